Context: an optimization exercise on an open-source flow, tuned for a short achievable clock period and few clock cycles. The choices shown serve that exercise and are no tape-out recipe.
The RTL was checked by simulation tests, not by an equivalence proof against the original design.
The runs stand in the order in which they began. Some may have run side by side, so a run need not build on the results above it, and the first need not be the original design.
The series may have gaps, and a smaller design here may also do less where the tests do not look.
Power is estimated from default activity; no workload was simulated.

### flow/design.v
package arm_pkg;
    typedef union packed {
        struct packed {
            logic [3:0]             cond;
            logic [1:0]             cls;
            logic                   i;
            logic [3:0]             opcode;
            logic                   s;
            logic [4-1:0]     rn;
            logic [4-1:0]     rd;
            logic [11:0]            operand2;
        } dp;
        struct packed {
            logic [3:0]             cond;
            logic [1:0]             cls;
            logic                   i;
            logic                   p;
            logic                   u;
            logic                   b;
            logic                   w;
            logic                   l;
            logic [4-1:0]     rn;
            logic [4-1:0]     rd;
            logic [11:0]            offset12;
        } mem;
    } inst_u;
    typedef struct packed {
        logic n;
        logic z;
        logic c;
        logic v;
    } flags_t;
    typedef struct packed {
        logic [32-1:0]       op_a;
        logic [32-1:0]       op_b;
        logic [3:0]                 opcode;
        logic                       set_flags;
        logic [4-1:0]         rd;
        logic                       rd_we;
        logic                       is_load;
        logic                       is_store;
        logic [32-1:0]       store_data;
        logic                       mem_up;
    } dec_t;
    typedef struct packed {
        logic                       we;
        logic [4-1:0]         rd;
        logic                       from_mem;
        logic [32-1:0]       result;
    } wb_t;
    typedef struct packed {
        logic                       we;
        logic [4-1:0]         rd;
        logic [32-1:0]       value;
    } fwd_src_t;
endpackage
`timescale 1ns/1ps
module arm_fetch (
    input  logic                    clk,
    input  logic                    i_arst_n,
    input  logic                    i_en,
    input  logic                    i_stall,
    input  logic                    i_redirect,
    input  logic [32-1:0]    i_target,
    output logic                    o_rom_en,
    output logic [32-1:0]    o_rom_addr,
    output logic [32-1:0]    o_pc_id
);
    logic [32-1:0] pc;
    assign o_rom_en = i_en;
    assign o_rom_addr = i_stall ? o_pc_id : pc;
    always_ff @(posedge clk or negedge i_arst_n) begin
        if (!i_arst_n) begin
            pc      <= 32'h0000_0000;
            o_pc_id <= 32'h0000_0000;
        end else if (i_en && !i_stall) begin
            o_pc_id <= pc;
            if (i_redirect) begin
                pc <= i_target;
            end else begin
                pc <= pc + 32'd4;
            end
        end
    end
endmodule
`timescale 1ns/1ps
module arm_regfile (
    input  logic                    clk,
    input  logic                    i_arst_n,
    input  logic [4-1:0]      i_ra,
    input  logic [4-1:0]      i_rb,
    input  logic [4-1:0]      i_rc,
    output logic [32-1:0]    o_a,
    output logic [32-1:0]    o_b,
    output logic [32-1:0]    o_c,
    input  arm_pkg::fwd_src_t       i_wr
);
    logic [32-1:0] regs [15];
    assign o_a = (i_ra < 15) ? regs[i_ra] : '0;
    assign o_b = (i_rb < 15) ? regs[i_rb] : '0;
    assign o_c = (i_rc < 15) ? regs[i_rc] : '0;
    always_ff @(posedge clk or negedge i_arst_n) begin
        if (!i_arst_n) begin
            for (int k = 0; k < 15; k++) begin
                regs[k] <= '0;
            end
        end else if (i_wr.we && i_wr.rd < 15) begin
            regs[i_wr.rd] <= i_wr.value;
        end
    end
endmodule
`timescale 1ns/1ps
module arm_decode (
    input  logic                    i_vld,
    input  arm_pkg::inst_u          i_inst,
    input  logic [32-1:0]    i_pc,
    input  arm_pkg::flags_t         i_flags,
    output logic [4-1:0]      o_ra,
    output logic [4-1:0]      o_rb,
    output logic [4-1:0]      o_rc,
    output logic                    o_use_a,
    output logic                    o_use_b,
    output logic                    o_use_c,
    input  logic [32-1:0]    i_a,
    input  logic [32-1:0]    i_b,
    input  logic [32-1:0]    i_c,
    output arm_pkg::dec_t           o_dec,
    output logic                    o_redirect,
    output logic [32-1:0]    o_target
);
    logic                   is_dp;
    logic                   is_mem;
    logic                   is_br;
    logic                   is_cmp;
    logic                   is_mov;
    logic                   rd_we;
    logic                   bad_reg;
    logic                   ok;
    logic [2*32-1:0] rot;
    logic [23:0]            br_off;
    function automatic logic cond_pass(input logic [3:0] cond, input logic [3:0] f_nzcv);
        logic n, z, c, v;
        {n, z, c, v} = f_nzcv;
        case (cond)
            4'h0: cond_pass = z;
            4'h1: cond_pass = !z;
            4'h2: cond_pass = c;
            4'h3: cond_pass = !c;
            4'h4: cond_pass = n;
            4'h5: cond_pass = !n;
            4'h6: cond_pass = v;
            4'h7: cond_pass = !v;
            4'h8: cond_pass = c && !z;
            4'h9: cond_pass = !c || z;
            4'ha: cond_pass = n == v;
            4'hb: cond_pass = n != v;
            4'hc: cond_pass = !z && (n == v);
            4'hd: cond_pass = z || (n != v);
            4'he: cond_pass = 1'b1;
            default:      cond_pass = 1'b0;
        endcase
    endfunction
    assign is_cmp = i_inst.dp.opcode[3:2] == 2'b10;
    assign is_mov = i_inst.dp.opcode[3:2] == 2'b11 && i_inst.dp.opcode[0];
    assign is_dp  = i_inst.dp.cls == 2'b00
                  && (i_inst.dp.i || i_inst.dp.operand2[11:4] == 8'h00)
                  && !(is_cmp && !i_inst.dp.s);
    assign is_mem = i_inst.mem.cls == 2'b01 && !i_inst.mem.i && i_inst.mem.p
                  && !i_inst.mem.b && !i_inst.mem.w;
    assign is_br  = i_inst.dp.cls == 2'b10 && i_inst.dp.i && !i_inst.dp.opcode[3];
    assign o_ra    = i_inst.dp.rn;
    assign o_rb    = i_inst.dp.operand2[4-1:0];
    assign o_rc    = i_inst.dp.rd;
    assign o_use_a = i_vld && ((is_dp && !is_mov) || is_mem);
    assign o_use_b = i_vld && is_dp && !i_inst.dp.i;
    assign o_use_c = i_vld && is_mem && !i_inst.mem.l;
    assign rd_we   = (is_dp && !is_cmp) || (is_mem && i_inst.mem.l);
    assign bad_reg = (o_use_a && o_ra == 4'hf) || (o_use_b && o_rb == 4'hf)
                   || ((rd_we || o_use_c) && o_rc == 4'hf);
    assign ok      = i_vld && cond_pass(i_inst.dp.cond, i_flags) && !bad_reg;
    assign rot = {24'h0, i_inst.dp.operand2[7:0], 24'h0, i_inst.dp.operand2[7:0]}
                 >> {i_inst.dp.operand2[11:8], 1'b0};
    always_comb begin
        o_dec = '0;
        if (ok && (is_dp || is_mem)) begin
            o_dec.op_a       = i_a;
            if (is_mem) begin
                o_dec.op_b = {20'h0, i_inst.mem.offset12};
            end else if (i_inst.dp.i) begin
                o_dec.op_b = rot[32-1:0];
            end else begin
                o_dec.op_b = i_b;
            end
            o_dec.opcode     = i_inst.dp.opcode;
            o_dec.set_flags  = is_dp && i_inst.dp.s;
            o_dec.rd         = i_inst.dp.rd;
            o_dec.rd_we      = rd_we;
            o_dec.is_load    = is_mem && i_inst.mem.l;
            o_dec.is_store   = is_mem && !i_inst.mem.l;
            o_dec.store_data = i_c;
            o_dec.mem_up     = i_inst.mem.u;
        end
    end
    assign br_off     = i_inst[23:0];
    assign o_redirect = ok && is_br;
    assign o_target   = i_pc + 32'd8 + {{6{br_off[23]}}, br_off, 2'b00};
endmodule
`timescale 1ns/1ps
module arm_hazard_fwd (
    input  logic [4-1:0]      i_ra,
    input  logic [4-1:0]      i_rb,
    input  logic [4-1:0]      i_rc,
    input  logic                    i_use_a,
    input  logic                    i_use_b,
    input  logic                    i_use_c,
    input  logic [32-1:0]    i_reg_a,
    input  logic [32-1:0]    i_reg_b,
    input  logic [32-1:0]    i_reg_c,
    input  arm_pkg::fwd_src_t       i_ex,
    input  logic                    i_ex_load,
    input  arm_pkg::fwd_src_t       i_wb,
    output logic [32-1:0]    o_a,
    output logic [32-1:0]    o_b,
    output logic [32-1:0]    o_c,
    output logic                    o_stall
);
    function automatic logic hit(input logic [4-1:0] code, input logic we,
                                 input logic [4-1:0] rd);
        hit = we && rd == code;
    endfunction
    function automatic logic [32-1:0] pick(
        input logic [4-1:0]   code,
        input logic [32-1:0] rf,
        input logic                 ex_we,
        input logic [4-1:0]   ex_rd,
        input logic [32-1:0] ex_value,
        input logic                 wb_we,
        input logic [4-1:0]   wb_rd,
        input logic [32-1:0] wb_value
    );
        if (hit(code, ex_we, ex_rd)) begin
            pick = ex_value;
        end else if (hit(code, wb_we, wb_rd)) begin
            pick = wb_value;
        end else begin
            pick = rf;
        end
    endfunction
    assign o_a = pick(i_ra, i_reg_a, i_ex.we, i_ex.rd, i_ex.value, i_wb.we, i_wb.rd, i_wb.value);
    assign o_b = pick(i_rb, i_reg_b, i_ex.we, i_ex.rd, i_ex.value, i_wb.we, i_wb.rd, i_wb.value);
    assign o_c = pick(i_rc, i_reg_c, i_ex.we, i_ex.rd, i_ex.value, i_wb.we, i_wb.rd, i_wb.value);
    assign o_stall = i_ex_load && ((i_use_a && hit(i_ra, i_ex.we, i_ex.rd))
                                || (i_use_b && hit(i_rb, i_ex.we, i_ex.rd))
                                || (i_use_c && hit(i_rc, i_ex.we, i_ex.rd)));
endmodule
`timescale 1ns/1ps
module arm_execute (
    input  arm_pkg::dec_t           i_dec,
    input  arm_pkg::flags_t         i_flags,
    output arm_pkg::flags_t         o_flags_next,
    output arm_pkg::wb_t            o_wb,
    output logic                    o_ram_en,
    output logic                    o_ram_wr,
    output logic [32-1:0]    o_ram_addr,
    output logic [32-1:0]    o_ram_wdata
);
    logic [32-1:0]   x;
    logic [32-1:0]   y;
    logic [32-1:0]   lres;
    logic [32-1:0]   res;
    logic [32:0]     sum;
    logic                   cin;
    logic                   arith;
    arm_pkg::flags_t        alu_flags;
    always_comb begin
        x     = i_dec.op_a;
        y     = i_dec.op_b;
        cin   = 1'b0;
        arith = 1'b0;
        lres  = '0;
        case (i_dec.opcode)
            4'h0, 4'h8: lres = i_dec.op_a & i_dec.op_b;
            4'h1, 4'h9: lres = i_dec.op_a ^ i_dec.op_b;
            4'hc:              lres = i_dec.op_a | i_dec.op_b;
            4'hd:              lres = i_dec.op_b;
            4'he:              lres = i_dec.op_a & ~i_dec.op_b;
            4'hf:              lres = ~i_dec.op_b;
            4'h4, 4'hb: arith = 1'b1;
            4'h5: begin
                arith = 1'b1;
                cin   = i_flags.c;
            end
            4'h2, 4'ha: begin
                arith = 1'b1;
                y     = ~i_dec.op_b;
                cin   = 1'b1;
            end
            4'h6: begin
                arith = 1'b1;
                y     = ~i_dec.op_b;
                cin   = i_flags.c;
            end
            4'h3: begin
                arith = 1'b1;
                x     = ~i_dec.op_a;
                cin   = 1'b1;
            end
            4'h7: begin
                arith = 1'b1;
                x     = ~i_dec.op_a;
                cin   = i_flags.c;
            end
        endcase
    end
    assign sum = {1'b0, x} + {1'b0, y} + {{32{1'b0}}, cin};
    assign res = arith ? sum[32-1:0] : lres;
    always_comb begin
        alu_flags   = i_flags;
        alu_flags.n = res[32-1];
        alu_flags.z = res == '0;
        if (arith) begin
            alu_flags.c = sum[32];
            alu_flags.v = (x[32-1] == y[32-1])
                        && (sum[32-1] != x[32-1]);
        end
    end
    assign o_flags_next = i_dec.set_flags ? alu_flags : i_flags;
    assign o_wb.we       = i_dec.rd_we;
    assign o_wb.rd       = i_dec.rd;
    assign o_wb.from_mem = i_dec.is_load;
    assign o_wb.result   = res;
    assign o_ram_en    = i_dec.is_load || i_dec.is_store;
    assign o_ram_wr    = i_dec.is_store;
    assign o_ram_addr  = i_dec.mem_up ? i_dec.op_a + i_dec.op_b : i_dec.op_a - i_dec.op_b;
    assign o_ram_wdata = i_dec.store_data;
endmodule
`timescale 1ns/1ps
module arm_core (
    input  logic                    clk,
    input  logic                    i_arst_n,
    input  logic                    i_en,
    output logic                    o_rom_en,
    output logic [32-1:0]    o_rom_addr,
    input  logic [32-1:0]    i_rom_data,
    output logic                    o_ram_en,
    output logic                    o_ram_wr,
    output logic [32-1:0]    o_ram_addr,
    input  logic [32-1:0]    i_ram_rdata,
    output logic [32-1:0]    o_ram_wdata
);
    logic                   id_vld;
    logic [32-1:0]   pc_id;
    arm_pkg::inst_u         id_inst;
    logic                   stall;
    logic                   redirect;
    logic [32-1:0]   target;
    logic [4-1:0]     ra;
    logic [4-1:0]     rb;
    logic [4-1:0]     rc;
    logic                   use_a;
    logic                   use_b;
    logic                   use_c;
    logic [32-1:0]   reg_a;
    logic [32-1:0]   reg_b;
    logic [32-1:0]   reg_c;
    logic [32-1:0]   fwd_a;
    logic [32-1:0]   fwd_b;
    logic [32-1:0]   fwd_c;
    arm_pkg::dec_t          dec_d;
    arm_pkg::dec_t          ex_q;
    arm_pkg::wb_t           ex_wb_d;
    arm_pkg::wb_t           wb_q;
    arm_pkg::flags_t        flags_q;
    arm_pkg::flags_t        flags_next;
    arm_pkg::fwd_src_t      ex_src;
    arm_pkg::fwd_src_t      wb_src;
    arm_pkg::fwd_src_t      rf_wr;
    logic                   ex_ram_en;
    logic                   ex_ram_wr;
    assign id_inst = i_rom_data;
    arm_fetch fetch_0 (
        .clk        (clk        ),
        .i_arst_n   (i_arst_n   ),
        .i_en       (i_en       ),
        .i_stall    (stall      ),
        .i_redirect (redirect   ),
        .i_target   (target     ),
        .o_rom_en   (o_rom_en   ),
        .o_rom_addr (o_rom_addr ),
        .o_pc_id    (pc_id      )
    );
    arm_regfile regfile_0 (
        .clk        (clk        ),
        .i_arst_n   (i_arst_n   ),
        .i_ra       (ra         ),
        .i_rb       (rb         ),
        .i_rc       (rc         ),
        .o_a        (reg_a      ),
        .o_b        (reg_b      ),
        .o_c        (reg_c      ),
        .i_wr       (rf_wr      )
    );
    arm_decode decode_0 (
        .i_vld      (id_vld     ),
        .i_inst     (id_inst    ),
        .i_pc       (pc_id      ),
        .i_flags    (flags_next ),
        .o_ra       (ra         ),
        .o_rb       (rb         ),
        .o_rc       (rc         ),
        .o_use_a    (use_a      ),
        .o_use_b    (use_b      ),
        .o_use_c    (use_c      ),
        .i_a        (fwd_a      ),
        .i_b        (fwd_b      ),
        .i_c        (fwd_c      ),
        .o_dec      (dec_d      ),
        .o_redirect (redirect   ),
        .o_target   (target     )
    );
    arm_hazard_fwd hazard_fwd_0 (
        .i_ra       (ra         ),
        .i_rb       (rb         ),
        .i_rc       (rc         ),
        .i_use_a    (use_a      ),
        .i_use_b    (use_b      ),
        .i_use_c    (use_c      ),
        .i_reg_a    (reg_a      ),
        .i_reg_b    (reg_b      ),
        .i_reg_c    (reg_c      ),
        .i_ex       (ex_src     ),
        .i_ex_load  (ex_q.is_load),
        .i_wb       (wb_src     ),
        .o_a        (fwd_a      ),
        .o_b        (fwd_b      ),
        .o_c        (fwd_c      ),
        .o_stall    (stall      )
    );
    arm_execute execute_0 (
        .i_dec        (ex_q       ),
        .i_flags      (flags_q    ),
        .o_flags_next (flags_next ),
        .o_wb         (ex_wb_d    ),
        .o_ram_en     (ex_ram_en  ),
        .o_ram_wr     (ex_ram_wr  ),
        .o_ram_addr   (o_ram_addr ),
        .o_ram_wdata  (o_ram_wdata)
    );
    assign o_ram_en = ex_ram_en & i_en;
    assign o_ram_wr = ex_ram_wr & i_en;
    assign ex_src.we    = ex_wb_d.we;
    assign ex_src.rd    = ex_wb_d.rd;
    assign ex_src.value = ex_wb_d.result;
    assign wb_src.we    = wb_q.we;
    assign wb_src.rd    = wb_q.rd;
    assign wb_src.value = wb_q.from_mem ? i_ram_rdata : wb_q.result;
    assign rf_wr.we     = wb_q.we & i_en;
    assign rf_wr.rd     = wb_q.rd;
    assign rf_wr.value  = wb_src.value;
    always_ff @(posedge clk or negedge i_arst_n) begin
        if (!i_arst_n) begin
            id_vld  <= 1'b0;
            ex_q    <= '0;
            wb_q    <= '0;
            flags_q <= '0;
        end else if (i_en) begin
            if (stall) begin
                ex_q <= '0;
            end else begin
                id_vld <= o_rom_en & ~redirect;
                ex_q   <= dec_d;
            end
            wb_q    <= ex_wb_d;
            flags_q <= flags_next;
        end
    end
endmodule
### flow/run.sh
#!/bin/bash
# synth_recipe.tcl (not shown) runs the flow's synth.tcl, then flattens the netlist and writes it again
# the make line also repeats each setting of config.mk as NAME=value (left out here)
make -C /OpenROAD-flow-scripts/flow DESIGN_CONFIG=/design/flow/config.mk WORK_HOME=/design/flow/orfs CLKGATE_MAP_FILE= SYNTH_SCRIPT=/design/flow/synth_recipe.tcl finish
### flow/config.mk
export PLATFORM = sky130hd
export DESIGN_NAME = arm_core
export DESIGN_NICKNAME = arm_core
export VERILOG_FILES = /design/flow/design.v
export SDC_FILE = /design/flow/constraint.sdc
export NUM_CORES = 8
export LEC_CHECK = 0
export CAP_MARGIN = 20
export CORE_MARGIN = 2
export CORE_UTILIZATION = 40
export SLEW_MARGIN = 20
### flow/constraint.sdc
create_clock -name core_clock -period 7.5 [get_ports {clk}]
set_input_delay 1.5000 -clock core_clock [delete_from_list [all_inputs] [get_ports {clk}]]
set_output_delay 1.5000 -clock core_clock [all_outputs]
set_load 0.01 [all_outputs]
==> results of run 1 <==
metal layers:
| layer | track usage (%) | wire length [um] |
|---|---|---|
| met4 | 22.1 | 17800 |
| met1 | 47.0 | 85500 |
| met5 | 0.280 | 153 |
| met3 | 14.5 | 32300 |
| met2 | 51.9 | 92600 |
what timing repair did:
| action | 4_1_cts | 5_1_grt |
|---|---|---|
| resized for setup | 18 | 11 |
| hold endpoints to repair | 0 | 0 |
| setup endpoints to repair | 5 | 4 |
| pin swaps | 2 | 5 |
| setup buffers | 2 | 4 |
cells in the final DEF (no fill, tap or decap), types with 152 or more instances in the layout:
cell             Yosys  routed
clkdlybuf4s50_1      0     160
mux2i_1            168     168
a21oi_1            593     590
nand2_1            447     443
a22oi_1            501     501
ha_1               153     152
nor2_1             512     478
buf_4               35     209
o21ai_0            385     382
xnor2_1            155     155
dfrtp_1            695     689
cells by family after synthesis:
| kind of cell | synth area share [%] |
|---|---|
| compound gates | 30.3 |
| simple gates | 14.3 |
| flops | 37.1 |
| buf+inv | 5.56 |
| mux | 5.08 |
| xor+xnor | 3.44 |
| fa+ha+maj | 4.26 |
worst paths after layout:
kind,from,to,slack [ns],cells past startpoint
worst max-delay path,ex_q[46]$_DFFE_PN0P_,o_ram_addr[28],0.22,21
worst min-delay path,ex_q[3]$_DFFE_PN0P_,ex_q[3]$_DFFE_PN0P_,0.48,1
worst max register to register,ex_q[44]$_DFFE_PN0P_,ex_q[64]$_DFFE_PN0P_,0.37,22
worst min register to register,ex_q[3]$_DFFE_PN0P_,ex_q[3]$_DFFE_PN0P_,0.48,1
max in group asynchronous,i_arst_n,regfile_0.regs[9][5]$_DFFE_PN0P_,5.31,2
min in group asynchronous,i_arst_n,fetch_0.pc[28]$_DFFE_PN0P_,0.81,1
power by group through the flow:
stage | Clock (uW) | Sequential, uW | Combinational (uW)
after floorplan | 0 | 4030 | 1030
final | 4130 | 4030 | 1880
after global placement | 0 | 4080 | 1790
after global routing | 4300 | 4040 | 2000
after CTS | 4150 | 4020 | 1820
after detailed placement | 0 | 4090 | 1800
critical path: stages, from the launching register on:
cell             delay (ns)
dfrtp_2                0.46
inv_1                  0.13
ha_2                   0.28
mux2_2                 0.30
fa_1                   0.41
a21o_1                 0.19
a21oi_2                0.16
o21ai_0                0.11
a21oi_2                0.18
o21bai_1               0.12
a41o_1                 0.29
o221ai_4               0.22
o21ai_2                0.14
a41o_1                 0.28
or4_1                  0.42
a31oi_1                0.17
buf_4                  0.17
nor2b_1                0.06
o21ai_2                0.15
nor2b_1                0.18
xnor2_1                0.13
clkdlybuf4s50_1        0.55
per-stage QoR:
step                      cells  hold WS (ns)
after global placement     6909         0.466
after detailed placement   6909         0.472
after CTS                  7056         0.487
final                      7073         0.485
after global routing       7065         0.499
after floorplan            5513         0.449
cell type report:
type / count / area, sq um / share of cell area (%)
diodes: 12 / 30.0 / 0.0563
clock buffers: 115 / 2380 / 4.46
clock inverters: 30 / 310 / 0.582
inverters: 134 / 503 / 0.943
multi-input cells: 4177 / 27400 / 51.3
flip-flops and latches: 695 / 17400 / 32.6
well taps: 1524 / 1910 / 3.57
repair buffers: 386 / 3470 / 6.50
registers in the layout (all words and copies together) (netlist names):
signal,flops
ex_q,108
fetch_0.o_pc_id,32
fetch_0.pc,32
flags_q,4
id_vld,1
regfile_0.regs,480
wb_q,38
==> impl_metrics.py, run 1 <==
metrics = {
    "placed_design": {
        "place_congestion": 0.991,
        "io_buffers": 165,
        "dpl_cell_area_sq_mm": 0.0505,
        "dp_slack_ns": -0.0740,
        "dp.final_hpwl_mm": 141,
    },
    "sta": {
        "min_period_ns": 7.28,
        "finalHoldViolCount": 0,
        "final.period_utilization_pct": 97.0,
        "timing.setup.tns_ns": 0,
        "drv_slew": 0,
        "worst_pin_slew_ns": 1.29,
        "fin_ws_ns": 0.222,
        "setup_viol": 0,
        "rsz0062_at_grt": "no",
        "relSlewSlack_pct": 13.1,
        "max_freq_mhz": 137,
        "skew_ns": 0.0309,
    },
    "synthesis": {
        "synth.top_cell.area_share_pct": 37.1,
        "synth_most_common_cell": "dfrtp_1",
        "ys_types": 98,
        "synth.area.top_cells": "dfrtp_1, a22oi_1, a21oi_1",
        "yosysSeqAreaShare_pct": 37.1,
        "synth-main-ff-cell": "dfrtp_1",
        "yosys_warnings": 7,
        "ys_ff_latch": 695,
        "synth_edf_count": 0,
        "syn_avg_cell_area_sq_um": 8.50,
        "syn_inst": 5513,
        "ys_top_cells_by_count": "dfrtp_1, a21oi_1, nor2_1, a22oi_1, nand2_1",
        "async_flop_share_pct": 100,
        "synth_largest_area_cell": "dfrtp_1",
        "netlist_area_sq_mm": 0.0468,
    },
    "final_layout": {
        "drive_gt1_share_pct": 10.3,
        "area_delta_synth_final_pct": 13.9,
        "layout.nets": 5700,
        "fill_cells": 11300,
        "final_util_pct": 45.9,
        "final_area_sq_mm": 0.0533,
    },
    "run_status": {
        "outcome": "complete, no violations",
    },
    "clock_tree": {
        "cts_root_buf": "clkbuf_16",
        "clkSlewWorstSetupHoldPaths_ns": 0.06,
        "cts_tree": "built",
        "cts.sinks": 695,
        "clock_latency_ns": 0.68,
        "htree_levels": 3,
        "hold_buffers": 0,
        "cts_buffer_depth": 3,
        "tritoncts.num_buffers": 82,
    },
    "global_route": {
        "first_global_vias": 46200,
        "grt_max_degree": 148,
        "grt_first_pass_wirelength_mm": 328,
        "antenna_found_initial": 17,
        "overflow": 0,
        "grt_usage_pct": 36.8,
    },
    "worst_setup_path": {
        "cp.required_ns": 6.00,
        "crit_path_max_fanout": 8,
        "worst-endpoint-arrival_ns": 5.78,
        "start_kind": "register",
        "critPathKind": "reg2out",
        "critPathCaptureType": "primary output",
    },
    "routing": {
        "vias": 49400,
        "dr.pass1.iters": 14,
        "routed_wl_mm": 228,
        "drtIter0Drc": 10100,
        "ant_nets": 0,
        "drcViolationCount": 0,
        "vias_per_cell": 6.99,
        "avgRoutedWirePerCell_um": 32.3,
    },
    "die": {
        "die_y_um": 346,
        "die-area_sq_mm": 0.120,
        "pin_count": 166,
        "rows": 125,
        "coreArea_sq_mm": 0.116,
        "fp.dieW_um": 346,
        "initial_utilization_pct": 40.3,
    },
    "power_and_ir_drop": {
        "p_seq_share_pct": 40.1,
        "pwr-share-clk_pct": 41.2,
        "p_sw_share_pct": 30.9,
        "max-vdd-ir-drop_uv": 148,
        "powerDensity_mw_per_mm2": 188,
        "p_total_uw": 10000,
        "combPwrFrac_pct": 18.7,
        "power.leakage_uw": 0.0221,
        "power.internal_uw": 6940,
        "p_switching_uw": 3100,
    },
    "worst_hold_path": {
        "hold_path.class": "reg2reg",
    },
    "run": {
        "cap_violations": 0,
    },
}
Testbench counts, summed over its fixed seeds: cycles 26,255.
==> run 2, diff against run 1 <==
==> flow/design.v (replaced) <==
package arm_pkg;
    typedef union packed {
        struct packed {
            logic [3:0]             cond;
            logic [1:0]             cls;
            logic                   i;
            logic [3:0]             opcode;
            logic                   s;
            logic [4-1:0]     rn;
            logic [4-1:0]     rd;
            logic [11:0]            operand2;
        } dp;
        struct packed {
            logic [3:0]             cond;
            logic [1:0]             cls;
            logic                   i;
            logic                   p;
            logic                   u;
            logic                   b;
            logic                   w;
            logic                   l;
            logic [4-1:0]     rn;
            logic [4-1:0]     rd;
            logic [11:0]            offset12;
        } mem;
    } inst_u;
    typedef struct packed {
        logic n;
        logic z;
        logic c;
        logic v;
    } flags_t;
    typedef struct packed {
        logic [32-1:0]       op_a;
        logic [32-1:0]       op_b;
        logic [3:0]                 opcode;
        logic                       set_flags;
        logic [4-1:0]         rd;
        logic                       rd_we;
        logic                       is_load;
        logic                       is_store;
        logic [32-1:0]       store_data;
        logic                       mem_up;
    } dec_t;
    typedef struct packed {
        logic                       we;
        logic [4-1:0]         rd;
        logic                       from_mem;
        logic [32-1:0]       result;
    } wb_t;
    typedef struct packed {
        logic                       we;
        logic [4-1:0]         rd;
        logic [32-1:0]       value;
    } fwd_src_t;
endpackage
`timescale 1ns/1ps
module arm_fetch #(
    parameter int N = 4      
) (
    input  logic            clk,
    input  logic            i_arst_n,
    input  logic            i_en,
    input  logic [29:0]     i_addr,
    output logic            o_hit,
    output logic            o_taken,
    output logic [29:0]     o_tgt,
    input  logic            i_upd,
    input  logic [29:0]     i_upc,
    input  logic            i_utaken,
    input  logic [29:0]     i_utgt
);
    localparam int PW = 2;
    logic [N-1:0]   vld;
    logic [N-1:0]   tkn;
    logic [29:0]    tag [N];
    logic [29:0]    tgt [N];
    logic [PW-1:0]  ptr;
    logic [N-1:0]   lhit;
    logic [N-1:0]   uhit;
    for (genvar k = 0; k < N; k++) begin : g_cmp
        assign lhit[k] = vld[k] && tag[k] == i_addr;
        assign uhit[k] = vld[k] && tag[k] == i_upc;
    end
    always_comb begin
        o_tgt   = '0;
        o_taken = 1'b0;
        for (int k = 0; k < N; k++) begin
            o_tgt   = o_tgt | ({30{lhit[k]}} & tgt[k]);
            o_taken = o_taken | (lhit[k] & tkn[k]);
        end
    end
    assign o_hit = |lhit;
    always_ff @(posedge clk or negedge i_arst_n) begin
        if (!i_arst_n) begin
            vld <= '0;
            tkn <= '0;
            ptr <= '0;
            for (int k = 0; k < N; k++) begin
                tag[k] <= '0;
                tgt[k] <= '0;
            end
        end else if (i_en && i_upd) begin
            if (|uhit) begin
                for (int k = 0; k < N; k++) begin
                    if (uhit[k]) begin
                        tkn[k] <= i_utaken;
                    end
                end
            end else if (i_utaken) begin
                vld[ptr] <= 1'b1;
                tkn[ptr] <= 1'b1;
                tag[ptr] <= i_upc;
                tgt[ptr] <= i_utgt;
                ptr      <= ptr + 1'b1;
            end
        end
    end
endmodule
`timescale 1ns/1ps
module arm_regfile (
    input  logic                    clk,
    input  logic                    i_arst_n,
    input  logic                    i_en,
    input  logic [4-1:0]      i_ra,
    input  logic [4-1:0]      i_rb,
    input  logic [4-1:0]      i_rc,
    output logic [32-1:0]    o_a,
    output logic [32-1:0]    o_b,
    output logic [32-1:0]    o_c,
    input  logic                    i_we,
    input  logic [4-1:0]      i_wa,
    input  logic [32-1:0]    i_wd
);
    logic [32-1:0] regs [15];
    assign o_a = (i_ra < 15) ? regs[i_ra] : '0;
    assign o_b = (i_rb < 15) ? regs[i_rb] : '0;
    assign o_c = (i_rc < 15) ? regs[i_rc] : '0;
    always_ff @(posedge clk or negedge i_arst_n) begin
        if (!i_arst_n) begin
            for (int k = 0; k < 15; k++) begin
                regs[k] <= '0;
            end
        end else if (i_en && i_we && i_wa < 15) begin
            regs[i_wa] <= i_wd;
        end
    end
endmodule
`timescale 1ns/1ps
module arm_cond (
    input  logic [3:0]  i_cond,
    input  logic [3:0]  i_nzcv,
    output logic        o_pass
);
    logic n, z, c, v;
    assign {n, z, c, v} = i_nzcv;
    always_comb begin
        case (i_cond)
            4'h0: o_pass = z;
            4'h1: o_pass = !z;
            4'h2: o_pass = c;
            4'h3: o_pass = !c;
            4'h4: o_pass = n;
            4'h5: o_pass = !n;
            4'h6: o_pass = v;
            4'h7: o_pass = !v;
            4'h8: o_pass = c && !z;
            4'h9: o_pass = !c || z;
            4'ha: o_pass = n == v;
            4'hb: o_pass = n != v;
            4'hc: o_pass = !z && (n == v);
            4'hd: o_pass = z || (n != v);
            4'he: o_pass = 1'b1;
            default:      o_pass = 1'b0;
        endcase
    end
endmodule
`timescale 1ns/1ps
module arm_hazard_fwd (
    input  logic [4-1:0]  i_r,
    input  logic                i_use,
    input  logic                i_e_we,
    input  logic [4-1:0]  i_e_rd,
    input  logic                i_e_ld,
    input  logic                i_m_we,
    input  logic [4-1:0]  i_m_rd,
    input  logic                i_m_ld,
    input  logic                i_w_we,
    input  logic [4-1:0]  i_w_rd,
    output logic                o_fwd,
    output logic [1:0]          o_pend,
    output logic [1:0]          o_vsel
);
    logic he, hm, hw;
    assign he = i_use && i_e_we && i_e_rd == i_r;
    assign hm = i_use && i_m_we && i_m_rd == i_r;
    assign hw = i_use && i_w_we && i_w_rd == i_r;
    assign o_fwd  = he && !i_e_ld;
    assign o_pend = (he && i_e_ld) ? 2'd2 : (!he && hm && i_m_ld) ? 2'd1 : 2'd0;
    assign o_vsel = hm ? 2'd1 : hw ? 2'd2 : 2'd0;
endmodule
module arm_fwd_mux (
    input  logic [1:0]              i_sel,
    input  logic [32-1:0]    i_rf,
    input  logic [32-1:0]    i_m,
    input  logic [32-1:0]    i_w,
    output logic [32-1:0]    o_v
);
    always_comb begin
        case (i_sel)
            2'd1:    o_v = i_m;
            2'd2:    o_v = i_w;
            default: o_v = i_rf;
        endcase
    end
endmodule
`timescale 1ns/1ps
module arm_execute (
    input  logic [31:0] i_x,
    input  logic [31:0] i_y,
    input  logic        i_arith,
    input  logic        i_cin,
    input  logic [3:0]  i_lsel,      
    output logic [31:0] o_res,
    output logic        o_n,
    output logic        o_z,
    output logic        o_c,
    output logic        o_v
);
    logic [33:0] t;
    logic [31:0] sum;
    logic [31:0] lres;
    logic        z_arith;
    assign t   = {1'b0, i_x, 1'b1} + {1'b0, i_y, i_cin};
    assign sum = t[32:1];
    assign lres = ({32{i_lsel[0]}} & (i_x & i_y))
                | ({32{i_lsel[1]}} & (i_x ^ i_y))
                | ({32{i_lsel[2]}} & (i_x | i_y))
                | ({32{i_lsel[3]}} & i_y);
    assign z_arith = &(~((i_x ^ i_y) ^ {i_x[30:0] | i_y[30:0], i_cin}));
    assign o_res = i_arith ? sum : lres;
    assign o_n   = o_res[31];
    assign o_z   = i_arith ? z_arith : (lres == 32'h0);
    assign o_c   = t[33];
    assign o_v   = (i_x[31] == i_y[31]) && (sum[31] != i_x[31]);
endmodule
`timescale 1ns/1ps
module arm_core (
    input  logic                    clk,
    input  logic                    i_arst_n,
    input  logic                    i_en,
    output logic                    o_rom_en,
    output logic [32-1:0]    o_rom_addr,
    input  logic [32-1:0]    i_rom_data,
    output logic                    o_ram_en,
    output logic                    o_ram_wr,
    output logic [32-1:0]    o_ram_addr,
    input  logic [32-1:0]    i_ram_rdata,
    output logic [32-1:0]    o_ram_wdata
);
    logic [29:0]    fa;
    logic [29:0]    fa_inc;
    logic [29:0]    fa_inc2;
    logic           bt_hit;
    logic           bt_taken;
    logic [29:0]    bt_tgt;
    logic [29:0]    fa_pred;
    logic [29:0]    fa_next;
    logic           bv;
    logic [29:0]    ba1;
    logic [29:0]    ba2;
    logic           bh;
    logic           bp;
    logic [29:0]    ba;
    logic           ev;
    logic [1:0]     escnt;
    logic [29:0]    ep;
    logic [29:0]    ep1;
    logic [29:0]    etgt;
    logic           e_nt;
    logic           e_ns;
    logic [3:0]     econd;
    logic           e_ld;
    logic           e_st;
    logic           e_br;
    logic           e_we;
    logic [3:0]     e_rd;
    logic           e_setf;
    logic           e_arith;
    logic           e_inva;
    logic           e_invb;
    logic           e_cin1;
    logic           e_cinc;
    logic [3:0]     e_lsel;
    logic [31:0]    e_opa;
    logic [31:0]    e_opb;
    logic [31:0]    e_opc;
    logic           e_fwa;
    logic           e_fwb;
    logic           e_fwc;
    logic [1:0]     e_pa;
    logic [1:0]     e_pb;
    logic [1:0]     e_pc;
    logic           mwe;
    logic [3:0]     mrd;
    logic           mld;
    logic           mwr;
    logic [31:0]    mres;
    logic [31:0]    msd;
    logic           wwe;
    logic [3:0]     wrd;
    logic           wld;
    logic [31:0]    wres;
    logic [31:0]    wv;
    logic [3:0]     flags;
    assign o_rom_en    = i_en;
    assign o_rom_addr  = {fa, 2'b00};
    assign o_ram_en    = i_en;
    assign o_ram_wr    = mwr;
    assign o_ram_addr  = mres;
    assign o_ram_wdata = msd;
    logic           exec;
    logic           eok;
    arm_fetch #(.N(4)) btb_0 (
        .clk      (clk         ),
        .i_arst_n (i_arst_n    ),
        .i_en     (i_en        ),
        .i_addr   (fa          ),
        .o_hit    (bt_hit      ),
        .o_taken  (bt_taken    ),
        .o_tgt    (bt_tgt      ),
        .i_upd    (exec && e_br),
        .i_upc    (ep          ),
        .i_utaken (eok         ),
        .i_utgt   (etgt        )
    );
    assign fa_inc  = fa + 30'd1;
    assign fa_inc2 = fa + 30'd2;
    assign fa_pred = (bt_hit && bt_taken) ? bt_tgt : fa_inc;
    logic [31:0]    inst;
    logic [3:0]     d_cond;
    logic [3:0]     d_opc;
    logic           d_i;
    logic           d_s;
    logic           d_l;
    logic           d_u;
    logic [3:0]     d_rn;
    logic [3:0]     d_rd;
    logic [3:0]     d_rm;
    logic           is_cmp;
    logic           is_mov;
    logic           is_dp;
    logic           is_mem;
    logic           is_br;
    logic           use_a;
    logic           use_b;
    logic           use_c;
    logic           rd_we;
    logic           bad;
    logic           dk_dp;
    logic           dk_mem;
    logic           dv;
    logic           ua;
    logic           ub;
    logic           uc;
    logic [63:0]    rot;
    logic [31:0]    d_imm;
    logic [31:0]    rf_a;
    logic [31:0]    rf_b;
    logic [31:0]    rf_c;
    assign inst   = i_rom_data;
    assign d_cond = inst[31:28];
    assign d_i    = inst[25];
    assign d_opc  = inst[24:21];
    assign d_s    = inst[20];
    assign d_l    = inst[20];
    assign d_u    = inst[23];
    assign d_rn   = inst[19:16];
    assign d_rd   = inst[15:12];
    assign d_rm   = inst[3:0];
    assign is_cmp = d_opc[3:2] == 2'b10;
    assign is_mov = d_opc[3:2] == 2'b11 && d_opc[0];
    assign is_dp  = inst[27:26] == 2'b00 && (d_i || inst[11:4] == 8'h00) && !(is_cmp && !d_s);
    assign is_mem = inst[27:26] == 2'b01 && !inst[25] && inst[24] && !inst[22] && !inst[21];
    assign is_br  = inst[27:25] == 3'b101 && !inst[24];
    assign use_a  = (is_dp && !is_mov) || is_mem;
    assign use_b  = is_dp && !d_i;
    assign use_c  = is_mem && !d_l;
    assign rd_we  = (is_dp && !is_cmp) || (is_mem && d_l);
    assign bad    = (use_a && d_rn == 4'hf) || (use_b && d_rm == 4'hf)
                  || ((rd_we || use_c) && d_rd == 4'hf);
    assign dk_dp  = is_dp && !bad;
    assign dk_mem = is_mem && !bad;
    assign ua = (inst[27:26] == 2'b00 && !is_mov) || inst[27:26] == 2'b01;
    assign ub = inst[27:26] == 2'b00 && !d_i;
    assign uc = inst[27:26] == 2'b01 && !d_l;
    assign rot   = {24'h0, inst[7:0], 24'h0, inst[7:0]} >> {inst[11:8], 1'b0};
    assign d_imm = is_mem ? {20'h0, inst[11:0]} : rot[31:0];
    arm_regfile regfile_0 (
        .clk      (clk      ),
        .i_arst_n (i_arst_n ),
        .i_en     (i_en     ),
        .i_ra     (d_rn     ),
        .i_rb     (d_rm     ),
        .i_rc     (d_rd     ),
        .o_a      (rf_a     ),
        .o_b      (rf_b     ),
        .o_c      (rf_c     ),
        .i_we     (wwe      ),
        .i_wa     (wrd      ),
        .i_wd     (wv       )
    );
    logic           e_wnow;
    logic           fw_a;
    logic           fw_b;
    logic           fw_c;
    logic [1:0]     pd_a;
    logic [1:0]     pd_b;
    logic [1:0]     pd_c;
    logic [1:0]     vs_a;
    logic [1:0]     vs_b;
    logic [1:0]     vs_c;
    logic [31:0]    v_a;
    logic [31:0]    v_b;
    logic [31:0]    v_c;
    logic [1:0]     d_wait;
    logic           stall_start;
    logic           hold;
    assign e_wnow = exec && eok && e_we;
    arm_hazard_fwd hz_a (
        .i_r (d_rn), .i_use (ua),
        .i_e_we (e_wnow), .i_e_rd (e_rd), .i_e_ld (e_ld),
        .i_m_we (mwe), .i_m_rd (mrd), .i_m_ld (mld),
        .i_w_we (wwe), .i_w_rd (wrd),
        .o_fwd (fw_a), .o_pend (pd_a), .o_vsel (vs_a)
    );
    arm_hazard_fwd hz_b (
        .i_r (d_rm), .i_use (ub),
        .i_e_we (e_wnow), .i_e_rd (e_rd), .i_e_ld (e_ld),
        .i_m_we (mwe), .i_m_rd (mrd), .i_m_ld (mld),
        .i_w_we (wwe), .i_w_rd (wrd),
        .o_fwd (fw_b), .o_pend (pd_b), .o_vsel (vs_b)
    );
    arm_hazard_fwd hz_c (
        .i_r (d_rd), .i_use (uc),
        .i_e_we (e_wnow), .i_e_rd (e_rd), .i_e_ld (e_ld),
        .i_m_we (mwe), .i_m_rd (mrd), .i_m_ld (mld),
        .i_w_we (wwe), .i_w_rd (wrd),
        .o_fwd (fw_c), .o_pend (pd_c), .o_vsel (vs_c)
    );
    arm_fwd_mux byp_a (.i_sel (vs_a), .i_rf (rf_a), .i_m (mres), .i_w (wv), .o_v (v_a));
    arm_fwd_mux byp_b (.i_sel (vs_b), .i_rf (rf_b), .i_m (mres), .i_w (wv), .o_v (v_b));
    arm_fwd_mux byp_c (.i_sel (vs_c), .i_rf (rf_c), .i_m (mres), .i_w (wv), .o_v (v_c));
    always_comb begin
        d_wait = 2'd0;
        if (pd_a > d_wait) d_wait = pd_a;
        if (pd_b > d_wait) d_wait = pd_b;
        if (pd_c == 2'd2 && d_wait == 2'd0) d_wait = 2'd1;
    end
    assign stall_start = dv && d_wait != 2'd0;
    assign hold = stall_start || (ev && escnt == 2'd2);
    logic           fin;
    logic           d_pass;
    logic           d_taken;
    logic           redirect_d;
    logic [29:0]    tgt_d;
    logic [29:0]    fix_d;
    logic           off_m1;
    arm_cond cond_d (.i_cond (d_cond), .i_nzcv (flags), .o_pass (d_pass));
    assign fin = !(exec && eok && e_setf);
    always_comb begin
        if (fin || d_cond == 4'he || d_cond == 4'hf) begin
            d_taken = d_pass;
        end else begin
            d_taken = bh ? bp : 1'b1;
        end
    end
    assign tgt_d      = ba2 + {{6{inst[23]}}, inst[23:0]};
    assign fix_d      = d_taken ? tgt_d : ba1;
    assign redirect_d = dv && is_br && (d_taken != bp);
    assign off_m1     = inst[23:0] == 24'hffffff;
    logic [31:0]    x;
    logic [31:0]    y;
    logic [31:0]    sd;
    logic           cin;
    logic [31:0]    res;
    logic           f_n;
    logic           f_z;
    logic           f_c;
    logic           f_v;
    logic           taken_e;
    logic [29:0]    real_npc;
    logic           redirect_e;
    assign exec = ev && escnt == 2'd0;
    arm_cond cond_e (.i_cond (econd), .i_nzcv (flags), .o_pass (eok));
    assign x   = e_fwa ? (mres ^ {32{e_inva}}) : e_opa;
    assign y   = e_fwb ? (mres ^ {32{e_invb}}) : e_opb;
    assign sd  = e_fwc ? mres : (e_pc == 2'd1) ? i_ram_rdata : e_opc;
    assign cin = e_cin1 || (e_cinc && flags[1]);
    arm_execute alu_0 (
        .i_x     (x       ),
        .i_y     (y       ),
        .i_arith (e_arith ),
        .i_cin   (cin     ),
        .i_lsel  (e_lsel  ),
        .o_res   (res     ),
        .o_n     (f_n     ),
        .o_z     (f_z     ),
        .o_c     (f_c     ),
        .o_v     (f_v     )
    );
    assign taken_e    = e_br && eok;
    assign real_npc   = taken_e ? etgt : ep1;
    assign redirect_e = exec && (taken_e ? !e_nt : !e_ns);
    assign dv = bv && !redirect_e;
    always_comb begin
        if (redirect_e) begin
            fa_next = real_npc;
        end else if (redirect_d) begin
            fa_next = fix_d;
        end else if (hold) begin
            fa_next = fa;
        end else begin
            fa_next = fa_pred;
        end
    end
    assign wv = wld ? i_ram_rdata : wres;
    logic           c_arith;
    logic           c_inva;
    logic           c_invb;
    logic           c_cin1;
    logic           c_cinc;
    logic [3:0]     c_lsel;
    always_comb begin
        c_arith = 1'b0;
        c_inva  = 1'b0;
        c_invb  = 1'b0;
        c_cin1  = 1'b0;
        c_cinc  = 1'b0;
        c_lsel  = 4'b0;
        if (is_mem) begin
            c_arith = 1'b1;
            c_invb  = !d_u;
            c_cin1  = !d_u;
        end else begin
            case (d_opc)
                4'h0, 4'h8: c_lsel = 4'b0001;
                4'h1, 4'h9: c_lsel = 4'b0010;
                4'hc:              c_lsel = 4'b0100;
                4'hd:              c_lsel = 4'b1000;
                4'he: begin
                    c_lsel = 4'b0001;
                    c_invb = 1'b1;
                end
                4'hf: begin
                    c_lsel = 4'b1000;
                    c_invb = 1'b1;
                end
                4'h4, 4'hb: c_arith = 1'b1;
                4'h5: begin
                    c_arith = 1'b1;
                    c_cinc  = 1'b1;
                end
                4'h2, 4'ha: begin
                    c_arith = 1'b1;
                    c_invb  = 1'b1;
                    c_cin1  = 1'b1;
                end
                4'h6: begin
                    c_arith = 1'b1;
                    c_invb  = 1'b1;
                    c_cinc  = 1'b1;
                end
                4'h3: begin
                    c_arith = 1'b1;
                    c_inva  = 1'b1;
                    c_cin1  = 1'b1;
                end
                default: begin  
                    c_arith = 1'b1;
                    c_inva  = 1'b1;
                    c_cinc  = 1'b1;
                end
            endcase
        end
    end
    function automatic logic [1:0] dec2(input logic [1:0] v);
        dec2 = (v == 2'd0) ? 2'd0 : v - 2'd1;
    endfunction
    always_ff @(posedge clk or negedge i_arst_n) begin
        if (!i_arst_n) begin
            fa      <= '0;
            bv      <= 1'b0;
            ba      <= '0;
            ba1     <= '0;
            ba2     <= '0;
            bh      <= 1'b0;
            bp      <= 1'b0;
            ev      <= 1'b0;
            escnt   <= '0;
            ep      <= '0;
            ep1     <= '0;
            etgt    <= '0;
            e_nt    <= 1'b0;
            e_ns    <= 1'b0;
            econd   <= '0;
            e_ld    <= 1'b0;
            e_st    <= 1'b0;
            e_br    <= 1'b0;
            e_we    <= 1'b0;
            e_rd    <= '0;
            e_setf  <= 1'b0;
            e_arith <= 1'b0;
            e_inva  <= 1'b0;
            e_invb  <= 1'b0;
            e_cin1  <= 1'b0;
            e_cinc  <= 1'b0;
            e_lsel  <= '0;
            e_opa   <= '0;
            e_opb   <= '0;
            e_opc   <= '0;
            e_fwa   <= 1'b0;
            e_fwb   <= 1'b0;
            e_fwc   <= 1'b0;
            e_pa    <= '0;
            e_pb    <= '0;
            e_pc    <= '0;
            mwe     <= 1'b0;
            mrd     <= '0;
            mld     <= 1'b0;
            mwr     <= 1'b0;
            mres    <= '0;
            msd     <= '0;
            wwe     <= 1'b0;
            wrd     <= '0;
            wld     <= 1'b0;
            wres    <= '0;
            flags   <= '0;
        end else if (i_en) begin
            fa  <= fa_next;
            bv  <= !(redirect_e || redirect_d || hold);
            ba  <= fa;
            ba1 <= fa_inc;
            ba2 <= fa_inc2;
            bh  <= bt_hit;
            bp  <= bt_hit && bt_taken;
            if (ev && escnt != 2'd0) begin
                escnt <= escnt - 2'd1;
                e_opa <= (e_pa == 2'd1) ? (i_ram_rdata ^ {32{e_inva}}) : x;
                e_opb <= (e_pb == 2'd1) ? (i_ram_rdata ^ {32{e_invb}}) : y;
                e_opc <= sd;
                e_fwa <= 1'b0;
                e_fwb <= 1'b0;
                e_fwc <= 1'b0;
                e_pa  <= dec2(e_pa);
                e_pb  <= dec2(e_pb);
                e_pc  <= dec2(e_pc);
            end else begin
                ev      <= dv;
                escnt   <= dv ? d_wait : 2'd0;
                ep      <= ba;
                ep1     <= ba1;
                etgt    <= tgt_d;
                if (redirect_d) begin
                    e_nt <= d_taken || off_m1;
                    e_ns <= !d_taken || off_m1;
                end else begin
                    e_nt <= fa == tgt_d;
                    e_ns <= fa == ba1;
                end
                econd   <= d_cond;
                e_ld    <= dv && dk_mem && d_l;
                e_st    <= dv && dk_mem && !d_l;
                e_br    <= dv && is_br;
                e_we    <= dv && !bad && rd_we;
                e_rd    <= d_rd;
                e_setf  <= dv && dk_dp && d_s;
                e_arith <= c_arith;
                e_inva  <= c_inva;
                e_invb  <= c_invb;
                e_cin1  <= c_cin1;
                e_cinc  <= c_cinc;
                e_lsel  <= c_lsel;
                e_opa   <= v_a ^ {32{c_inva}};
                e_opb   <= ((is_mem || d_i) ? d_imm : v_b) ^ {32{c_invb}};
                e_opc   <= v_c;
                e_fwa   <= fw_a;
                e_fwb   <= fw_b;
                e_fwc   <= fw_c;
                e_pa    <= pd_a;
                e_pb    <= pd_b;
                e_pc    <= pd_c;
            end
            mwe  <= exec && eok && e_we;
            mrd  <= e_rd;
            mld  <= exec && eok && e_ld;
            mwr  <= exec && eok && e_st;
            mres <= res;
            msd  <= sd;
            if (exec && eok && e_setf) begin
                flags[3] <= f_n;
                flags[2] <= f_z;
                if (e_arith) begin
                    flags[1] <= f_c;
                    flags[0] <= f_v;
                end
            end
            wwe  <= mwe;
            wrd  <= mrd;
            wld  <= mld;
            wres <= mres;
        end
    end
endmodule
--- a/flow/config.mk
+++ b/flow/config.mk
@@ -10,2 +10,3 @@
 export CORE_UTILIZATION = 40
+export SETUP_SLACK_MARGIN = 4
 export SLEW_MARGIN = 20
==> run 2 against run 1 <==
Effect of this change:
- cell count up 54%
- power increased to 3.0 times the previous value
- wire length is 53% higher
- core utilization grew 4.7 points
- clock skew increased by 0.020 ns
- setup slack improved by 3.4 ns
- sequential power up 120%
- worst hold slack worse by 0.026 ns
- clock power rose by 72%
- critical path depth shrank 5
- first-iteration DRC count is 35% higher
- combinational power increased to 7.2 times the previous value
- critical path type is now in2reg
==> impl_metrics.py, run 2 <==
metrics = {
    "synthesis": {
        "syn_avg_cell_area_sq_um": 8.82,
        "ys_ff_latch": 1187,
        "yosysSeqAreaShare_pct": 41.3,
        "netlist_area_sq_mm": 0.0720,
        "synth_most_common_cell": "dfrtp_1",
        "ys_types": 82,
        "yosys_warnings": 8,
        "synth_edf_count": 0,
        "synth.area.top_cells": "dfrtp_1, mux2_2, a21oi_1",
        "ys_top_cells_by_count": "dfrtp_1, nand2_1, nor2_1, a21oi_1, clkbuf_1",
        "async_flop_share_pct": 100,
        "synth.top_cell.area_share_pct": 41.3,
        "synth_largest_area_cell": "dfrtp_1",
        "synth-main-ff-cell": "dfrtp_1",
        "syn_inst": 8160,
    },
    "sta": {
        "worst_pin_slew_ns": 1.23,
        "setup_viol": 0,
        "skew_ns": 0.0511,
        "relSlewSlack_pct": 17.4,
        "drv_slew": 0,
        "finalHoldViolCount": 0,
        "rsz0062_at_grt": "yes",
        "fin_ws_ns": 3.63,
        "min_period_ns": 3.87,
        "final.period_utilization_pct": 51.6,
        "max_freq_mhz": 258,
        "hold_ws_ns": 0.459,
        "timing.setup.tns_ns": 0,
    },
    "die": {
        "die-area_sq_mm": 0.183,
        "fp.dieW_um": 428,
        "initial_utilization_pct": 40.3,
        "pin_count": 166,
        "die_y_um": 428,
        "coreArea_sq_mm": 0.179,
        "rows": 155,
    },
    "placed_design": {
        "io_buffers": 163,
        "place_congestion": 0.996,
        "dp_slack_ns": 1.54,
        "dpl_cell_area_sq_mm": 0.0761,
        "dp.final_hpwl_mm": 202,
    },
    "routing": {
        "vias": 72800,
        "routed_wl_mm": 350,
        "drtIter0Drc": 13600,
        "dr.pass1.iters": 17,
        "ant_nets": 0,
        "drcViolationCount": 0,
        "vias_per_cell": 6.71,
        "avgRoutedWirePerCell_um": 32.2,
    },
    "global_route": {
        "antenna_found_initial": 33,
        "first_global_vias": 67300,
        "grt_first_pass_wirelength_mm": 488,
        "overflow": 0,
        "grt_usage_pct": 36.0,
        "grt_max_degree": 184,
    },
    "clock_tree": {
        "tritoncts.num_buffers": 140,
        "hold_buffers": 0,
        "clkSlewWorstSetupHoldPaths_ns": 0.06,
        "cts.sinks": 1187,
        "htree_levels": 4,
        "cts_buffer_depth": 3,
        "cts_tree": "built",
        "cts_root_buf": "clkbuf_16",
        "clock_latency_ns": 0.88,
    },
    "worst_setup_path": {
        "worstPathCellList": "buf_12 > buf_16 > nor4bb_4 > buf_4 > buf_6 > buf_12 > buf_12 > a222oi_1 > nand3_1 > nor3_2 > or3_4 > o211ai_1 > o21a_1 > a222oi_1 > mux2i_1 > o221ai_1",
        "max_stage_delay_ns": 0.58,
        "r2r_setup_slack_ns": 3.67,
        "cp-startpoint": "i_rom_data[2]",
        "crit_path_max_fanout": 5,
        "crit_buf_inv": 6,
        "reg2reg_depth": 16,
        "critPathCaptureType": "register",
        "crit_family": "compound AO/OA/AOI/OAI gates",
        "start_kind": "primary input",
        "worst-endpoint-arrival_ns": 4.57,
        "cp_common_cell": "buf_12",
        "r2r_end": "fa[3]$_DFFE_PN0P_",
        "critPathKind": "in2reg",
        "cp.required_ns": 8.20,
        "worstReg2RegStart": "flags[3]$_DFFE_PN0P_",
        "cp_slowest_cell": "a222oi_1",
    },
    "final_layout": {
        "final_common_cell": "dfrtp_1",
        "top_register": "regfile_0.regs",
        "final_area_sq_mm": 0.0904,
        "largest_reg_flops": 480,
        "layout.nets": 8558,
        "drive_gt1_share_pct": 24.0,
        "reg_top3": "regfile_0.regs: 480 flops, btb_0.tag: 120 flops, btb_0.tgt: 120 flops",
        "area_delta_synth_final_pct": 25.6,
        "layout_common_cells": "dfrtp_1, nand2_1, nor2_1",
        "final_util_pct": 50.6,
    },
    "worst_hold_path": {
        "holdPathEnd": "ep[17]$_DFFE_PN0P_",
        "hold_path.class": "reg2reg",
        "whs_path_depth": 2,
        "holdCritStartpoint": "ba[17]$_DFFE_PN0P_",
    },
    "run_status": {
        "outcome": "complete, no violations",
    },
    "power_and_ir_drop": {
        "power.leakage_uw": 0.0384,
        "powerDensity_mw_per_mm2": 329,
        "max-vdd-ir-drop_uv": 286,
    },
    "run": {
        "cap_violations": 0,
    },
}
==> run 2: cell count changes in the layout (fill, tap and decap cells not counted), moves of 91 or more <==
cell / change
ha_1: -91
mux2_2: +339
buf_12: +106
xnor2_1: +248
nor2_1: +312
a21oi_2: +97
buf_4: +232
dfrtp_1: +425
a21oi_1: +97
xor2_1: +138
nand2_1: +393
==> run 2: logic make-up (layout without fill, tap and decap cells) <==
group	Yosys count	after routing	synth area share [%]
AOI/OAI and AO/OA	2385	2392	21.3
xor gates and xnor gates	599	599	7.35
DFF	1187	1187	41.3
other	1	19	0.00521
buffers and inverters	939	1247	5.00
muxes	566	566	8.59
and+or+nand+nor	2374	2387	14.5
adders and majority gates	109	109	1.92
==> run 2: worst max-delay path by stage <==
stage	slack [ns]	cells after the start	to
after floorplan	3.53	14	fa[22]$_DFFE_PN0P_
after global placement	1.51	14	fa[1]$_DFFE_PN0P_
after detailed placement	1.54	14	fa[11]$_DFFE_PN0P_
after CTS	3.74	16	fa[19]$_DFFE_PN0P_
after global routing	3.53	16	fa[3]$_DFFE_PN0P_
final	3.63	16	e_opb[1]$_DFFE_PN0P_
==> run 2: area by class of cell <==
cell class,instances,area (sq um)
Tap cell,2355,2950
Timing Repair inverter,1,3.75
Fill cell,16300,88200
Clock buffer,196,3950
Antenna cell,17,42.5
Timing Repair Buffer,827,9210
Clock inverter,53,709
Inverter,170,651
Multi-Input combinational cell,6055,43100
Sequential cell,1187,29800
==> run 2: per-layer routing <==
metal | vias up | wire [um] | GRT usage (%) | part of all wire, %
li1 | 29900 | - | - | -
met5 | - | 493 | 0.286 | 0.14
met3 | 1661 | 51900 | 14.7 | 15
met2 | 5803 | 140000 | 49.9 | 40
met1 | 35400 | 131000 | 46.7 | 37
met4 | 30 | 27100 | 21.4 | 7.7
==> run 2: what timing repair did <==
item / 4_1_cts / 5_1_grt
cloned: 39 / 13
resized for setup: 755 / 463
setup buffers: 243 / 169
endpoints found under the setup margin: 564 / 313
pin swaps: 134 / 244
==> run 2: power by group <==
| group | total, uW | internal, uW | leakage [uW] | switching, uW |
|---|---|---|---|---|
| Combinational | 13600 | 5420 | 0.0204 | 8190 |
| Clock | 7100 | 4030 | 0.00227 | 3070 |
| Sequential | 8990 | 7540 | 0.0158 | 1450 |
| Total | 29700 | 17000 | 0.0384 | 12700 |
==> run 2: through the flow <==
step,power (uW),cells
after global routing,30700,10900
after global placement,19500,10100
after floorplan,15400,8161
after CTS,28300,10700
final,29700,10900
after detailed placement,19600,10100
==> run 2: tightest hold or removal path, delay by kind of cell (launching register included) <==
family	cells	cell delay, ns
and+or+nand+nor	2	0.10
DFF	1	0.34
Testbench counts for the RTL of run 2, summed over its fixed seeds: cycles 25,867.
==> run 3, diff against run 2 <==
--- a/flow/design.v
+++ b/flow/design.v
@@ -229,18 +229,40 @@
 );
-    logic [33:0] t;
-    logic [31:0] sum;
+    logic [31:0] p;
     logic [31:0] lres;
+    logic [31:0] r0;
+    logic [31:0] r1;
+    logic [32:0] c;
     logic        z_arith;
-    assign t   = {1'b0, i_x, 1'b1} + {1'b0, i_y, i_cin};
-    assign sum = t[32:1];
+    logic [31:0] gg [6];
+    logic [31:0] pp [6];
+    assign p = i_x ^ i_y;
+    always_comb begin
+        pp[0]     = p;
+        gg[0]     = i_x & i_y;
+        gg[0][0]  = (i_x[0] & i_y[0]) | (p[0] & i_cin);
+    end
+    for (genvar l = 0; l < 5; l++) begin : g_lvl
+        for (genvar i = 0; i < 32; i++) begin : g_bit
+            if (i >= (1 << l)) begin : g_comb
+                assign gg[l+1][i] = gg[l][i] | (pp[l][i] & gg[l][i - (1 << l)]);
+                assign pp[l+1][i] = pp[l][i] & pp[l][i - (1 << l)];
+            end else begin : g_pass
+                assign gg[l+1][i] = gg[l][i];
+                assign pp[l+1][i] = pp[l][i];
+            end
+        end
+    end
+    assign c = {gg[5], i_cin};
     assign lres = ({32{i_lsel[0]}} & (i_x & i_y))
-                | ({32{i_lsel[1]}} & (i_x ^ i_y))
+                | ({32{i_lsel[1]}} & p)
                 | ({32{i_lsel[2]}} & (i_x | i_y))
                 | ({32{i_lsel[3]}} & i_y);
-    assign z_arith = &(~((i_x ^ i_y) ^ {i_x[30:0] | i_y[30:0], i_cin}));
-    assign o_res = i_arith ? sum : lres;
-    assign o_n   = o_res[31];
-    assign o_z   = i_arith ? z_arith : (lres == 32'h0);
-    assign o_c   = t[33];
-    assign o_v   = (i_x[31] == i_y[31]) && (sum[31] != i_x[31]);
+    assign r0    = i_arith ? p : lres;
+    assign r1    = i_arith ? ~p : lres;
+    assign o_res = (r1 & c[31:0]) | (r0 & ~c[31:0]);
+    assign z_arith = &(~(p ^ {i_x[30:0] | i_y[30:0], i_cin}));
+    assign o_n = o_res[31];
+    assign o_z = i_arith ? z_arith : (lres == 32'h0);
+    assign o_c = c[32];
+    assign o_v = (i_x[31] == i_y[31]) && (p[31] ^ c[31]) != i_x[31];
 endmodule
@@ -279,5 +301,8 @@
     logic [29:0]    etgt;
+    logic           e_rdd;
     logic           e_nt;
     logic           e_ns;
-    logic [3:0]     econd;
+    logic [29:0]    enpc;
+    logic [7:0]     ect;         
+    logic           ecinv;       
     logic           e_ld;
@@ -291,4 +316,3 @@
     logic           e_invb;
-    logic           e_cin1;
-    logic           e_cinc;
+    logic           e_cin;
     logic [3:0]     e_lsel;
@@ -297,5 +321,2 @@
     logic [31:0]    e_opc;
-    logic           e_fwa;
-    logic           e_fwb;
-    logic           e_fwc;
     logic [1:0]     e_pa;
@@ -460,3 +481,14 @@
     assign stall_start = dv && d_wait != 2'd0;
-    assign hold = stall_start || (ev && escnt == 2'd2);
+    logic           hz_e;
+    logic           hz_m;
+    logic           hold_f;
+    assign hz_e   = e_ld && ((ua && d_rn == e_rd) || (ub && d_rm == e_rd) || (uc && d_rd == e_rd));
+    assign hz_m   = mld && ((ua && d_rn == mrd) || (ub && d_rm == mrd));
+    assign hold_f = (bv && (hz_e || hz_m)) || (ev && escnt == 2'd2);
+    assign hold   = stall_start || (ev && escnt == 2'd2);
+    logic [7:0]     d_ct;
+    always_comb begin
+        d_ct = '0;
+        d_ct[d_cond[3:1]] = 1'b1;
+    end
     logic           fin;
@@ -466,6 +498,5 @@
     logic [29:0]    tgt_d;
-    logic [29:0]    fix_d;
     logic           off_m1;
     arm_cond cond_d (.i_cond (d_cond), .i_nzcv (flags), .o_pass (d_pass));
-    assign fin = !(exec && eok && e_setf);
+    assign fin = !e_setf;
     always_comb begin
@@ -478,4 +509,5 @@
     assign tgt_d      = ba2 + {{6{inst[23]}}, inst[23:0]};
-    assign fix_d      = d_taken ? tgt_d : ba1;
     assign redirect_d = dv && is_br && (d_taken != bp);
+    logic           redirect_df;
+    assign redirect_df = bv && is_br && (d_taken != bp);
     assign off_m1     = inst[23:0] == 24'hffffff;
@@ -494,7 +526,12 @@
     assign exec = ev && escnt == 2'd0;
-    arm_cond cond_e (.i_cond (econd), .i_nzcv (flags), .o_pass (eok));
-    assign x   = e_fwa ? (mres ^ {32{e_inva}}) : e_opa;
-    assign y   = e_fwb ? (mres ^ {32{e_invb}}) : e_opb;
-    assign sd  = e_fwc ? mres : (e_pc == 2'd1) ? i_ram_rdata : e_opc;
-    assign cin = e_cin1 || (e_cinc && flags[1]);
+    logic fl_n, fl_z, fl_c, fl_v;
+    assign {fl_n, fl_z, fl_c, fl_v} = flags;
+    assign eok = ecinv ^ ((ect[0] && fl_z) || (ect[1] && fl_c) || (ect[2] && fl_n)
+                       || (ect[3] && fl_v) || (ect[4] && fl_c && !fl_z)
+                       || (ect[5] && fl_n == fl_v) || (ect[6] && !fl_z && fl_n == fl_v)
+                       || ect[7]);
+    assign x   = e_opa;
+    assign y   = e_opb;
+    assign sd  = (e_pc == 2'd1) ? i_ram_rdata : e_opc;
+    assign cin = e_cin;
     arm_execute alu_0 (
@@ -512,16 +549,22 @@
     assign taken_e    = e_br && eok;
+    logic           c_next;
+    assign c_next = (exec && eok && e_setf && e_arith) ? f_c : flags[1];
     assign real_npc   = taken_e ? etgt : ep1;
-    assign redirect_e = exec && (taken_e ? !e_nt : !e_ns);
+    assign redirect_e = exec && (taken_e ? !(e_rdd ? e_nt : enpc == etgt) : !e_ns);
     assign dv = bv && !redirect_e;
+    logic           sel_tgt;
+    logic [29:0]    fa_other;
+    assign sel_tgt = !redirect_e && redirect_df && d_taken;
     always_comb begin
         if (redirect_e) begin
-            fa_next = real_npc;
-        end else if (redirect_d) begin
-            fa_next = fix_d;
-        end else if (hold) begin
-            fa_next = fa;
+            fa_other = real_npc;
+        end else if (redirect_df) begin
+            fa_other = ba1;
+        end else if (hold_f) begin
+            fa_other = fa;
         end else begin
-            fa_next = fa_pred;
+            fa_other = fa_pred;
         end
     end
+    assign fa_next = sel_tgt ? tgt_d : fa_other;
     assign wv = wld ? i_ram_rdata : wres;
@@ -603,5 +646,8 @@
             etgt    <= '0;
+            e_rdd   <= 1'b0;
             e_nt    <= 1'b0;
             e_ns    <= 1'b0;
-            econd   <= '0;
+            enpc    <= '0;
+            ect     <= '0;
+            ecinv   <= 1'b1;
             e_ld    <= 1'b0;
@@ -615,4 +661,3 @@
             e_invb  <= 1'b0;
-            e_cin1  <= 1'b0;
-            e_cinc  <= 1'b0;
+            e_cin   <= 1'b0;
             e_lsel  <= '0;
@@ -621,5 +666,2 @@
             e_opc   <= '0;
-            e_fwa   <= 1'b0;
-            e_fwb   <= 1'b0;
-            e_fwc   <= 1'b0;
             e_pa    <= '0;
@@ -640,3 +682,3 @@
             fa  <= fa_next;
-            bv  <= !(redirect_e || redirect_d || hold);
+            bv  <= !(redirect_e || redirect_df || hold_f);
             ba  <= fa;
@@ -648,8 +690,5 @@
                 escnt <= escnt - 2'd1;
-                e_opa <= (e_pa == 2'd1) ? (i_ram_rdata ^ {32{e_inva}}) : x;
-                e_opb <= (e_pb == 2'd1) ? (i_ram_rdata ^ {32{e_invb}}) : y;
-                e_opc <= sd;
-                e_fwa <= 1'b0;
-                e_fwb <= 1'b0;
-                e_fwc <= 1'b0;
+                if (e_pa == 2'd1) e_opa <= i_ram_rdata ^ {32{e_inva}};
+                if (e_pb == 2'd1) e_opb <= i_ram_rdata ^ {32{e_invb}};
+                if (e_pc == 2'd1) e_opc <= i_ram_rdata;
                 e_pa  <= dec2(e_pa);
@@ -663,10 +702,8 @@
                 etgt    <= tgt_d;
-                if (redirect_d) begin
-                    e_nt <= d_taken || off_m1;
-                    e_ns <= !d_taken || off_m1;
-                end else begin
-                    e_nt <= fa == tgt_d;
-                    e_ns <= fa == ba1;
-                end
-                econd   <= d_cond;
+                e_rdd   <= redirect_d;
+                e_nt    <= d_taken || off_m1;
+                e_ns    <= redirect_d ? (!d_taken || off_m1) : fa == ba1;
+                enpc    <= fa;
+                ect     <= d_ct;
+                ecinv   <= d_cond[0];
                 e_ld    <= dv && dk_mem && d_l;
@@ -680,11 +717,7 @@
                 e_invb  <= c_invb;
-                e_cin1  <= c_cin1;
-                e_cinc  <= c_cinc;
+                e_cin   <= c_cin1 || (c_cinc && c_next);
                 e_lsel  <= c_lsel;
-                e_opa   <= v_a ^ {32{c_inva}};
-                e_opb   <= ((is_mem || d_i) ? d_imm : v_b) ^ {32{c_invb}};
-                e_opc   <= v_c;
-                e_fwa   <= fw_a;
-                e_fwb   <= fw_b;
-                e_fwc   <= fw_c;
+                e_opa   <= (fw_a ? res : v_a) ^ {32{c_inva}};
+                e_opb   <= ((is_mem || d_i) ? d_imm : fw_b ? res : v_b) ^ {32{c_invb}};
+                e_opc   <= fw_c ? res : v_c;
                 e_pa    <= pd_a;
--- a/flow/config.mk
+++ b/flow/config.mk
@@ -10,3 +10,3 @@
 export CORE_UTILIZATION = 40
-export SETUP_SLACK_MARGIN = 4
+export SETUP_SLACK_MARGIN = 4.5
 export SLEW_MARGIN = 20
==> run 3 against run 2 <==
Effect of this change:
- clock power up 4.5%
- area after synthesis shrank 0.52%
- first-iteration DRC count increased by 17%
- die area down 0.52%
- sequential power about the same
- wire length is 16% higher
- register-to-register slack improved by 0.40 ns
- still clean
- clock skew fell by 0.0082 ns
- highest routed layer unchanged
- critical path type unchanged
- maximum frequency increased by 5.9%
- largest power group unchanged
- cell count is 3.0% higher
==> impl_metrics.py, run 3 <==
metrics = {
    "sta": {
        "timing.setup.tns_ns": 0,
        "relSlewSlack_pct": 14.4,
        "finalHoldViolCount": 0,
        "max_freq_mhz": 274,
        "final.period_utilization_pct": 48.7,
        "rsz0062_at_grt": "yes",
        "min_period_ns": 3.65,
        "drv_slew": 0,
        "setup_viol": 0,
        "skew_ns": 0.0429,
        "worst_pin_slew_ns": 1.28,
    },
    "global_route": {
        "overflow": 0,
        "antenna_found_initial": 37,
        "grt_usage_pct": 41.4,
        "first_global_vias": 71000,
        "grt_first_pass_wirelength_mm": 542,
        "grt_max_degree": 162,
    },
    "synthesis": {
        "synth.area.top_cells": "dfrtp_1, mux2_2, nand2_1",
        "ys_top_cells_by_count": "dfrtp_1, nand2_1, nor2_1, a21oi_1, clkbuf_1",
        "synth-main-ff-cell": "dfrtp_1",
        "yosys_warnings": 331,
        "async_flop_share_pct": 100,
        "ys_types": 100,
        "synth_most_common_cell": "dfrtp_1",
        "ys_ff_latch": 1219,
        "syn_avg_cell_area_sq_um": 9.01,
        "synth_edf_count": 0,
        "netlist_area_sq_mm": 0.0716,
        "synth_largest_area_cell": "dfrtp_1",
        "yosysSeqAreaShare_pct": 42.6,
        "syn_inst": 7941,
        "synth.top_cell.area_share_pct": 42.6,
    },
    "die": {
        "pin_count": 166,
        "fp.dieW_um": 427,
        "initial_utilization_pct": 40.2,
        "rows": 155,
        "die_y_um": 427,
        "coreArea_sq_mm": 0.178,
        "die-area_sq_mm": 0.182,
    },
    "final_layout": {
        "drive_gt1_share_pct": 31.0,
        "layout.nets": 8858,
        "reg_top3": "regfile_0.regs: 480 flops, btb_0.tag: 120 flops, btb_0.tgt: 120 flops",
        "fill_cells": 15200,
        "layout_common_cells": "dfrtp_1, nand2_1, nor2_1",
        "area_delta_synth_final_pct": 37.3,
        "final_area_sq_mm": 0.0983,
        "top_register": "regfile_0.regs",
        "largest_reg_flops": 480,
        "final_common_cell": "dfrtp_1",
    },
    "worst_setup_path": {
        "r2r_setup_slack_ns": 4.07,
        "cp.required_ns": 8.19,
        "worstReg2RegStart": "e_cin$_DFFE_PN0P_",
        "worst-endpoint-arrival_ns": 4.35,
        "crit_path_max_fanout": 11,
        "critPathCaptureType": "register",
        "reg2reg_depth": 15,
        "critPathKind": "in2reg",
        "r2r_end": "e_opc[24]$_DFFE_PN0P_",
        "start_kind": "primary input",
    },
    "placed_design": {
        "dp.final_hpwl_mm": 217,
        "place_congestion": 1.02,
        "io_buffers": 163,
        "dpl_cell_area_sq_mm": 0.0765,
    },
    "clock_tree": {
        "clkSlewWorstSetupHoldPaths_ns": 0.06,
        "cts.sinks": 1219,
        "tritoncts.num_buffers": 144,
        "htree_levels": 4,
        "cts_tree": "built",
        "hold_buffers": 0,
        "cts_buffer_depth": 3,
        "clock_latency_ns": 0.85,
        "cts_root_buf": "clkbuf_16",
    },
    "run_status": {
        "outcome": "complete, no violations",
    },
    "routing": {
        "drcViolationCount": 0,
        "ant_nets": 0,
        "avgRoutedWirePerCell_um": 36.2,
        "routed_wl_mm": 405,
        "vias": 77800,
        "vias_per_cell": 6.95,
        "dr.pass1.iters": 17,
        "drtIter0Drc": 16000,
    },
    "worst_hold_path": {
        "hold_path.class": "reg2reg",
        "whs_path_depth": 2,
        "holdCritStartpoint": "ba[29]$_DFFE_PN0P_",
        "holdPathEnd": "ep[29]$_DFFE_PN0P_",
    },
    "power_and_ir_drop": {
        "max-vdd-ir-drop_uv": 232,
        "powerDensity_mw_per_mm2": 268,
        "power.leakage_uw": 0.0414,
    },
    "run": {
        "cap_violations": 0,
    },
}
==> run 3: power by group <==
| part | internal, uW | switching (uW) | total (uW) |
|---|---|---|---|
| Combinational | 4190 | 5770 | 9960 |
| Sequential | 7540 | 1420 | 8970 |
| Clock | 4310 | 3110 | 7420 |
| Total | 16000 | 10300 | 26300 |
==> run 3: timing repair <==
item                                     CTS  global route
setup buffers                            552           219
cloned                                    80            32
endpoints found under the setup margin   809           648
resized for setup                       1707           481
pin swaps                                430           439
==> run 3: layer usage <==
| metal | up-vias | global-route usage [%] | wire [um] |
|---|---|---|---|
| li1 | 30500 | - | - |
| met1 | 37900 | 52.4 | 146000 |
| met2 | 7029 | 55.6 | 156000 |
| met3 | 2324 | 19.4 | 65200 |
| met4 | 28 | 26.8 | 36900 |
| met5 | - | 3.60 | 1060 |
==> run 3: cell families (layout without fill, tap and decap cells) <==
family,after synthesis,after routing,share of synthesized area [%]
and+or+nand+nor,2406,2441,15.2
AOI/OAI and AO/OA,2387,2389,22.0
DFF,1219,1219,42.6
buffers and inverters,821,1640,4.65
xor gates and xnor gates,568,568,6.96
muxes,427,427,6.58
adders and majority gates,112,112,1.98
other,1,35,0.00524
==> run 3: critical path, cell delays in order <==
cell and delay, ns:
buf_16 0.13, buf_6 0.13, and4bb_4 0.51, buf_8 0.25, a22oi_1 0.11, nand4_1 0.18, o221ai_4 0.18, o211ai_1 0.51
o21ai_1 0.18, o221ai_2 0.25, a41oi_2 0.07, mux2i_1 0.22, o211ai_1 0.10
==> run 3: cell type report <==
class	instances	area [sq um]	area share [%]
multi-input combinational	5939	44500	45.2
sequential	1219	30600	31.2
timing repair buffer	1265	14800	15.1
clock buffer	216	4320	4.39
tap	2355	2950	3.00
clock inverter	49	581	0.591
inverter	110	447	0.455
antenna	33	82.6	0.0840
==> run 3: worst max-delay path by stage <==
stage / depth (start not counted) / to / startpoint
floorplan: 15 / fa[26]$_DFFE_PN0P_ / i_rom_data[1]
global placement: 11 / e_opc[29]$_DFFE_PN0P_ / i_rom_data[14]
detailed placement: 11 / e_opc[29]$_DFFE_PN0P_ / i_rom_data[14]
CTS: 15 / fa[26]$_DFFE_PN0P_ / i_rom_data[0]
global route: 15 / fa[26]$_DFFE_PN0P_ / i_rom_data[0]
finish: 13 / e_opb[31]$_DFFE_PN0P_ / i_rom_data[0]
==> run 3: per-stage QoR <==
stage,instances,utilization (%),total power [uW],hold WS [ns],setup WS (ns)
6_report,11200,55.1,26300,0.457,3.85
4_1_cts,10900,52.3,25100,0.460,4.01
5_1_grt,11200,55.1,27000,0.484,3.81
2_1_floorplan,7942,-,12700,0.435,3.50
3_3_place_gp,10000,42.9,15600,0.440,1.66
3_5_place_dp,10000,42.9,15700,0.454,1.66
Testbench counts for the RTL of run 3, summed over its fixed seeds: cycles 26,002.
==> run 4, diff against run 3 <==
--- a/flow/design.v
+++ b/flow/design.v
@@ -58,17 +58,36 @@
 module arm_fetch #(
-    parameter int N = 4      
+    parameter int N  = 4,    
+    parameter int PW = 2     
 ) (
-    input  logic            clk,
-    input  logic            i_arst_n,
-    input  logic            i_en,
-    input  logic [29:0]     i_addr,
-    output logic            o_hit,
-    output logic            o_taken,
-    output logic [29:0]     o_tgt,
-    input  logic            i_upd,
-    input  logic [29:0]     i_upc,
-    input  logic            i_utaken,
-    input  logic [29:0]     i_utgt
+    input  logic                clk,
+    input  logic                i_arst_n,
+    input  logic                i_en,
+    input  logic [29:0]         i_fa,
+    input  logic [N-1:0]        i_m1,
+    input  logic [N-1:0]        i_m2,
+    output logic                o_hit,
+    output logic                o_taken,
+    output logic [29:0]         o_tgt,
+    output logic                o_hit2,
+    output logic                o_taken2,
+    output logic [29:0]         o_tgt2,
+    output logic [3:0]          o_cond2,
+    output logic [N-1:0]        o_p1a,       
+    output logic [N-1:0]        o_p1b,
+    output logic [N-1:0]        o_p2a,       
+    output logic [N-1:0]        o_p2b,
+    output logic [N-1:0]        o_ta,        
+    output logic [N-1:0]        o_tb,
+    output logic [N-1:0]        o_t2a,       
+    output logic [N-1:0]        o_t2b,
+    output logic [N-1:0]        o_wmask,     
+    input  logic                i_upd,
+    input  logic [29:0]         i_upc,
+    input  logic                i_utaken,
+    input  logic [29:0]         i_utgt,
+    input  logic [3:0]          i_ucond,
+    input  logic                i_fupd,
+    input  logic [29:0]         i_fupc,
+    input  logic                i_ftaken
 );
-    localparam int PW = 2;
     logic [N-1:0]   vld;
@@ -76,19 +95,70 @@
     logic [29:0]    tag [N];
+    logic [29:0]    tagm1 [N];   
     logic [29:0]    tgt [N];
+    logic [3:0]     cnd [N];
     logic [PW-1:0]  ptr;
-    logic [N-1:0]   lhit;
     logic [N-1:0]   uhit;
+    logic [N-1:0]   fhit;
+    logic [29:0]    fa_p1;
+    logic [29:0]    fa_p2;
+    logic           q_upd;
+    logic [29:0]    q_upc;
+    logic           q_utaken;
+    logic [29:0]    q_utgt;
+    logic [3:0]     q_ucond;
+    logic           q_fupd;
+    logic [29:0]    q_fupc;
+    logic           q_ftaken;
+    logic           alloc;
+    assign fa_p1 = i_fa + 30'd1;
+    assign fa_p2 = i_fa + 30'd2;
     for (genvar k = 0; k < N; k++) begin : g_cmp
-        assign lhit[k] = vld[k] && tag[k] == i_addr;
-        assign uhit[k] = vld[k] && tag[k] == i_upc;
+        assign uhit[k]  = vld[k] && tag[k] == q_upc;
+        assign fhit[k]  = vld[k] && tag[k] == q_fupc;
+        assign o_p1b[k] = vld[k] && tagm1[k] == fa_p1;
+        assign o_p2b[k] = vld[k] && tagm1[k] == fa_p2;
+    end
+    for (genvar k = 0; k < N; k++) begin : g_p1a
+        assign o_p1a[k] = vld[k] && tagm1[k] == i_fa;
+    end
+    assign o_p2a = o_p1b;
+    logic [N-1:0]   tt_a [N];
+    logic [N-1:0]   tt_b [N];
+    for (genvar i = 0; i < N; i++) begin : g_tti
+        for (genvar j = 0; j < N; j++) begin : g_ttj
+            assign tt_a[i][j] = vld[j] && tag[j] == tgt[i];
+            assign tt_b[i][j] = vld[j] && tagm1[j] == tgt[i];
+        end
     end
     always_comb begin
-        o_tgt   = '0;
-        o_taken = 1'b0;
+        o_tgt    = '0;
+        o_taken  = 1'b0;
+        o_tgt2   = '0;
+        o_taken2 = 1'b0;
+        o_cond2  = '0;
+        o_ta     = '0;
+        o_tb     = '0;
+        o_t2a    = '0;
+        o_t2b    = '0;
         for (int k = 0; k < N; k++) begin
-            o_tgt   = o_tgt | ({30{lhit[k]}} & tgt[k]);
-            o_taken = o_taken | (lhit[k] & tkn[k]);
+            o_tgt    = o_tgt | ({30{i_m1[k]}} & tgt[k]);
+            o_taken  = o_taken | (i_m1[k] & tkn[k]);
+            o_tgt2   = o_tgt2 | ({30{i_m2[k]}} & tgt[k]);
+            o_taken2 = o_taken2 | (i_m2[k] & tkn[k]);
+            o_cond2  = o_cond2 | ({4{i_m2[k]}} & cnd[k]);
+            o_ta     = o_ta | ({N{i_m1[k]}} & tt_a[k]);
+            o_tb     = o_tb | ({N{i_m1[k]}} & tt_b[k]);
+            o_t2a    = o_t2a | ({N{i_m2[k]}} & tt_a[k]);
+            o_t2b    = o_t2b | ({N{i_m2[k]}} & tt_b[k]);
+        end
+    end
+    assign o_hit  = |i_m1;
+    assign o_hit2 = |i_m2;
+    assign alloc = q_upd && !(|uhit) && q_utaken;
+    always_comb begin
+        o_wmask = '0;
+        if (alloc) begin
+            o_wmask[ptr] = 1'b1;
         end
     end
-    assign o_hit = |lhit;
     always_ff @(posedge clk or negedge i_arst_n) begin
@@ -98,19 +168,48 @@
             ptr <= '0;
+            q_upd    <= 1'b0;
+            q_upc    <= '0;
+            q_utaken <= 1'b0;
+            q_utgt   <= '0;
+            q_ucond  <= '0;
+            q_fupd   <= 1'b0;
+            q_fupc   <= '0;
+            q_ftaken <= 1'b0;
             for (int k = 0; k < N; k++) begin
-                tag[k] <= '0;
-                tgt[k] <= '0;
+                tag[k]   <= '0;
+                tagm1[k] <= '0;
+                tgt[k]   <= '0;
+                cnd[k]   <= '0;
             end
-        end else if (i_en && i_upd) begin
-            if (|uhit) begin
+        end else if (i_en) begin
+            q_upd    <= i_upd;
+            q_upc    <= i_upc;
+            q_utaken <= i_utaken;
+            q_utgt   <= i_utgt;
+            q_ucond  <= i_ucond;
+            q_fupd   <= i_fupd;
+            q_fupc   <= i_fupc;
+            q_ftaken <= i_ftaken;
+            if (q_fupd) begin
                 for (int k = 0; k < N; k++) begin
-                    if (uhit[k]) begin
-                        tkn[k] <= i_utaken;
+                    if (fhit[k]) begin
+                        tkn[k] <= q_ftaken;
+                    end
+                end
+            end
+            if (q_upd) begin
+                if (|uhit) begin
+                    for (int k = 0; k < N; k++) begin
+                        if (uhit[k]) begin
+                            tkn[k] <= q_utaken;
+                        end
                     end
+                end else if (q_utaken) begin
+                    vld[ptr]   <= 1'b1;
+                    tkn[ptr]   <= 1'b1;
+                    tag[ptr]   <= q_upc;
+                    tagm1[ptr] <= q_upc - 30'd1;
+                    tgt[ptr]   <= q_utgt;
+                    cnd[ptr]   <= q_ucond;
+                    ptr        <= ptr + 1'b1;
                 end
-            end else if (i_utaken) begin
-                vld[ptr] <= 1'b1;
-                tkn[ptr] <= 1'b1;
-                tag[ptr] <= i_upc;
-                tgt[ptr] <= i_utgt;
-                ptr      <= ptr + 1'b1;
             end
@@ -177,2 +276,43 @@
 endmodule
+module arm_dsel (
+    input  logic        i_z,         
+    input  logic        i_fin,       
+    input  logic        i_bv,
+    input  logic        i_is_br,
+    input  logic        i_bh,        
+    input  logic        i_bp,        
+    input  logic [3:0]  i_cond,
+    input  logic        i_pass,      
+    input  logic        i_fv,        
+    input  logic [3:0]  i_fcond,
+    input  logic        i_fpass,     
+    input  logic        i_fdir,      
+    output logic        o_taken,     
+    output logic        o_fknown,    
+    output logic        o_fp,        
+    output logic        o_fbad,      
+    output logic        o_rdd        
+);
+    always_comb begin
+        if (i_fin || i_cond == 4'he || i_cond == 4'hf) begin
+            o_taken = i_pass;
+        end else if (i_cond[3:1] == 3'b000) begin
+            o_taken = i_z ^ i_cond[0];
+        end else begin
+            o_taken = i_bh ? i_bp : 1'b1;
+        end
+        if (i_fin || i_fcond == 4'he || i_fcond == 4'hf) begin
+            o_fknown = 1'b1;
+            o_fp     = i_fpass;
+        end else if (i_fcond[3:1] == 3'b000) begin
+            o_fknown = 1'b1;
+            o_fp     = i_z ^ i_fcond[0];
+        end else begin
+            o_fknown = 1'b0;
+            o_fp     = i_fdir;
+        end
+    end
+    assign o_fbad = i_bv && i_fv && o_fknown && (o_fp != i_fdir);
+    assign o_rdd  = i_bv && i_is_br && (o_taken != i_bp) && !o_fbad;
+endmodule
 `timescale 1ns/1ps
@@ -224,5 +364,8 @@
     output logic [31:0] o_res,
+    output logic [31:0] o_r0,        
+    output logic [31:0] o_r1,
+    output logic [31:0] o_c,         
     output logic        o_n,
     output logic        o_z,
-    output logic        o_c,
+    output logic        o_cf,
     output logic        o_v
@@ -264,4 +407,17 @@
     assign o_n = o_res[31];
-    assign o_z = i_arith ? z_arith : (lres == 32'h0);
-    assign o_c = c[32];
+    logic        z_and;
+    logic        z_xor;
+    logic        z_or;
+    logic        z_y;
+    assign z_and = (i_x & i_y) == 32'h0;
+    assign z_xor = p == 32'h0;
+    assign z_or  = (i_x | i_y) == 32'h0;
+    assign z_y   = i_y == 32'h0;
+    assign o_z = i_arith ? z_arith
+               : ((i_lsel[0] && z_and) || (i_lsel[1] && z_xor) || (i_lsel[2] && z_or)
+                  || (i_lsel[3] && z_y));
+    assign o_cf = c[32];
+    assign o_r0 = r0;
+    assign o_r1 = r1;
+    assign o_c  = c[31:0];
     assign o_v = (i_x[31] == i_y[31]) && (p[31] ^ c[31]) != i_x[31];
@@ -290,2 +446,17 @@
     logic [29:0]    fa_next;
+    logic           bt2_hit;
+    logic           bt2_taken;
+    logic [29:0]    bt2_tgt;
+    logic [3:0]     bt2_cond;
+    logic           can_fold;
+    localparam int NB = 4;       
+    localparam int NBW = 2;      
+    logic [NB-1:0]  m1;
+    logic [NB-1:0]  m2;
+    logic [2*NB-1:0] m_next;
+    logic           fi_v;
+    logic [3:0]     fi_cond;
+    logic           fi_dir;      
+    logic [29:0]    fi_alt;      
+    logic [29:0]    fi_bpc;      
     logic           bv;
@@ -296,2 +467,7 @@
     logic [29:0]    ba;
+    logic           bf_v;
+    logic [3:0]     bf_cond;
+    logic           bf_dir;
+    logic [29:0]    bf_alt;
+    logic [29:0]    bf_bpc;
     logic           ev;
@@ -307,2 +483,11 @@
     logic           ecinv;       
+    logic [3:0]     econd;
+    logic           e_fv;        
+    logic [7:0]     e_fct;
+    logic           e_fcinv;
+    logic           e_fdir;
+    logic [29:0]    e_falt;
+    logic [29:0]    e_fbpc;
+    logic           e_fonly;     
+    logic           e_dz;        
     logic           e_ld;
@@ -344,14 +529,37 @@
     logic           eok;
-    arm_fetch #(.N(4)) btb_0 (
-        .clk      (clk         ),
-        .i_arst_n (i_arst_n    ),
-        .i_en     (i_en        ),
-        .i_addr   (fa          ),
-        .o_hit    (bt_hit      ),
-        .o_taken  (bt_taken    ),
-        .o_tgt    (bt_tgt      ),
-        .i_upd    (exec && e_br),
-        .i_upc    (ep          ),
-        .i_utaken (eok         ),
-        .i_utgt   (etgt        )
+    logic           f_pass;
+    logic           fold_bad;
+    logic           fold_mis;
+    logic [NB-1:0]  c_p1a, c_p1b, c_p2a, c_p2b, c_ta, c_tb, c_t2a, c_t2b, c_wmask;
+    arm_fetch #(.N(NB), .PW(NBW)) btb_0 (
+        .clk      (clk                     ),
+        .i_arst_n (i_arst_n                ),
+        .i_en     (i_en                    ),
+        .i_fa     (fa                      ),
+        .i_m1     (m1                      ),
+        .i_m2     (m2                      ),
+        .o_p1a    (c_p1a                   ),
+        .o_p1b    (c_p1b                   ),
+        .o_p2a    (c_p2a                   ),
+        .o_p2b    (c_p2b                   ),
+        .o_ta     (c_ta                    ),
+        .o_tb     (c_tb                    ),
+        .o_t2a    (c_t2a                   ),
+        .o_t2b    (c_t2b                   ),
+        .o_wmask  (c_wmask                 ),
+        .o_hit    (bt_hit                  ),
+        .o_taken  (bt_taken                ),
+        .o_tgt    (bt_tgt                  ),
+        .o_hit2   (bt2_hit                 ),
+        .o_taken2 (bt2_taken               ),
+        .o_tgt2   (bt2_tgt                 ),
+        .o_cond2  (bt2_cond                ),
+        .i_upd    (exec && e_br && !fold_mis),
+        .i_upc    (ep                      ),
+        .i_utaken (eok                     ),
+        .i_utgt   (etgt                    ),
+        .i_ucond  (econd                   ),
+        .i_fupd   (exec && e_fv            ),
+        .i_fupc   (e_fbpc                  ),
+        .i_ftaken (f_pass                  )
     );
@@ -359,3 +567,6 @@
     assign fa_inc2 = fa + 30'd2;
-    assign fa_pred = (bt_hit && bt_taken) ? bt_tgt : fa_inc;
+    assign can_fold = bt2_hit && !(bt_hit && bt_taken);
+    assign fa_pred  = (bt_hit && bt_taken) ? bt_tgt
+                    : can_fold ? (bt2_taken ? bt2_tgt : fa_inc2)
+                    : fa_inc;
     logic [31:0]    inst;
@@ -447,4 +658,2 @@
     logic [1:0]     d_wait;
-    logic           stall_start;
-    logic           hold;
     assign e_wnow = exec && eok && e_we;
@@ -480,3 +689,2 @@
     end
-    assign stall_start = dv && d_wait != 2'd0;
     logic           hz_e;
@@ -484,7 +692,7 @@
     logic           hold_f;
-    assign hz_e   = e_ld && ((ua && d_rn == e_rd) || (ub && d_rm == e_rd) || (uc && d_rd == e_rd));
+    assign hz_e   = e_ld && eok && ((ua && d_rn == e_rd) || (ub && d_rm == e_rd) || (uc && d_rd == e_rd));
     assign hz_m   = mld && ((ua && d_rn == mrd) || (ub && d_rm == mrd));
     assign hold_f = (bv && (hz_e || hz_m)) || (ev && escnt == 2'd2);
-    assign hold   = stall_start || (ev && escnt == 2'd2);
     logic [7:0]     d_ct;
+    logic [7:0]     f_ct;
     always_comb begin
@@ -492,2 +700,4 @@
         d_ct[d_cond[3:1]] = 1'b1;
+        f_ct = '0;
+        f_ct[bf_cond[3:1]] = 1'b1;
     end
@@ -495,4 +705,2 @@
     logic           d_pass;
-    logic           d_taken;
-    logic           redirect_d;
     logic [29:0]    tgt_d;
@@ -501,13 +709,37 @@
     assign fin = !e_setf;
-    always_comb begin
-        if (fin || d_cond == 4'he || d_cond == 4'hf) begin
-            d_taken = d_pass;
-        end else begin
-            d_taken = bh ? bp : 1'b1;
-        end
-    end
-    assign tgt_d      = ba2 + {{6{inst[23]}}, inst[23:0]};
-    assign redirect_d = dv && is_br && (d_taken != bp);
+    logic           z_now;
+    logic           f_pass_d;
+    logic [1:0]     ds_taken;
+    logic [1:0]     ds_fknown;
+    logic [1:0]     ds_fp;
+    logic [1:0]     ds_fbad;
+    logic [1:0]     ds_rdd;
     logic           redirect_df;
-    assign redirect_df = bv && is_br && (d_taken != bp);
+    assign z_now = (e_setf && eok) ? f_z : flags[2];
+    arm_cond cond_f (.i_cond (bf_cond), .i_nzcv (flags), .o_pass (f_pass_d));
+    for (genvar k = 0; k < 2; k++) begin : g_dsel
+        arm_dsel dsel (
+            .i_z      (k[0]        ),
+            .i_fin    (fin         ),
+            .i_bv     (bv          ),
+            .i_is_br  (is_br       ),
+            .i_bh     (bh          ),
+            .i_bp     (bp          ),
+            .i_cond   (d_cond      ),
+            .i_pass   (d_pass      ),
+            .i_fv     (bf_v        ),
+            .i_fcond  (bf_cond     ),
+            .i_fpass  (f_pass_d    ),
+            .i_fdir   (bf_dir      ),
+            .o_taken  (ds_taken[k] ),
+            .o_fknown (ds_fknown[k]),
+            .o_fp     (ds_fp[k]    ),
+            .o_fbad   (ds_fbad[k]  ),
+            .o_rdd    (ds_rdd[k]   )
+        );
+    end
+    assign redirect_df = ds_fbad[z_now] || ds_rdd[z_now];
+    logic           rdd_nz;
+    assign rdd_nz = bv && is_br && (ds_taken[0] != bp);
+    assign tgt_d      = ba2 + {{6{inst[23]}}, inst[23:0]};
     assign off_m1     = inst[23:0] == 24'hffffff;
@@ -518,2 +750,5 @@
     logic [31:0]    res;
+    logic [31:0]    res_r0;
+    logic [31:0]    res_r1;
+    logic [31:0]    res_c;
     logic           f_n;
@@ -532,2 +767,8 @@
                        || ect[7]);
+    assign f_pass = e_fcinv ^ ((e_fct[0] && fl_z) || (e_fct[1] && fl_c) || (e_fct[2] && fl_n)
+                            || (e_fct[3] && fl_v) || (e_fct[4] && fl_c && !fl_z)
+                            || (e_fct[5] && fl_n == fl_v) || (e_fct[6] && !fl_z && fl_n == fl_v)
+                            || e_fct[7]);
+    assign fold_mis = e_fv && (f_pass != e_fdir);
+    assign fold_bad = fold_mis && !e_fonly;
     assign x   = e_opa;
@@ -543,5 +784,8 @@
         .o_res   (res     ),
+        .o_r0    (res_r0  ),
+        .o_r1    (res_r1  ),
+        .o_c     (res_c   ),
         .o_n     (f_n     ),
         .o_z     (f_z     ),
-        .o_c     (f_c     ),
+        .o_cf    (f_c     ),
         .o_v     (f_v     )
@@ -552,19 +796,30 @@
     assign real_npc   = taken_e ? etgt : ep1;
-    assign redirect_e = exec && (taken_e ? !(e_rdd ? e_nt : enpc == etgt) : !e_ns);
+    logic [29:0]    npc_e;
+    assign npc_e = fold_bad ? e_falt : real_npc;
+    assign redirect_e = exec && (fold_bad || (!fold_mis && !e_dz
+                     && (taken_e ? !(e_rdd ? e_nt : enpc == etgt) : !e_ns)));
+    logic           e_go;
+    assign e_go = exec && eok && !fold_mis;
     assign dv = bv && !redirect_e;
-    logic           sel_tgt;
-    logic [29:0]    fa_other;
-    assign sel_tgt = !redirect_e && redirect_df && d_taken;
-    always_comb begin
-        if (redirect_e) begin
-            fa_other = real_npc;
-        end else if (redirect_df) begin
-            fa_other = ba1;
-        end else if (hold_f) begin
-            fa_other = fa;
-        end else begin
-            fa_other = fa_pred;
-        end
-    end
-    assign fa_next = sel_tgt ? tgt_d : fa_other;
+    logic           brd;
+    logic [29:0]    fa_seq;
+    logic [29:0]    fa_if_t;
+    logic [29:0]    fa_if_n;
+    logic [29:0]    fa_z [2];
+    assign brd     = bv && is_br;
+    assign fa_seq  = hold_f ? fa : fa_pred;
+    assign fa_if_t = (brd && !bp) ? tgt_d : fa_seq;
+    assign fa_if_n = (brd && bp) ? ba1 : fa_seq;
+    for (genvar k = 0; k < 2; k++) begin : g_faz
+        assign fa_z[k] = redirect_e ? npc_e : ds_fbad[k] ? bf_alt
+                       : ds_taken[k] ? fa_if_t : fa_if_n;
+    end
+    assign fa_next = fa_z[z_now];
+    logic [2*NB-1:0] m_pred;
+    logic [2*NB-1:0] m_seq;
+    assign m_pred = (bt_hit && bt_taken) ? {c_tb, c_ta}
+                  : can_fold ? (bt2_taken ? {c_t2b, c_t2a} : {c_p2b, c_p2a})
+                  : {c_p1b, c_p1a};
+    assign m_seq  = hold_f ? {m2, m1} : m_pred;
+    assign m_next = (redirect_e || redirect_df) ? '0 : m_seq & ~{c_wmask, c_wmask};
     assign wv = wld ? i_ram_rdata : wres;
@@ -629,2 +884,16 @@
     end
+    logic [31:0]    dv_a;
+    logic [31:0]    dv_b;
+    logic           tk_b;
+    logic [31:0]    nx_a;
+    logic [31:0]    nx_b;
+    logic [31:0]    nx_c;
+    assign dv_a = v_a ^ {32{c_inva}};
+    assign dv_b = ((is_mem || d_i) ? d_imm : v_b) ^ {32{c_invb}};
+    assign tk_b = fw_b && !(is_mem || d_i);
+    assign nx_a = (res_c & (fw_a ? res_r1 ^ {32{c_inva}} : dv_a))
+                | (~res_c & (fw_a ? res_r0 ^ {32{c_inva}} : dv_a));
+    assign nx_b = (res_c & (tk_b ? res_r1 ^ {32{c_invb}} : dv_b))
+                | (~res_c & (tk_b ? res_r0 ^ {32{c_invb}} : dv_b));
+    assign nx_c = (res_c & (fw_c ? res_r1 : v_c)) | (~res_c & (fw_c ? res_r0 : v_c));
     function automatic logic [1:0] dec2(input logic [1:0] v);
@@ -635,2 +904,4 @@
             fa      <= '0;
+            m1      <= '0;
+            m2      <= '0;
             bv      <= 1'b0;
@@ -641,2 +912,21 @@
             bp      <= 1'b0;
+            fi_v    <= 1'b0;
+            fi_cond <= '0;
+            fi_dir  <= 1'b0;
+            fi_alt  <= '0;
+            fi_bpc  <= '0;
+            bf_v    <= 1'b0;
+            bf_cond <= '0;
+            bf_dir  <= 1'b0;
+            bf_alt  <= '0;
+            bf_bpc  <= '0;
+            econd   <= '0;
+            e_fv    <= 1'b0;
+            e_fct   <= '0;
+            e_fcinv <= 1'b0;
+            e_fdir  <= 1'b0;
+            e_falt  <= '0;
+            e_fbpc  <= '0;
+            e_fonly <= 1'b0;
+            e_dz    <= 1'b0;
             ev      <= 1'b0;
@@ -682,2 +972,4 @@
             fa  <= fa_next;
+            m1  <= m_next[NB-1:0];
+            m2  <= m_next[2*NB-1:NB];
             bv  <= !(redirect_e || redirect_df || hold_f);
@@ -688,2 +980,18 @@
             bp  <= bt_hit && bt_taken;
+            if (redirect_e || redirect_df) begin
+                fi_v <= 1'b0;
+            end else if (!hold_f) begin
+                fi_v <= can_fold;
+            end
+            if (!hold_f) begin
+                fi_cond <= bt2_cond;
+                fi_dir  <= bt2_taken;
+                fi_alt  <= bt2_taken ? fa_inc2 : bt2_tgt;
+                fi_bpc  <= fa_inc;
+            end
+            bf_v    <= fi_v;
+            bf_cond <= fi_cond;
+            bf_dir  <= fi_dir;
+            bf_alt  <= fi_alt;
+            bf_bpc  <= fi_bpc;
             if (ev && escnt != 2'd0) begin
@@ -698,3 +1006,5 @@
                 ev      <= dv;
-                escnt   <= dv ? d_wait : 2'd0;
+                escnt   <= (dv && !ds_fbad[z_now]) ? d_wait : 2'd0;
+                e_fonly <= ds_fknown[0];
+                e_dz    <= is_br && !fin && d_cond[3:1] == 3'b000;
                 ep      <= ba;
@@ -702,5 +1012,12 @@
                 etgt    <= tgt_d;
-                e_rdd   <= redirect_d;
-                e_nt    <= d_taken || off_m1;
-                e_ns    <= redirect_d ? (!d_taken || off_m1) : fa == ba1;
+                e_rdd   <= rdd_nz;
+                e_nt    <= ds_taken[0] || off_m1;
+                e_ns    <= rdd_nz ? (!ds_taken[0] || off_m1) : (fa == ba1 || fi_v);
+                econd   <= d_cond;
+                e_fv    <= dv && bf_v;
+                e_fct   <= f_ct;
+                e_fcinv <= bf_cond[0];
+                e_fdir  <= bf_dir;
+                e_falt  <= bf_alt;
+                e_fbpc  <= bf_bpc;
                 enpc    <= fa;
@@ -719,5 +1036,5 @@
                 e_lsel  <= c_lsel;
-                e_opa   <= (fw_a ? res : v_a) ^ {32{c_inva}};
-                e_opb   <= ((is_mem || d_i) ? d_imm : fw_b ? res : v_b) ^ {32{c_invb}};
-                e_opc   <= fw_c ? res : v_c;
+                e_opa   <= nx_a;
+                e_opb   <= nx_b;
+                e_opc   <= nx_c;
                 e_pa    <= pd_a;
@@ -726,9 +1043,9 @@
             end
-            mwe  <= exec && eok && e_we;
+            mwe  <= e_go && e_we;
             mrd  <= e_rd;
-            mld  <= exec && eok && e_ld;
-            mwr  <= exec && eok && e_st;
+            mld  <= e_go && e_ld;
+            mwr  <= e_go && e_st;
             mres <= res;
             msd  <= sd;
-            if (exec && eok && e_setf) begin
+            if (e_go && e_setf) begin
                 flags[3] <= f_n;
--- a/flow/config.mk
+++ b/flow/config.mk
@@ -7,2 +7,3 @@
 export LEC_CHECK = 0
+export ABC_AREA = 1
 export CAP_MARGIN = 20
==> run 4 against run 3 <==
Effect of this change:
- the flow now stops in global routing
- area after synthesis up 63%
- synthesized cell count up 120%
==> impl_metrics.py, run 4 <==
metrics = {
    "synthesis": {
        "yosysSeqAreaShare_pct": 35.8,
        "ys_ff_latch": 1670,
        "synth_largest_area_cell": "dfrtp_1",
        "synth.top_cell.area_share_pct": 35.7,
        "netlist_area_sq_mm": 0.117,
        "synth_most_common_cell": "nand2_1",
        "ys_types": 75,
        "syn_avg_cell_area_sq_um": 6.64,
        "async_flop_share_pct": 100,
        "synth-main-ff-cell": "dfrtp_1",
        "yosys_warnings": 337,
        "synth.area.top_cells": "dfrtp_1, nand2_1, o21ai_0",
        "syn_inst": 17600,
        "ys_top_cells_by_count": "nand2_1, o21ai_0, inv_1, dfrtp_1, nor2_1",
        "synth_edf_count": 0,
    },
    "run_status": {
        "stop_error": "[ERROR GRT-0232] Routing congestion too high. Check the congestion heatmap in the GUI.",
        "outcome": "stopped before the end",
        "haltStage": "global routing",
    },
    "die": {
        "initial_utilization_pct": 40.2,
        "rows": 198,
        "fp.dieW_um": 545,
        "pin_count": 166,
        "die_y_um": 545,
    },
    "placed_design": {
        "dp_slack_ns": 1.33,
        "dp.cells": 21100,
        "place_congestion": 1.24,
        "dp.final_hpwl_mm": 685,
        "io_buffers": 163,
    },
    "clock_tree": {
        "cts_root_buf": "clkbuf_16",
        "cts_buffer_depth": 4,
        "htree_levels": 4,
        "cts.sinks": 1670,
        "tritoncts.num_buffers": 200,
    },
    "global_route": {
        "grt_max_degree": 169,
        "grt_usage_pct": 73.9,
        "overflow": 3,
    },
}
==> run 4: changes by cell type after synthesis, sizes merged, moves of 332 or more <==
| cell | before | now |
|---|---|---|
| dfrtp | 1218 | 1669 |
| inv | 108 | 1738 |
| o22ai | 49 | 902 |
| o21ai | 486 | 2151 |
| a22oi | 450 | 9 |
| mux2 | 347 | 2 |
| nor2 | 726 | 1058 |
| nand3 | 185 | 789 |
| nand2 | 916 | 5580 |
==> run 4: power by group through the flow <==
stage / Clock, uW / Sequential, uW / Combinational (uW)
after floorplan: 0 / 12300 / 12800
after global placement: 0 / 13900 / 23700
after detailed placement: 0 / 13900 / 23800
after CTS: 10800 / 13700 / 27800
==> run 4: cells by family after synthesis <==
logic type               Yosys count  synth area share (%)
buffers and inverters           2996                  10.1
XOR/XNOR                         503                  3.80
AO/OA/AOI/OAI                   3994                  19.4
AND/OR/NAND/NOR                 8316                  29.6
multiplexers                       2                0.0193
adder cells (fa/ha/maj)          119                  1.29
flip-flops                      1670                  35.8
other                              1               0.00321
==> run 4: metal layers <==
metal,GRT overflow,global-route usage (%)
met5,0,32.2
met4,3,73.7
met3,0,57.0
met2,0,88.4
met1,0,76.2
==> run 4: worst max-delay path by stage <==
stage	from	to	slack [ns]	depth (start not counted)
floorplan	i_rom_data[1]	escnt[0]$_DFFE_PN0P_	4.19	16
global placement	i_rom_data[16]	e_opa[29]$_DFFE_PN0P_	1.26	18
detailed placement	i_rom_data[16]	e_opa[29]$_DFFE_PN0P_	1.33	18
CTS	fa[0]$_DFFE_PN0P_	o_rom_addr[2]	4.12	3
==> run 4: metrics by stage <==
stage / hold WS [ns] / instance area [sq um]
2_1_floorplan: 0.437 / 118000
3_3_place_gp: 0.450 / 125000
3_5_place_dp: 0.453 / 125000
4_1_cts: 0.422 / 146000
==> run 4: repair_timing <==
action                                   CTS
pin swaps                                285
resized for setup                       2366
endpoints found under the setup margin  1136
hold buffers                               0
setup buffers                            718
endpoints found under the hold margin      0
gates cloned                              82
Testbench counts for the RTL of run 4, summed over its fixed seeds: cycles 23,830.
==> run 5, diff against run 4 <==
--- a/flow/design.v
+++ b/flow/design.v
@@ -212,3 +212,3 @@
                     cnd[ptr]   <= q_ucond;
-                    ptr        <= ptr + 1'b1;
+                    ptr        <= (ptr == N - 1) ? '0 : ptr + 1'b1;
                 end
@@ -451,3 +451,3 @@
     logic           can_fold;
-    localparam int NB = 4;       
+    localparam int NB = 3;       
     localparam int NBW = 2;      
--- a/flow/config.mk
+++ b/flow/config.mk
@@ -10,3 +10,3 @@
 export CORE_MARGIN = 2
-export CORE_UTILIZATION = 40
+export CORE_UTILIZATION = 33
 export SETUP_SLACK_MARGIN = 4.5
==> run 5 against run 4 <==
Effect of this change:
- now clean on timing, DRC and antenna
- area after synthesis decreased by 11%
- synthesized cell count decreased by 15%
==> impl_metrics.py, run 5 <==
metrics = {
    "global_route": {
        "grt_max_degree": 153,
        "grt_first_pass_wirelength_mm": 1050,
        "grt_usage_pct": 48.5,
        "first_global_vias": 118000,
        "use_met1_pct": 55.1,
        "antenna_found_initial": 76,
        "overflow": 0,
        "grt_util_met2_pct": 66.5,
        "top_usage_layer": "met2",
        "met3_usage_pct": 22.7,
    },
    "worst_setup_path": {
        "max_stage_delay_ns": 0.92,
        "worst-endpoint-arrival_ns": 4.42,
        "reg2reg_depth": 15,
        "crit_path_max_fanout": 7,
        "worstPathCellList": "inv_1 > o2111ai_1 > nor3_1 > nand2_1 > nor2_1 > nand3_1 > nand2_1 > nor2_2 > nor2_1 > nand2_1 > nand2_1 > nand2_1 > nand2_1 > nand3_1 > nand2_1",
        "critPathKind": "reg2reg",
        "start_kind": "register",
        "cp_slowest_cell": "dfrtp_1",
        "cp.required_ns": 8.33,
        "r2r_setup_slack_ns": 3.90,
        "critPathCaptureType": "register",
        "r2r_end": "m1[0]$_DFFE_PN0P_",
        "cp_common_cell": "nand2_1",
        "worstReg2RegStart": "btb_0.tgt[1][24]$_DFFE_PN0P_",
    },
    "clock_tree": {
        "cts.sinks": 1572,
        "clkSlewWorstSetupHoldPaths_ns": 0.06,
        "cts_buffer_depth": 4,
        "tritoncts.num_buffers": 195,
        "htree_levels": 4,
        "cts_tree": "built",
        "cts_root_buf": "clkbuf_16",
        "clock_latency_ns": 0.99,
    },
    "placed_design": {
        "place_congestion": 1.11,
        "dp.cells": 18700,
        "dp.final_hpwl_mm": 522,
        "dp_slack_ns": 1.52,
        "dpl_cell_area_sq_mm": 0.111,
        "io_buffers": 163,
    },
    "routing": {
        "ant_nets": 0,
        "dr.pass1.iters": 15,
        "vias_per_cell": 6.60,
        "routed_wl_mm": 831,
        "drcViolationCount": 0,
        "avgRoutedWirePerCell_um": 40.5,
        "vias": 135000,
        "drtIter0Drc": 25600,
    },
    "synthesis": {
        "synth_most_common_cell": "nand2_1",
        "async_flop_share_pct": 100,
        "synth_largest_area_cell": "dfrtp_1",
        "synth.area.top_cells": "dfrtp_1, nand2_1, o21ai_0",
        "ys_ff_latch": 1572,
        "netlist_area_sq_mm": 0.104,
        "ys_types": 81,
        "yosys_warnings": 337,
        "synth-main-ff-cell": "dfrtp_1",
        "synth_edf_count": 0,
        "yosysSeqAreaShare_pct": 37.8,
        "synth.top_cell.area_share_pct": 37.8,
        "syn_avg_cell_area_sq_um": 6.92,
        "syn_inst": 15000,
        "ys_top_cells_by_count": "nand2_1, o21ai_0, inv_1, dfrtp_1, nor2_1",
    },
    "sta": {
        "setup_viol": 0,
        "timing.setup.tns_ns": 0,
        "drv_slew": 0,
        "relSlewSlack_pct": 6.40,
        "min_period_ns": 3.60,
        "max_freq_mhz": 278,
        "finalHoldViolCount": 0,
        "final.period_utilization_pct": 47.9,
        "rsz0062_at_grt": "yes",
        "fin_ws_ns": 3.90,
        "worst_pin_slew_ns": 1.40,
        "skew_ns": 0.0713,
    },
    "final_layout": {
        "fill_cells": 31100,
        "drive_gt1_share_pct": 26.9,
        "layout_common_cells": "nand2_1, o21ai_0, dfrtp_1",
        "ff_latch_area_sq_mm": 0.0396,
        "top_register": "regfile_0.regs",
        "area_delta_synth_final_pct": 39.2,
        "final_area_sq_mm": 0.145,
        "final_common_cell": "nand2_1",
        "largest_reg_flops": 480,
        "final_cells": 20500,
        "multi_input_area_sq_mm": 0.0652,
        "layout.nets": 16300,
    },
    "worst_hold_path": {
        "whs_path_depth": 2,
        "hold_path.class": "reg2reg",
        "holdPathEnd": "wres[20]$_DFFE_PN0P_",
        "holdCritStartpoint": "wres[20]$_DFFE_PN0P_",
    },
    "run_status": {
        "outcome": "complete, no violations",
    },
    "power_and_ir_drop": {
        "p_total_uw": 52400,
        "powerDensity_mw_per_mm2": 362,
        "max-vdd-ir-drop_uv": 253,
        "power.leakage_uw": 0.0648,
    },
    "die": {
        "pin_count": 166,
        "initial_utilization_pct": 33.1,
        "fp.dieW_um": 565,
        "coreArea_sq_mm": 0.314,
        "die-area_sq_mm": 0.320,
        "rows": 206,
        "die_y_um": 565,
    },
    "run": {
        "cap_violations": 0,
    },
}
-- run 5: changes by cell type after synthesis, sizes merged, moves of 127 or more --
cell   change
nand4    -147
o21ai    -147
nand3    -127
o22ai    -152
nand2   -1272
nor2     -255
-- run 5: cell type report --
class                   count  share of cell area (%)
multi-input cells       10900                    45.0
flip-flops and latches   1572                    27.4
repair buffers           1782                    14.0
inverters                1649                    4.94
clock buffers             270                    3.94
well taps                4160                    3.60
clock inverters            75                   0.712
repair inverters           20                   0.214
diodes                     94                   0.163
-- run 5: routing by layer --
layer / up-vias / routed length [um]
met5: - / 1420
met3: 4786 / 131000
li1: 52500 / -
met4: 51 / 102000
met1: 64500 / 277000
met2: 13400 / 318000
-- run 5: cells by family (layout without fill, tap and decap cells) --
logic type,count (synthesis),after routing,share of synthesized area [%]
flops,1572,1572,37.8
buf+inv,2639,3796,9.97
xor+xnor,468,468,3.98
other cells,1,96,0.00361
compound gates,3772,3772,20.8
simple gates,6467,6521,26.0
fa+ha+maj,111,111,1.35
mux,2,2,0.0193
-- run 5: stage by stage --
stage | hold WS [ns] | util, %
after global placement | 0.449 | 35.3
final | 0.468 | 46.1
after floorplan | 0.437 | -
after detailed placement | 0.454 | 35.3
after global routing | 0.484 | 46.0
after CTS | 0.468 | 42.2
-- run 5: power breakdown --
part | internal [uW] | total, uW | switching (uW)
combinational | 8960 | 28400 | 19400
clock | 5940 | 10300 | 4390
sequential | 10600 | 13700 | 3050
-- run 5: how the worst max path moves through the flow --
stage / cells after the start / to / slack [ns] / startpoint
6_report: 15 / m1[0]$_DFFE_PN0P_ / 3.90 / btb_0.tgt[1][24]$_DFFE_PN0P_
5_1_grt: 24 / m1[0]$_DFFE_PN0P_ / 4.05 / fa[1]$_DFFE_PN0P_
4_1_cts: 3 / o_rom_en / 4.14 / i_en
3_5_place_dp: 15 / e_opc[31]$_DFFE_PN0P_ / 1.52 / i_rom_data[13]
3_3_place_gp: 15 / e_opc[31]$_DFFE_PN0P_ / 1.51 / i_rom_data[13]
2_1_floorplan: 13 / escnt[0]$_DFFE_PN0P_ / 4.14 / i_rom_data[18]
-- run 5: timing repair --
item,4_1_cts,5_1_grt
gates resized for setup,2378,1746
setup buffers,705,469
hold buffers,0,0
setup endpoints to repair,1182,647
hold endpoints to repair,0,0
gates cloned,117,56
pin swaps,293,568
-- run 5: worst max-delay path: cells and delay by family, from the launching register on --
family                 cells  cell delay, ns
AO/OA/AOI/OAI              1            0.35
buffers and inverters      1            0.57
flip-flops                 1            0.92
AND/OR/NAND/NOR           13            1.67
Testbench counts for the RTL of run 5, summed over its fixed seeds: cycles 23,830.
==> run 6, diff against run 5 <==
--- a/flow/design.v
+++ b/flow/design.v
@@ -96,2 +96,4 @@
     logic [29:0]    tagm1 [N];   
+    logic [29:0]    tagm2 [N];   
+    logic [29:0]    tagm3 [N];   
     logic [29:0]    tgt [N];
@@ -101,4 +103,2 @@
     logic [N-1:0]   fhit;
-    logic [29:0]    fa_p1;
-    logic [29:0]    fa_p2;
     logic           q_upd;
@@ -112,4 +112,2 @@
     logic           alloc;
-    assign fa_p1 = i_fa + 30'd1;
-    assign fa_p2 = i_fa + 30'd2;
     for (genvar k = 0; k < N; k++) begin : g_cmp
@@ -117,4 +115,4 @@
         assign fhit[k]  = vld[k] && tag[k] == q_fupc;
-        assign o_p1b[k] = vld[k] && tagm1[k] == fa_p1;
-        assign o_p2b[k] = vld[k] && tagm1[k] == fa_p2;
+        assign o_p1b[k] = vld[k] && tagm2[k] == i_fa;
+        assign o_p2b[k] = vld[k] && tagm3[k] == i_fa;
     end
@@ -126,8 +124,3 @@
     logic [N-1:0]   tt_b [N];
-    for (genvar i = 0; i < N; i++) begin : g_tti
-        for (genvar j = 0; j < N; j++) begin : g_ttj
-            assign tt_a[i][j] = vld[j] && tag[j] == tgt[i];
-            assign tt_b[i][j] = vld[j] && tagm1[j] == tgt[i];
-        end
-    end
+    logic [29:0]    q_upcm1;
     always_comb begin
@@ -156,3 +149,4 @@
     assign o_hit2 = |i_m2;
-    assign alloc = q_upd && !(|uhit) && q_utaken;
+    assign alloc   = q_upd && !(|uhit) && q_utaken;
+    assign q_upcm1 = q_upc - 30'd1;
     always_comb begin
@@ -179,2 +173,6 @@
                 tagm1[k] <= '0;
+                tagm2[k] <= '0;
+                tagm3[k] <= '0;
+                tt_a[k]  <= '0;
+                tt_b[k]  <= '0;
                 tgt[k]   <= '0;
@@ -209,4 +207,22 @@
                     tag[ptr]   <= q_upc;
-                    tagm1[ptr] <= q_upc - 30'd1;
+                    tagm1[ptr] <= q_upcm1;
+                    tagm2[ptr] <= q_upc - 30'd2;
+                    tagm3[ptr] <= q_upc - 30'd3;
                     tgt[ptr]   <= q_utgt;
+                    for (int i = 0; i < N; i++) begin
+                        if (i == ptr) begin
+                            for (int j = 0; j < N; j++) begin
+                                if (j == ptr) begin
+                                    tt_a[i][j] <= q_upc == q_utgt;
+                                    tt_b[i][j] <= q_upcm1 == q_utgt;
+                                end else begin
+                                    tt_a[i][j] <= vld[j] && tag[j] == q_utgt;
+                                    tt_b[i][j] <= vld[j] && tagm1[j] == q_utgt;
+                                end
+                            end
+                        end else begin
+                            tt_a[i][ptr] <= q_upc == tgt[i];
+                            tt_b[i][ptr] <= q_upcm1 == tgt[i];
+                        end
+                    end
                     cnd[ptr]   <= q_ucond;
--- a/flow/config.mk
+++ b/flow/config.mk
@@ -11,2 +11,3 @@
 export CORE_UTILIZATION = 33
+export PLACE_DENSITY = 0.45
 export SETUP_SLACK_MARGIN = 4.5
==> run 6 against run 5 <==
Effect of this change:
- wire length down 6.4%
- clock-buffer cell count up 46
- sequential share of layout area up 2.0 points
- worst hold slack worse by 0.0025 ns
- now fails the layout checks on capacitance limit, slew limit
- via count down 4.3%
==> impl_metrics.py, run 6 <==
metrics = {
    "routing": {
        "routed_wl_mm": 777,
        "avgRoutedWirePerCell_um": 36.6,
        "dr.pass1.iters": 9,
        "vias_per_cell": 6.10,
        "ant_nets": 0,
        "drcViolationCount": 0,
        "drtIter0Drc": 18800,
        "vias": 129000,
    },
    "run": {
        "cap_violations": 1,
    },
    "sta": {
        "min_period_ns": 3.43,
        "relSlewSlack_pct": -18.0,
        "max_freq_mhz": 291,
        "final.period_utilization_pct": 45.8,
        "worst_pin_slew_ns": 1.76,
        "timing.setup.tns_ns": 0,
        "setup_viol": 0,
        "rsz0062_at_grt": "yes",
        "skew_ns": 0.0931,
        "finalHoldViolCount": 0,
        "drv_slew": 4,
    },
    "synthesis": {
        "synth_most_common_cell": "nand2_1",
        "synth-main-ff-cell": "dfrtp_1",
        "syn_avg_cell_area_sq_um": 7.07,
        "synth_edf_count": 0,
        "yosys_warnings": 339,
        "synth.area.top_cells": "dfrtp_1, nand2_1, o21ai_0",
        "async_flop_share_pct": 100,
        "synth_largest_area_cell": "dfrtp_1",
        "synth.top_cell.area_share_pct": 40.0,
        "ys_top_cells_by_count": "nand2_1, dfrtp_1, o21ai_0, inv_1, nor2_1",
        "ys_types": 78,
        "syn_inst": 15600,
        "netlist_area_sq_mm": 0.110,
        "yosysSeqAreaShare_pct": 40.0,
        "ys_ff_latch": 1764,
    },
    "power_and_ir_drop": {
        "p_switching_uw": 30200,
        "powerDensity_mw_per_mm2": 390,
        "p_seq_share_pct": 23.5,
        "p_sw_share_pct": 51.3,
        "combPwrFrac_pct": 56.4,
        "max-vdd-ir-drop_uv": 260,
        "power.leakage_uw": 0.0691,
        "pwr-share-clk_pct": 20.1,
        "power.internal_uw": 28600,
    },
    "clock_tree": {
        "cts_root_buf": "clkbuf_16",
        "clock_latency_ns": 1.00,
        "cts_buffer_depth": 4,
        "htree_levels": 4,
        "cts.sinks": 1764,
        "tritoncts.num_buffers": 220,
        "cts_tree": "built",
        "hold_buffers": 0,
        "clkSlewWorstSetupHoldPaths_ns": 0.06,
    },
    "final_layout": {
        "fill_cells": 33900,
        "area_delta_synth_final_pct": 36.5,
        "top_register": "regfile_0.regs",
        "largest_reg_flops": 480,
        "final_common_cell": "nand2_1",
        "final_util_pct": 45.2,
        "layout_common_cells": "nand2_1, dfrtp_1, o21ai_0",
        "layout.nets": 16800,
        "drive_gt1_share_pct": 23.7,
    },
    "worst_setup_path": {
        "cp_slowest_cell": "nand3b_1",
        "max_stage_delay_ns": 0.67,
        "cp_common_cell": "nand2_1",
        "crit_path_max_fanout": 6,
        "worstPathCellList": "buf_12 > buf_4 > buf_6 > xor2_4 > nor4_4 > nand2_1 > nor2_1 > nand3b_1 > nand2_1 > nand2_1 > nand2_1 > o21ai_1 > a21oi_1 > nand3_1 > nand2_1",
        "r2r_setup_slack_ns": 4.07,
        "worst-endpoint-arrival_ns": 4.36,
        "critPathKind": "reg2reg",
        "cp.required_ns": 8.42,
        "critPathCaptureType": "register",
        "start_kind": "register",
    },
    "die": {
        "coreArea_sq_mm": 0.333,
        "die-area_sq_mm": 0.339,
        "fp.dieW_um": 582,
        "die_y_um": 582,
        "pin_count": 166,
        "rows": 212,
        "initial_utilization_pct": 33.1,
    },
    "run_status": {
        "check.faults": "capacitance limit, slew limit",
        "outcome": "complete, but fails checks",
    },
    "global_route": {
        "grt_max_degree": 158,
        "grt_first_pass_wirelength_mm": 995,
        "overflow": 0,
        "antenna_found_initial": 71,
        "first_global_vias": 117000,
        "grt_usage_pct": 42.2,
    },
    "placed_design": {
        "dp.final_hpwl_mm": 489,
        "place_congestion": 1.04,
        "io_buffers": 163,
    },
    "worst_hold_path": {
        "hold_path.class": "reg2reg",
    },
}
-- run 6: cell types whose count changed in the layout (fill, tap and decap cells not counted), sizes merged, moves of 40 or more --
| cell | previous run | this run |
|---|---|---|
| buf | 1693 | 1515 |
| o22ai | 750 | 680 |
| nand2 | 4342 | 4749 |
| diode | 94 | 54 |
| xor2 | 310 | 377 |
| nor3 | 230 | 178 |
| o21ai | 2004 | 2084 |
| clkinvlp | 133 | 72 |
| clkbuf | 309 | 403 |
| inv | 1517 | 1660 |
| dfrtp | 1571 | 1763 |
| nand4 | 217 | 172 |
-- run 6: cell families after synthesis --
logic type	after synthesis	share of synthesized area [%]
compound gates	3701	19.1
xor+xnor	551	4.39
fa+ha+maj	118	1.35
buf+inv	2667	9.60
flops	1764	40.0
mux	6	0.0612
other cells	1	0.00340
simple gates	6798	25.5
-- run 6: layer usage --
metal  track usage, %  part of all wire (%)
met1             51.1                    35
met2             62.2                    41
met3             10.3                    12
met4             37.3                    12
met5            0.113                 0.028
-- run 6: final cells by class --
cell class              instances  area [sq um]  share of cell area [%]
repair buffers               1657         20300                    13.5
diodes                         54           135                  0.0897
multi-input cells           11200         65100                    43.2
clock inverters                89          1270                   0.843
flip-flops and latches       1764         44300                    29.4
well taps                    4387          5490                    3.64
inverters                    1744          7490                    4.97
clock buffers                 316          6380                    4.23
repair inverters               16           170                   0.113
-- run 6: final timing paths --
path,cells past startpoint,end,start
max reg2reg,15,m2[1]$_DFFE_PN0P_,fa[0]$_DFFE_PN0P_
min,2,wres[9]$_DFFE_PN0P_,wres[9]$_DFFE_PN0P_
max in group asynchronous,3,btb_0.tagm3[2][3]$_DFFE_PN0P_,i_arst_n
max,15,m2[1]$_DFFE_PN0P_,fa[0]$_DFFE_PN0P_
min in group asynchronous,1,regfile_0.regs[2][21]$_DFFE_PN0P_,i_arst_n
min reg2reg,2,wres[9]$_DFFE_PN0P_,wres[9]$_DFFE_PN0P_
-- run 6: power by group through the flow --
stage          logic, uW  clock network [uW]  registers (uW)
5_1_grt            33700               12200           13900
6_report           33100               11800           13800
3_5_place_dp       24400                   0           13900
3_3_place_gp       24400                   0           13900
4_1_cts            29000               11800           13700
2_1_floorplan      12900                   0           12700
-- run 6: per-stage QoR --
| stage | instance area [sq um] | total power (uW) | hold slack (ns) | setup slack [ns] | cells |
|---|---|---|---|---|---|
| after global routing | 151000 | 59800 | 0.490 | 4.12 | 21200 |
| after detailed placement | 118000 | 38300 | 0.453 | 1.43 | 19600 |
| final | 151000 | 58700 | 0.466 | 4.07 | 21200 |
| after CTS | 138000 | 54500 | 0.468 | 4.28 | 20700 |
| after floorplan | 112000 | 25600 | 0.437 | 4.13 | 15600 |
| after global placement | 118000 | 38300 | 0.452 | 1.44 | 19600 |
-- run 6: critical path, delay by kind of cell (launching register included) --
| kind | cells | cell delay (ns) |
|---|---|---|
| simple gates | 9 | 1.96 |
| xor+xnor | 1 | 0.23 |
| flops | 1 | 0.43 |
| buf+inv | 3 | 0.50 |
| compound gates | 2 | 0.20 |
-- run 6: repair_timing --
action,CTS,global route
setup buffers,583,357
gates resized for setup,2079,1652
gates cloned,77,118
setup endpoints to repair,1468,740
pin swaps,274,573
Testbench counts for the RTL of run 6, summed over its fixed seeds: cycles 23,830.
==> run 7, diff against run 6 <==
--- a/flow/config.mk
+++ b/flow/config.mk
@@ -11,3 +11,2 @@
 export CORE_UTILIZATION = 33
-export PLACE_DENSITY = 0.45
 export SETUP_SLACK_MARGIN = 4.5
==> run 7 against run 6 <==
Effect of this change:
- the run now finishes clean
- via count rose by 2.7%
- synthesized cell count did not move
- power fell by 1.7%
- register-to-register slack lost 0.09 ns
- clock-buffer cell count shrank 25
- critical endpoint is now e_ns$_DFFE_PN0P_
- largest power group unchanged
- highest routed layer unchanged
==> impl_metrics.py, run 7 <==
metrics = {
    "power_and_ir_drop": {
        "p_sw_share_pct": 51.4,
        "max-vdd-ir-drop_uv": 269,
        "combPwrFrac_pct": 56.3,
        "power.internal_uw": 28100,
        "p_switching_uw": 29600,
        "power.leakage_uw": 0.0676,
        "pwr-share-clk_pct": 19.7,
        "powerDensity_mw_per_mm2": 391,
        "p_seq_share_pct": 24.0,
        "p_total_uw": 57700,
    },
    "global_route": {
        "first_global_vias": 119000,
        "grt_max_degree": 206,
        "use_met1_pct": 46.9,
        "antenna_found_initial": 78,
        "top_usage_layer": "met2",
        "overflow": 0,
        "grt_usage_pct": 40.3,
        "grt_util_met2_pct": 56.0,
        "met3_usage_pct": 16.2,
        "grt_first_pass_wirelength_mm": 962,
    },
    "die": {
        "die-area_sq_mm": 0.339,
        "pin_count": 166,
        "rows": 212,
        "fp.dieW_um": 582,
        "coreArea_sq_mm": 0.333,
        "initial_utilization_pct": 33.1,
        "die_y_um": 582,
    },
    "run": {
        "cap_violations": 0,
    },
    "worst_setup_path": {
        "critPathKind": "reg2reg",
        "reg2reg_depth": 10,
        "cp_slowest_cell": "nor4_4",
        "critPathCaptureType": "register",
        "worst-endpoint-arrival_ns": 4.38,
        "start_kind": "register",
        "worstPathCellList": "buf_12 > buf_6 > inv_2 > nand2_1 > nand4_1 > nor4_4 > a41oi_1 > a21oi_1 > o21ai_0 > nand2_1",
        "cp.required_ns": 8.35,
        "max_stage_delay_ns": 0.87,
        "crit_path_max_fanout": 10,
        "cp_common_cell": "nand2_1",
    },
    "synthesis": {
        "syn_inst": 15600,
        "synth_fa_ha_area_share_pct": 1.35,
        "synth-compound-area-share_pct": 19.1,
        "yosys.area_share.simple_pct": 25.5,
        "synth.top_cell.area_share_pct": 40.0,
        "synth_xor_area_share_pct": 4.39,
        "synth.area.top_cells": "dfrtp_1, nand2_1, o21ai_0",
        "synth_largest_area_cell": "dfrtp_1",
        "ys_ff_latch": 1764,
        "synth_edf_count": 0,
        "ys_types": 78,
        "yosys_warnings": 339,
        "ys_top_cells_by_count": "nand2_1, dfrtp_1, o21ai_0, inv_1, nor2_1",
        "netlist_area_sq_mm": 0.110,
        "synth_comb_area_leader": "simple AND/OR/NAND/NOR gates",
        "syn_avg_cell_area_sq_um": 7.07,
        "yosysSeqAreaShare_pct": 40.0,
        "async_flop_share_pct": 100,
        "synth-main-ff-cell": "dfrtp_1",
        "synth_most_common_cell": "nand2_1",
        "synthMuxAreaShare_pct": 0.0612,
    },
    "final_layout": {
        "layout_common_cells": "nand2_1, dfrtp_1, o21ai_0",
        "multi_input_area_sq_mm": 0.0646,
        "fill_cells": 33100,
        "drive_gt1_share_pct": 22.5,
        "largest_reg_flops": 480,
        "final_common_cell": "nand2_1",
        "ff_latch_area_sq_mm": 0.0443,
        "area_delta_synth_final_pct": 33.9,
        "layout.nets": 16700,
        "top_register": "regfile_0.regs",
    },
    "routing": {
        "vias": 133000,
        "avgRoutedWirePerCell_um": 35.2,
        "dr.pass1.iters": 33,
        "drtIter0Drc": 22800,
        "ant_nets": 0,
        "routed_wl_mm": 744,
        "vias_per_cell": 6.29,
        "drcViolationCount": 0,
    },
    "worst_hold_path": {
        "hold_path.class": "in2async",
    },
    "run_status": {
        "outcome": "complete, no violations",
    },
    "sta": {
        "worst_pin_slew_ns": 1.34,
        "relSlewSlack_pct": 10.3,
        "finalHoldViolCount": 0,
        "setup_viol": 0,
        "rsz0062_at_grt": "yes",
        "drv_slew": 0,
        "max_freq_mhz": 284,
        "timing.setup.tns_ns": 0,
        "min_period_ns": 3.52,
        "skew_ns": 0.160,
        "hold_ws_ns": 0.337,
        "final.period_utilization_pct": 47.0,
    },
    "clock_tree": {
        "clock_latency_ns": 1.05,
        "cts_buffer_depth": 4,
        "cts_tree": "built",
        "clkSlewWorstSetupHoldPaths_ns": 0.07,
        "tritoncts.num_buffers": 210,
        "cts.sinks": 1764,
        "htree_levels": 4,
        "cts_root_buf": "clkbuf_16",
    },
    "placed_design": {
        "place_congestion": 1.08,
        "io_buffers": 163,
        "dp.final_hpwl_mm": 465,
    },
}
-- run 7: cell types whose count changed in the layout (fill, tap and decap cells not counted), moves of 14 or more --
cell / previous run / this run
nand2_1: 4205 / 4301
o21ai_2: 152 / 95
buf_12: 286 / 234
nand2_2: 316 / 266
nand2_4: 161 / 117
clkbuf_16: 303 / 262
o21ai_0: 1557 / 1593
buf_4: 857 / 882
o21ai_1: 345 / 369
buf_6: 222 / 199
nand3_1: 475 / 452
xor2_1: 325 / 339
-- run 7: power groups by stage --
stage,clock network (uW),logic (uW),registers (uW)
finish,11400,32500,13800
global route,11700,32800,13900
detailed placement,0,23600,13900
floorplan,0,12900,12700
global placement,0,23600,13900
CTS,11300,27700,13600
-- run 7: through the flow --
step | util (%) | setup WS [ns] | instance area (sq um) | instances
6_report | 44.4 | 3.98 | 148000 | 21100
5_1_grt | 44.3 | 4.07 | 148000 | 21100
4_1_cts | 40.9 | 4.24 | 136000 | 20600
2_1_floorplan | - | 4.13 | 112000 | 15600
3_5_place_dp | 35.3 | 1.67 | 118000 | 19600
3_3_place_gp | 35.3 | 1.49 | 118000 | 19600
-- run 7: cell families (layout without fill, tap and decap cells) --
group	count (synthesis)	after routing
mux	6	6
simple gates	6798	6832
buf+inv	2667	3722
fa+ha+maj	118	118
compound gates	3701	3701
xor+xnor	551	551
flops	1764	1764
other cells	1	60
-- run 7: area by class of cell --
class	instances	share of cell area (%)
diodes	58	0.0982
clock buffers	291	4.05
clock inverters	97	0.937
inverters	1744	5.05
multi-input cells	11200	43.7
flip-flops and latches	1764	30.0
well taps	4387	3.71
repair buffers	1571	12.3
repair inverters	19	0.162
-- run 7: path summary, 6_finish.rpt --
check                      slack, ns                                end                  start
setup / recovery                3.98                   e_ns$_DFFE_PN0P_      fa[7]$_DFFE_PN0P_
hold / removal                  0.34  regfile_0.regs[4][12]$_DFFE_PN0P_               i_arst_n
setup reg to reg                3.98                   e_ns$_DFFE_PN0P_      fa[7]$_DFFE_PN0P_
hold reg to reg                 0.43              bf_alt[0]$_DFFE_PN0P_  fi_alt[0]$_DFFE_PN0P_
max in group asynchronous       5.04              e_opb[12]$_DFFE_PN0P_               i_arst_n
min in group core_clock         0.43              bf_alt[0]$_DFFE_PN0P_  fi_alt[0]$_DFFE_PN0P_
-- run 7: worst max-delay path: cells and delay by family (launching register included) --
kind	cells	cell delay (ns)
simple gates	4	1.63
compound gates	3	0.72
buf+inv	3	0.61
flops	1	0.37
-- run 7: routing by layer --
layer | up-vias | wire length [um]
met1 | 62700 | 249000
li1 | 53500 | -
met2 | 12300 | 287000
met3 | 4314 | 114000
met5 | - | 1400
met4 | 62 | 92800
-- run 7: timing repair --
| item | 4_1_cts | 5_1_grt |
|---|---|---|
| setup buffers | 519 | 400 |
| pin swaps | 204 | 569 |
| gates cloned | 72 | 78 |
| gates resized for setup | 1881 | 1535 |
| endpoints found under the setup margin | 1460 | 770 |
| hold buffers | 0 | 0 |
==> run 8, diff against run 7 <==
--- a/flow/config.mk
+++ b/flow/config.mk
@@ -10,3 +10,3 @@
 export CORE_MARGIN = 2
-export CORE_UTILIZATION = 33
+export CORE_UTILIZATION = 30
 export SETUP_SLACK_MARGIN = 4.5
==> run 8 against run 7 <==
Effect of this change:
- still clean
- worst hold slack gained 0.042 ns
- register-to-register slack gained 0.25 ns
- clock power shrank 6%
- global-route usage shrank 3.7 points
- wire length shrank 1.0%
- critical path type is now in2reg
- largest cell class unchanged
- largest power group unchanged
==> impl_metrics.py, run 8 <==
metrics = {
    "run_status": {
        "outcome": "complete, no violations",
    },
    "synthesis": {
        "yosysSeqAreaShare_pct": 40.0,
        "ys_ff_latch": 1764,
        "netlist_area_sq_mm": 0.110,
        "ys_types": 78,
        "syn_avg_cell_area_sq_um": 7.07,
        "synth_largest_area_cell": "dfrtp_1",
        "synth.area.top_cells": "dfrtp_1, nand2_1, o21ai_0",
        "async_flop_share_pct": 100,
        "synth_most_common_cell": "nand2_1",
        "synth_edf_count": 0,
        "yosys_warnings": 339,
        "ys_top_cells_by_count": "nand2_1, dfrtp_1, o21ai_0, inv_1, nor2_1",
        "syn_inst": 15600,
        "synth.top_cell.area_share_pct": 40.0,
        "synth-main-ff-cell": "dfrtp_1",
    },
    "power_and_ir_drop": {
        "power.internal_uw": 27900,
        "max-vdd-ir-drop_uv": 213,
        "p_switching_uw": 29300,
        "powerDensity_mw_per_mm2": 386,
        "power.leakage_uw": 0.0675,
        "p_seq_share_pct": 24.3,
        "pwr-share-clk_pct": 18.8,
        "p_sw_share_pct": 51.2,
        "combPwrFrac_pct": 56.9,
    },
    "sta": {
        "setup_viol": 0,
        "finalHoldViolCount": 0,
        "timing.setup.tns_ns": 0,
        "worst_pin_slew_ns": 1.43,
        "skew_ns": 0.110,
        "rsz0062_at_grt": "yes",
        "max_freq_mhz": 263,
        "min_period_ns": 3.80,
        "final.period_utilization_pct": 50.7,
        "drv_slew": 0,
        "relSlewSlack_pct": 4.36,
    },
    "final_layout": {
        "final_common_cell": "nand2_1",
        "area_delta_synth_final_pct": 34.1,
        "layout_common_cells": "nand2_1, dfrtp_1, o21ai_0",
        "ff_latch_area_sq_mm": 0.0443,
        "top_register": "regfile_0.regs",
        "largest_reg_flops": 480,
        "drive_gt1_share_pct": 21.9,
        "final_util_pct": 40.5,
        "multi_input_area_sq_mm": 0.0643,
        "layout.nets": 16800,
        "fill_cells": 37000,
    },
    "clock_tree": {
        "cts_buffer_depth": 4,
        "clkSlewWorstSetupHoldPaths_ns": 0.06,
        "htree_levels": 4,
        "clock_latency_ns": 0.98,
        "cts.sinks": 1764,
        "hold_buffers": 0,
        "cts_tree": "built",
        "cts_root_buf": "clkbuf_16",
        "tritoncts.num_buffers": 205,
    },
    "global_route": {
        "antenna_found_initial": 75,
        "grt_first_pass_wirelength_mm": 959,
        "grt_max_degree": 187,
        "grt_usage_pct": 36.6,
        "first_global_vias": 117000,
        "overflow": 0,
    },
    "routing": {
        "drtIter0Drc": 23000,
        "ant_nets": 0,
        "routed_wl_mm": 737,
        "vias_per_cell": 6.12,
        "drcViolationCount": 0,
        "avgRoutedWirePerCell_um": 34.1,
        "vias": 132000,
        "dr.pass1.iters": 34,
    },
    "worst_setup_path": {
        "cp.required_ns": 8.30,
        "worst-endpoint-arrival_ns": 4.60,
        "critPathKind": "in2reg",
        "start_kind": "primary input",
        "critPathCaptureType": "register",
        "crit_path_max_fanout": 16,
    },
    "placed_design": {
        "place_congestion": 1.08,
        "io_buffers": 163,
        "dp.final_hpwl_mm": 456,
    },
    "die": {
        "die-area_sq_mm": 0.373,
        "coreArea_sq_mm": 0.366,
        "die_y_um": 611,
        "pin_count": 166,
        "fp.dieW_um": 611,
        "initial_utilization_pct": 30.2,
        "rows": 222,
    },
    "run": {
        "cap_violations": 0,
    },
    "worst_hold_path": {
        "hold_path.class": "in2async",
    },
}
[run 8: cell types whose count changed in the layout (fill, tap and decap cells not counted), moves of 12 or more]
cell / change
o21ai_2: -28
nor2_4: +14
a21oi_1: +12
nand3_1: +13
nand2_4: +12
buf_6: +26
xor2_1: +12
nand2_2: -66
nand2_1: +55
buf_4: +32
nand3_2: -13
nor2_1: -20
buf_12: +19
o21ai_1: +39
[run 8: per-layer routing]
layer	vias to the layer above	track usage [%]	routed length, um
li1	53600	-	-
met1	63200	44.1	254000
met2	11600	51.3	286000
met3	3813	13.8	110000
met4	58	30.7	85500
met5	-	0.194	1120
[run 8: worst max-delay path, cell delays in order]
cell,delay (ns)
buf_12,0.15
nor2_4,0.07
buf_6,0.17
nand2_8,0.14
clkbuf_16,0.26
o22ai_1,0.22
nor2_1,0.58
nand3_2,0.44
nand2_1,0.15
nand2_1,0.09
o211ai_1,0.20
nand2_1,0.13
o21ai_1,0.09
nand2_1,0.06
nand2_1,0.07
nand2_1,0.05
nand2_1,0.12
o21ai_1,0.07
[run 8: path summary, 6_finish.rpt]
path | from | endpoint | slack (ns) | cells after the start
min | i_arst_n | regfile_0.regs[7][14]$_DFFE_PN0P_ | 0.38 | 1
min reg2reg | ep[25]$_DFFE_PN0P_ | btb_0.q_upc[25]$_DFFE_PN0P_ | 0.43 | 2
max | i_rom_data[17] | e_opa[3]$_DFFE_PN0P_ | 3.70 | 18
min in group core_clock | ep[25]$_DFFE_PN0P_ | btb_0.q_upc[25]$_DFFE_PN0P_ | 0.43 | 2
max reg2reg | fa[0]$_DFFE_PN0P_ | m2[1]$_DFFE_PN0P_ | 4.23 | 14
max in group asynchronous | i_arst_n | fa[13]$_DFFE_PN0P_ | 5.06 | 3
[run 8: what timing repair did]
item                       4_1_cts  5_1_grt
pin swaps                      267      564
gates cloned                    77       62
setup endpoints to repair     1360      964
resized for setup             1990     1429
setup buffers                  555      438
[run 8: area by class of cell]
class	instances	area share, %
repair inverters	15	0.138
inverters	1744	5.15
diodes	67	0.113
well taps	4816	4.07
clock buffers	294	4.03
repair buffers	1623	12.6
clock inverters	63	0.564
multi-input cells	11200	43.4
flip-flops and latches	1764	29.9
[run 8: cell families after synthesis]
family / share of synthesized area, %
AND/OR/NAND/NOR: 25.5
AO/OA/AOI/OAI: 19.1
buffers and inverters: 9.60
flip-flops: 40.0
XOR/XNOR: 4.39
adder cells (fa/ha/maj): 1.35
multiplexers: 0.0612
other: 0.00340
[run 8: stage by stage]
step           setup WS, ns  cell area [sq um]  hold WS [ns]  std cells  power, uW
2_1_floorplan          4.13             112000         0.437      15600      25600
3_3_place_gp           1.50             118000         0.448      20000      37400
3_5_place_dp           1.51             118000         0.454      20000      37400
4_1_cts                4.28             137000         0.442      21000      51800
5_1_grt                3.88             148000         0.440      21500      58000
6_report               3.70             148000         0.379      21600      57200
[run 8: power groups by stage]
| stage | Clock (uW) | Combinational (uW) | Sequential [uW] |
|---|---|---|---|
| 6_report | 10700 | 32500 | 13900 |
| 5_1_grt | 11000 | 33000 | 14000 |
| 4_1_cts | 10700 | 27500 | 13700 |
| 3_5_place_dp | 0 | 23500 | 13900 |
| 3_3_place_gp | 0 | 23500 | 13900 |
| 2_1_floorplan | 0 | 12900 | 12700 |

static timing again, ports no longer ideal:
Ports are ideal in the flow. The routed layouts listed here were re-timed in OpenROAD.
Step 1, drivers: a clkbuf_16 drives clk and a buf_2 each remaining input, both assumed.
Step 2 also shifts input and output timing later by t, the mid clock arrival at the registers, as if the neighbouring blocks saw the same clock.
Three values: no drivers, after step 1, after step 2; two values: the first two.
run	t, ns	slack for setup (ns)	hold slack, ns	worst register clock-pin slew, ns
run 1	0.740	0.222 / 0.147 / 0.372	0.485 / 0.485 / 0.485	0.07 / 0.07
run 2	0.935	3.629 / 3.585 / 2.650	0.459 / 0.459 / 0.459	0.07 / 0.07
run 3	0.908	3.847 / 3.589 / 2.681	0.457 / 0.457 / 0.457	0.07 / 0.07
run 5	1.058	3.905 / 3.905 / 3.074	0.468 / 0.468 / 0.468	0.08 / 0.08
run 6	1.074	4.066 / 3.983 / 3.064	0.466 / 0.466 / 0.466	0.07 / 0.07
run 7	1.080	3.976 / 3.972 / 3.059	0.337 / 0.311 / 0.434	0.07 / 0.07
run 8	1.059	3.698 / 3.589 / 2.529	0.379 / 0.351 / 0.426	0.08 / 0.08
The setup slack of run 8, which loses most, moves by -0.109 ns with the drivers and by -1.169 ns with both steps.
